From an optimization exercise on the open Yosys and OpenROAD flow, aimed at small area, a short achievable clock period and few clock cycles per item; shortcuts taken in it are not production practice.
RTL that was checked went through simulation tests only; none was proved equivalent to the original.
Order is by start time. A run may have started before the one above it ended, and the first run may already hold edits.
Some runs may be left out. An edit can pass the tests and still lose a function that they never use.
Function not checked in runs 1 and 9: the RTL went through the layout flow alone.
The flow treats the clock pin as an ideal source, which a real chip does not have.
Power is estimated from default activity; no workload was simulated.

**flow/design.v**
```verilog
package isa_pkg;
    localparam logic [6:0] OPC_OP     = 7'b0110011;
    localparam logic [6:0] OPC_OP_IMM = 7'b0010011;
    localparam logic [6:0] OPC_LUI    = 7'b0110111;
    localparam logic [2:0] F3_ADD_SUB = 3'b000;
    localparam logic [2:0] F3_SLL     = 3'b001;
    localparam logic [2:0] F3_SLT     = 3'b010;
    localparam logic [2:0] F3_SLTU    = 3'b011;
    localparam logic [2:0] F3_XOR     = 3'b100;
    localparam logic [2:0] F3_SRL_SRA = 3'b101;
    localparam logic [2:0] F3_OR      = 3'b110;
    localparam logic [2:0] F3_AND     = 3'b111;
    localparam logic [6:0] FUNCT7_ALT = 7'b0100000;
    localparam int OPC_LSB   = 0;
    localparam int RD_LSB    = 7;
    localparam int F3_LSB    = 12;
    localparam int RS1_LSB   = 15;
    localparam int RS2_LSB   = 20;
    localparam int F7_LSB    = 25;
    localparam int IMM_I_LSB = 20;
    localparam int IMM_U_LSB = 12;
endpackage
module gpr_file (
    input  logic                      sys_clk,
    input  logic                      clr,
    input  logic                      wen,
    input  logic [5-1:0]   wrd,
    input  logic [32-1:0]     wdata,
    input  logic [32-1:1] sel1,
    input  logic [32-1:1] sel2,
    output logic [32-1:0]     rdata1,
    output logic [32-1:0]     rdata2
);
    logic [32-1:0] regs [32-1:1];
    logic [32-1:0] wval;
    assign wval = clr ? '0 : wdata;
    for (genvar i = 1; i < 32; i++) begin : g_reg
        always_ff @(posedge sys_clk) begin
            if (clr || (wen && wrd == i)) regs[i] <= wval;
        end
    end
    always_comb begin
        rdata1 = '0;
        rdata2 = '0;
        for (int i = 1; i < 32; i++) begin
            rdata1 = rdata1 | (regs[i] & {32{sel1[i]}});
            rdata2 = rdata2 | (regs[i] & {32{sel2[i]}});
        end
    end
endmodule
module rv_core_top (
    input  logic                    sys_clk,
    input  logic                    sys_rst_n,
    input  logic                    inst_valid,
    input  logic [32-1:0]   inst,
    output logic                    inst_ready,
    output logic                    wb_valid,
    output logic [5-1:0] wb_rd,
    output logic [32-1:0]   wb_data
);
    localparam int XL = 32;
    localparam int AW = 5;
    localparam int NR = 32;
    logic [6:0]    opcode;
    logic [2:0]    funct3;
    logic [6:0]    funct7;
    logic [AW-1:0] rd, rs1, rs2, rs1_eff;
    logic          is_op, is_imm, is_lui;
    logic          f7_zero, f7_alt, legal, wen_d;
    logic [XL-1:0] imm;
    logic [NR-1:1] sel1, sel2;
    assign opcode = inst[isa_pkg::OPC_LSB +: 7];
    assign rd     = inst[isa_pkg::RD_LSB +: AW];
    assign funct3 = inst[isa_pkg::F3_LSB +: 3];
    assign rs1    = inst[isa_pkg::RS1_LSB +: AW];
    assign rs2    = inst[isa_pkg::RS2_LSB +: AW];
    assign funct7 = inst[isa_pkg::F7_LSB +: 7];
    assign is_op   = opcode == isa_pkg::OPC_OP;
    assign is_imm  = opcode == isa_pkg::OPC_OP_IMM;
    assign is_lui  = opcode == isa_pkg::OPC_LUI;
    assign f7_zero = funct7 == 7'b0;
    assign f7_alt  = funct7 == isa_pkg::FUNCT7_ALT;
    always_comb begin
        legal = is_lui;
        if (is_op) begin
            legal = f7_zero || (f7_alt && (funct3 == isa_pkg::F3_ADD_SUB ||
                                           funct3 == isa_pkg::F3_SRL_SRA));
        end else if (is_imm) begin
            if (funct3 == isa_pkg::F3_SLL)          legal = f7_zero;
            else if (funct3 == isa_pkg::F3_SRL_SRA) legal = f7_zero || f7_alt;
            else                                    legal = 1'b1;
        end
    end
    assign wen_d = inst_valid && legal && (rd != '0);
    assign rs1_eff = is_lui ? '0 : rs1;
    assign imm     = is_op  ? '0 :
                     is_lui ? {inst[isa_pkg::IMM_U_LSB +: 20], 12'b0} :
                              {{(XL-12){inst[XL-1]}}, inst[isa_pkg::IMM_I_LSB +: 12]};
    for (genvar i = 1; i < NR; i++) begin : g_sel
        assign sel1[i] = rs1_eff == i;
        assign sel2[i] = is_op && rs2 == i;
    end
    logic          ex_wen;               
    logic [AW-1:0] ex_rd;
    logic [XL-1:0] ex_a, ex_b;
    logic          ex_sub, ex_sra;
    logic          ex_s_add, ex_s_sll, ex_s_slt, ex_s_sltu;
    logic          ex_s_xor, ex_s_sr, ex_s_or, ex_s_and;
    logic          r_wen;                
    logic [AW-1:0] r_rd;
    logic [XL-1:0] r_data;
    logic          rst_q;                
    logic [XL-1:0] bx, sum, sll_v, sr_v, alu;
    logic          lt, ltu;
    assign bx    = ex_b ^ {XL{ex_sub}};
    assign sum   = ex_a + bx + {{(XL-1){1'b0}}, ex_sub};
    assign lt    = (ex_a[XL-1] ^ ex_b[XL-1]) ? ex_a[XL-1] : sum[XL-1];
    assign ltu   = (ex_a[XL-1] ^ ex_b[XL-1]) ? ex_b[XL-1] : sum[XL-1];
    assign sll_v = ex_a << ex_b[4:0];
    assign sr_v  = XL'($signed({ex_sra & ex_a[XL-1], ex_a}) >>> ex_b[4:0]);
    assign alu = ({XL{ex_s_add}}  & sum)
               | ({XL{ex_s_sll}}  & sll_v)
               | ({XL{ex_s_sr}}   & sr_v)
               | ({XL{ex_s_xor}}  & (ex_a ^ ex_b))
               | ({XL{ex_s_or}}   & (ex_a | ex_b))
               | ({XL{ex_s_and}}  & (ex_a & ex_b))
               | {{(XL-1){1'b0}}, (ex_s_slt & lt) | (ex_s_sltu & ltu)};
    logic [XL-1:0] rf1, rf2, a_n, b_n;
    logic          hit_a_ex, hit_a_r, hit_b_ex, hit_b_r;
    gpr_file i_gpr_file (
        .sys_clk (sys_clk),
        .clr     (!rst_q),
        .wen     (r_wen),
        .wrd     (r_rd),
        .wdata   (r_data),
        .sel1    (sel1),
        .sel2    (sel2),
        .rdata1  (rf1),
        .rdata2  (rf2)
    );
    assign hit_a_ex = ex_wen && ex_rd == rs1_eff;
    assign hit_a_r  = r_wen  && r_rd  == rs1_eff;
    assign hit_b_ex = ex_wen && is_op && ex_rd == rs2;
    assign hit_b_r  = r_wen  && is_op && r_rd  == rs2;
    assign a_n = hit_a_ex ? alu : (hit_a_r ? r_data : rf1);
    assign b_n = hit_b_ex ? alu : (hit_b_r ? r_data : (rf2 | imm));
    always_ff @(posedge sys_clk or negedge sys_rst_n) begin
        if (!sys_rst_n) begin
            rst_q  <= 1'b0;
            ex_wen <= 1'b0;
            r_wen  <= 1'b0;
        end else begin
            rst_q  <= 1'b1;
            ex_wen <= wen_d;
            r_wen  <= ex_wen;
        end
    end
    always_ff @(posedge sys_clk) begin
        ex_rd     <= rd;
        ex_a      <= a_n;
        ex_b      <= b_n;
        ex_sub    <= !is_lui && (funct3 == isa_pkg::F3_SLT || funct3 == isa_pkg::F3_SLTU ||
                                 (is_op && funct3 == isa_pkg::F3_ADD_SUB && inst[30]));
        ex_sra    <= inst[30];
        ex_s_add  <= is_lui || funct3 == isa_pkg::F3_ADD_SUB;
        ex_s_sll  <= !is_lui && funct3 == isa_pkg::F3_SLL;
        ex_s_slt  <= !is_lui && funct3 == isa_pkg::F3_SLT;
        ex_s_sltu <= !is_lui && funct3 == isa_pkg::F3_SLTU;
        ex_s_xor  <= !is_lui && funct3 == isa_pkg::F3_XOR;
        ex_s_sr   <= !is_lui && funct3 == isa_pkg::F3_SRL_SRA;
        ex_s_or   <= !is_lui && funct3 == isa_pkg::F3_OR;
        ex_s_and  <= !is_lui && funct3 == isa_pkg::F3_AND;
        r_rd      <= ex_rd;
        r_data    <= alu;
    end
    assign inst_ready = 1'b1;
    assign wb_valid   = r_wen;
    assign wb_rd      = r_rd;
    assign wb_data    = r_data;
endmodule
```
**flow/run.sh**
```bash
#!/bin/bash
# synth_recipe.tcl (not shown) runs the flow's synth.tcl, then flattens the netlist and writes it again
# the make line also repeats each setting of config.mk as NAME=value (left out here)
make -C /OpenROAD-flow-scripts/flow DESIGN_CONFIG=/design/flow/config.mk WORK_HOME=/design/flow/orfs CLKGATE_MAP_FILE= SYNTH_SCRIPT=/design/flow/synth_recipe.tcl finish
```
**flow/config.mk**
```make
export PLATFORM = sky130hd
export DESIGN_NAME = rv_core_top
export DESIGN_NICKNAME = rv_core_top
export VERILOG_FILES = /design/flow/design.v
export SDC_FILE = /design/flow/constraint.sdc
export NUM_CORES = 4
export LEC_CHECK = 0
export CAP_MARGIN = 20
export CORE_MARGIN = 2
export CORE_UTILIZATION = 45
export PLACE_DENSITY = 0.55
export SLEW_MARGIN = 20
```
**flow/constraint.sdc**
```tcl
create_clock -name core_clock -period 6.5 [get_ports {sys_clk}]
set_input_delay 1.3000 -clock core_clock [delete_from_list [all_inputs] [get_ports {sys_clk}]]
set_output_delay 1.3000 -clock core_clock [all_outputs]
set_load 0.01 [all_outputs]
```
==> flow_results.xml, run 1 <==
<?xml version="1.0" encoding="UTF-8"?>
<metrics>
  <group name="clock_tree">
    <metric name="tritoncts" unit="">built</metric>
    <metric name="clock_tree.htree_level_count" unit="">3</metric>
    <metric name="postCtsResizedCells" unit="">0</metric>
    <metric name="clkSlewWorstSetupHoldPaths" unit="ns">0.06</metric>
    <metric name="post_cts_buffers" unit="">0</metric>
    <metric name="worst_skew_pair.late_latency" unit="ns">0.82</metric>
    <metric name="cts_sinks" unit="">1111</metric>
    <metric name="cts_root_buffer" unit="">sky130_fd_sc_hd__clkbuf_16</metric>
    <metric name="post_cts_hold_buffer_count" unit="">0</metric>
    <metric name="cts_buffers" unit="">115</metric>
    <metric name="cts-root-to-sink-buffers" unit="">3</metric>
  </group>
  <group name="hold_path">
    <metric name="hold_path.class" unit="">register to register</metric>
    <metric name="number_of_cells_traversed_by_the_worst_hold_path" unit="">0</metric>
  </group>
  <group name="finish">
    <metric name="fill_cells" unit="">10156</metric>
    <metric name="nNetsFinal" unit="">4573</metric>
    <metric name="postLayoutCellArea" unit="um^2">62270</metric>
    <metric name="commonest_non_fill_non_tap_cells_in_the_layout" unit="">sky130_fd_sc_hd__edfxtp_1, sky130_fd_sc_hd__a22oi_1, sky130_fd_sc_hd__nand2_1</metric>
    <metric name="drive_gt1_frac" unit="">0.1451</metric>
    <metric name="mostFrequentLayoutCell" unit="">sky130_fd_sc_hd__edfxtp_1</metric>
    <metric name="final_util" unit="">0.5267</metric>
    <metric name="syn_to_final_growth" unit="%">16.04</metric>
    <metric name="filler_free_cell_count_of_the_finished_design" unit="">6094</metric>
  </group>
  <group name="critical_path">
    <metric name="cp_data_arrival_time" unit="ns">6.00</metric>
    <metric name="worst-setup-path-type" unit="">input port to register</metric>
    <metric name="crit_end_category" unit="">register</metric>
    <metric name="worst_setup_path_startpoint" unit="">inst[2]</metric>
    <metric name="r2r_setup_slack" unit="ns">2.04</metric>
    <metric name="startpoint_class" unit="">input port</metric>
    <metric name="path_max_fanout" unit="">13</metric>
    <metric name="worstSetupEndpoint" unit="">ex_a[23]</metric>
    <metric name="critical_path.reg2reg.startpoint" unit="">ex_sub</metric>
    <metric name="worstRegToRegCells" unit="">11</metric>
    <metric name="endpoint_required_time_on_the_critical_path" unit="ns">7.03</metric>
    <metric name="timing.rr.end" unit="">ex_b[24]</metric>
  </group>
  <group name="timing">
    <metric name="rsz0062_at_grt" unit="">false</metric>
    <metric name="worst_hold_slack" unit="ns">0.4237</metric>
    <metric name="final.setup.tns" unit="ns">0</metric>
    <metric name="setup_viol" unit="">0</metric>
    <metric name="slew_violations" unit="">0</metric>
    <metric name="clock_skew" unit="ns">0.07793</metric>
    <metric name="min_period_over_period" unit="">0.8414</metric>
    <metric name="setup_slack" unit="ns">1.031</metric>
    <metric name="timing_hold_violations_final" unit="">0</metric>
    <metric name="timing_worst_slew_pin_value" unit="ns">1.379</metric>
    <metric name="max_clock_freq" unit="MHz">182.8</metric>
    <metric name="period_needed" unit="ns">5.469</metric>
    <metric name="slew_headroom" unit="">0.07991</metric>
  </group>
  <group name="drt">
    <metric name="drt_drc" unit="">0</metric>
    <metric name="vias" unit="">48897</metric>
    <metric name="wl_per_cell" unit="um">50.21</metric>
    <metric name="via_per_inst" unit="">8.024</metric>
    <metric name="drt_pre_antenna_iters" unit="">14</metric>
    <metric name="wirelength" unit="mm">306.0</metric>
    <metric name="antenna_left" unit="">0</metric>
    <metric name="drtIter0Drc" unit="">10932</metric>
  </group>
  <group name="place">
    <metric name="hpwl" unit="mm">192.8</metric>
    <metric name="placed_cells_incl_taps" unit="">5857</metric>
    <metric name="area_after_detailed_placement" unit="um^2">58200</metric>
    <metric name="dpl_worst_slack" unit="ns">0.6502</metric>
    <metric name="place.gp.congestion" unit="">1.022</metric>
    <metric name="placement.io_buffers" unit="">72</metric>
  </group>
  <group name="grt">
    <metric name="grt_use_total" unit="">0.4910</metric>
    <metric name="met2_usage_grt" unit="">0.6760</metric>
    <metric name="grt_remaining_overflow" unit="">0</metric>
    <metric name="grt_pass1_vias" unit="">45026</metric>
    <metric name="met3_usage" unit="">0.2163</metric>
    <metric name="grt_pass1_wl" unit="mm">401.3</metric>
    <metric name="met1_resource_use_gr" unit="">0.6153</metric>
    <metric name="grt_antenna_before_repair" unit="">16</metric>
    <metric name="pin_count_of_the_biggest_net_entering_global_routing" unit="">59</metric>
    <metric name="grt_peak_use_layer" unit="">met2</metric>
  </group>
  <group name="floorplanning">
    <metric name="die_w" unit="um">349.3</metric>
    <metric name="dieArea" unit="um^2">122000</metric>
    <metric name="number_of_i_o_pins" unit="">74</metric>
    <metric name="placementRows" unit="">126</metric>
    <metric name="starting_density_of_the_core" unit="">0.4539</metric>
    <metric name="dieHeight" unit="um">349.3</metric>
    <metric name="core_region_area" unit="um^2">118200</metric>
  </group>
  <group name="yosys">
    <metric name="ys_warn_count" unit="">3</metric>
    <metric name="mappedNetlistArea" unit="um^2">53670</metric>
    <metric name="dominant_register_cell_in_the_synthesized_netlist" unit="">sky130_fd_sc_hd__edfxtp_1</metric>
    <metric name="distinct_cell_type_count_after_synthesis" unit="">91</metric>
    <metric name="yosys_register_bits" unit="">1111</metric>
    <metric name="synth_enable_flop_cells" unit="">992</metric>
    <metric name="syn-mean-instance-area" unit="um^2">12.48</metric>
    <metric name="postSynthCellCount" unit="">4301</metric>
    <metric name="yosysSeqAreaShare" unit="">0.5998</metric>
    <metric name="ys_async_sr_fraction" unit="">0.002700</metric>
  </group>
  <group name="flow_run">
    <metric name="drv.max_cap_violation_count" unit="">0</metric>
  </group>
  <group name="power">
    <metric name="worst_ir_drop_vdd" unit="uV">279.1</metric>
    <metric name="fin_total_pwr" unit="mW">19.43</metric>
    <metric name="pwr_density_cell" unit="nW/um^2">312.0</metric>
    <metric name="p_leak" unit="nW">22.00</metric>
  </group>
  <group name="status">
    <metric name="status" unit="">finished clean</metric>
  </group>
</metrics>
-- kinds of logic after synthesis --
| kind of cell | Yosys count | synth area share |
|---|---|---|
| xor+xnor | 63 | 0.01028 |
| flops | 1111 | 0.5998 |
| fa+ha+maj | 96 | 0.02252 |
| mux | 136 | 0.03875 |
| compound gates | 1496 | 0.2073 |
| simple gates | 947 | 0.08680 |
| buf+inv | 451 | 0.03448 |
| other cells | 1 | 0.00006988 |
-- Yosys cell counts, drive strengths merged, types with 15 or more instances --
cell type,count,share of area
or3,15,0.0017
xnor2,24,0.0039
nor2,249,0.018
nand3,67,0.0062
a21o,17,0.0024
o221ai,25,0.0041
a22oi,688,0.096
nor3,53,0.0049
nand2b,15,0.0017
nor4,29,0.0034
dfxtp,116,0.043
clkbuf,191,0.013
a211oi,18,0.0026
xor2,39,0.0064
ha,95,0.022
a221oi,116,0.019
o22ai,17,0.0020
a21oi,112,0.010
buf,129,0.012
a222oi,72,0.013
mux2i,66,0.012
inv,130,0.0091
nand2,254,0.018
mux4,56,0.024
nand4,133,0.016
and2,43,0.0050
o211ai,33,0.0046
edfxtp,992,0.56
o21ai,187,0.018
a22o,93,0.015
-- per-layer routing --
metal / wire [um] / vias up
met3: 51440 / 1612
li1: - / 17856
met1: 104900 / 24023
met5: 223 / -
met4: 28260 / 18
met2: 121100 / 5388
-- flip-flops by register name, indices dropped and copies added, names as in the netlist --
name / cells
r_wen: 1
ex_s_slt: 1
ex_b: 32
r_data: 32
ex_sra: 1
ex_s_sll: 1
ex_s_sltu: 1
r_rd: 5
i_gpr_file.regs: 992
ex_s_add: 1
rst_q: 1
ex_rd: 5
ex_s_and: 1
ex_a: 32
ex_sub: 1
ex_s_or: 1
ex_wen: 1
ex_s_sr: 1
ex_s_xor: 1
-- worst max-delay path, stage by stage --
cell                              delay, ns
sky130_fd_sc_hd__clkdlybuf4s50_1       0.71
sky130_fd_sc_hd__nand4_2               0.45
sky130_fd_sc_hd__o21ai_4               0.92
sky130_fd_sc_hd__nor2_4                0.36
sky130_fd_sc_hd__buf_4                 0.40
sky130_fd_sc_hd__a22o_1                0.32
sky130_fd_sc_hd__a221oi_1              0.24
sky130_fd_sc_hd__and3_1                0.22
sky130_fd_sc_hd__nand4_1               0.09
sky130_fd_sc_hd__o221ai_1              0.54
sky130_fd_sc_hd__o21ai_0               0.40
-- layout make-up --
cell class | count | area (um^2) | share of cell area
antenna | 17 | 42.54 | 0.0006831
tap | 1536 | 1922 | 0.03086
timing repair buffer | 343 | 3128 | 0.05023
clock buffer | 140 | 3002 | 0.04820
inverter | 131 | 491.7 | 0.007896
clock inverter | 76 | 982.2 | 0.01577
multi-input combinational | 2740 | 20500 | 0.3293
sequential | 1111 | 32200 | 0.5171
-- worst min path at each step --
stage | from | slack (ns) | end
6_report | ex_rd[0] | 0.42 | r_rd[0]
5_1_grt | ex_rd[2] | 0.45 | r_rd[2]
4_1_cts | ex_rd[0] | 0.42 | r_rd[0]
3_5_place_dp | ex_rd[0] | 0.41 | r_rd[0]
3_3_place_gp | ex_rd[0] | 0.42 | r_rd[0]
2_1_floorplan | ex_wen | 0.37 | r_wen
-- where the power goes --
part           total, mW  switching (mW)  internal [mW]
clock               7.06            3.04           4.03
sequential          9.60           0.844           8.75
combinational       2.77            1.90          0.870
total               19.4            5.78           13.6
==> inputs of run 2 (changes only) <==
--- a/flow/design.v
+++ b/flow/design.v
@@ -40,12 +40,32 @@
         end
     end
-    always_comb begin
-        rdata1 = '0;
-        rdata2 = '0;
-        for (int i = 1; i < 32; i++) begin
-            rdata1 = rdata1 | (regs[i] & {32{sel1[i]}});
-            rdata2 = rdata2 | (regs[i] & {32{sel2[i]}});
-        end
-    end
+    localparam int NG = (32 - 1) / 3;    
+    logic [NG:0] n1 [32];
+    logic [NG:0] n2 [32];
+    for (genvar b = 0; b < 32; b++) begin : g_bit
+        for (genvar g = 0; g < NG; g++) begin : g_grp
+            rd_aoi3 i_p1 (
+                .d ({regs[3*g+3][b], regs[3*g+2][b], regs[3*g+1][b]}),
+                .s (sel1[3*g+3:3*g+1]),
+                .y (n1[b][g])
+            );
+            rd_aoi3 i_p2 (
+                .d ({regs[3*g+3][b], regs[3*g+2][b], regs[3*g+1][b]}),
+                .s (sel2[3*g+3:3*g+1]),
+                .y (n2[b][g])
+            );
+        end
+        assign n1[b][NG] = !(regs[32-1][b] && sel1[32-1]);
+        assign n2[b][NG] = !(regs[32-1][b] && sel2[32-1]);
+        assign rdata1[b] = !(&n1[b]);
+        assign rdata2[b] = !(&n2[b]);
+    end
+endmodule
+module rd_aoi3 (
+    input  logic [2:0] d,
+    input  logic [2:0] s,
+    output logic       y
+);
+    assign y = !(|(d & s));
 endmodule
 module rv_core_top (
@@ -62,17 +82,11 @@
     localparam int AW = 5;
     localparam int NR = 32;
-    logic [6:0]    opcode;
-    logic [2:0]    funct3;
-    logic [6:0]    funct7;
-    logic [AW-1:0] rd, rs1, rs2, rs1_eff;
-    logic          is_op, is_imm, is_lui;
-    logic          f7_zero, f7_alt, legal, wen_d;
-    logic [XL-1:0] imm;
-    logic [NR-1:1] sel1, sel2;
+    logic [6:0] opcode;
+    logic [2:0] funct3;
+    logic [6:0] funct7;
+    logic       is_op, is_imm, is_lui;
+    logic       f7_zero, f7_alt, legal;
     assign opcode = inst[isa_pkg::OPC_LSB +: 7];
-    assign rd     = inst[isa_pkg::RD_LSB +: AW];
     assign funct3 = inst[isa_pkg::F3_LSB +: 3];
-    assign rs1    = inst[isa_pkg::RS1_LSB +: AW];
-    assign rs2    = inst[isa_pkg::RS2_LSB +: AW];
     assign funct7 = inst[isa_pkg::F7_LSB +: 7];
     assign is_op   = opcode == isa_pkg::OPC_OP;
@@ -92,16 +106,27 @@
         end
     end
-    assign wen_d = inst_valid && legal && (rd != '0);
-    assign rs1_eff = is_lui ? '0 : rs1;
-    assign imm     = is_op  ? '0 :
-                     is_lui ? {inst[isa_pkg::IMM_U_LSB +: 20], 12'b0} :
-                              {{(XL-12){inst[XL-1]}}, inst[isa_pkg::IMM_I_LSB +: 12]};
-    for (genvar i = 1; i < NR; i++) begin : g_sel
-        assign sel1[i] = rs1_eff == i;
-        assign sel2[i] = is_op && rs2 == i;
-    end
+    logic          id_wen;               
+    logic          id_op, id_lui;
+    logic [31:7]   id_inst;
+    logic [NR-1:1] id_sel1, id_sel2;     
+    logic [AW-1:0] rd, rs1, rs2;
+    logic [2:0]    f3;
+    logic [XL-1:0] imm;
+    logic [NR-1:1] sel1, sel2;
+    logic          sub_d;
+    assign rd  = id_inst[isa_pkg::RD_LSB +: AW];
+    assign f3  = id_inst[isa_pkg::F3_LSB +: 3];
+    assign rs1 = id_inst[isa_pkg::RS1_LSB +: AW];
+    assign rs2 = id_inst[isa_pkg::RS2_LSB +: AW];
+    assign imm = id_lui ? {id_inst[31:12], 12'b0} : {{(XL-12){id_inst[31]}}, id_inst[31:20]};
+    assign sub_d = !id_lui && (f3 == isa_pkg::F3_SLT || f3 == isa_pkg::F3_SLTU ||
+                               (id_op && f3 == isa_pkg::F3_ADD_SUB && id_inst[30]));
+    assign sel1 = id_sel1;
+    assign sel2 = id_sel2;
     logic          ex_wen;               
     logic [AW-1:0] ex_rd;
-    logic [XL-1:0] ex_a, ex_b;
+    logic [XL-1:0] ex_a;
+    logic [XL-1:0] ex_b;                 
+    logic [4:0]    ex_sh;                
     logic          ex_sub, ex_sra;
     logic          ex_s_add, ex_s_sll, ex_s_slt, ex_s_sltu;
@@ -111,12 +136,28 @@
     logic [XL-1:0] r_data;
     logic          rst_q;                
-    logic [XL-1:0] bx, sum, sll_v, sr_v, alu;
-    logic          lt, ltu;
-    assign bx    = ex_b ^ {XL{ex_sub}};
-    assign sum   = ex_a + bx + {{(XL-1){1'b0}}, ex_sub};
-    assign lt    = (ex_a[XL-1] ^ ex_b[XL-1]) ? ex_a[XL-1] : sum[XL-1];
-    assign ltu   = (ex_a[XL-1] ^ ex_b[XL-1]) ? ex_b[XL-1] : sum[XL-1];
-    assign sll_v = ex_a << ex_b[4:0];
-    assign sr_v  = XL'($signed({ex_sra & ex_a[XL-1], ex_a}) >>> ex_b[4:0]);
+    logic [XL-1:0] sum, sll_v, sr_v, alu;
+    logic          lt, ltu, b_msb;
+    localparam int LV = $clog2(XL + 1);
+    logic [XL:0] pg_g [LV+1];
+    logic [XL:0] pg_p [LV+1];
+    assign pg_g[0] = {ex_a & ex_b, ex_sub};
+    assign pg_p[0] = {ex_a ^ ex_b, 1'b0};
+    for (genvar l = 0; l < LV; l++) begin : g_lvl
+        for (genvar i = 0; i <= XL; i++) begin : g_pos
+            if (i >= (1 << l)) begin : g_comb
+                assign pg_g[l+1][i] = pg_g[l][i] | (pg_p[l][i] & pg_g[l][i - (1 << l)]);
+                assign pg_p[l+1][i] = pg_p[l][i] & pg_p[l][i - (1 << l)];
+            end else begin : g_pass
+                assign pg_g[l+1][i] = pg_g[l][i];
+                assign pg_p[l+1][i] = pg_p[l][i];
+            end
+        end
+    end
+    assign sum = pg_p[0][XL:1] ^ pg_g[LV][XL-1:0];
+    assign b_msb = !ex_b[XL-1];
+    assign lt    = (ex_a[XL-1] ^ b_msb) ? ex_a[XL-1] : sum[XL-1];
+    assign ltu   = (ex_a[XL-1] ^ b_msb) ? b_msb      : sum[XL-1];
+    assign sll_v = ex_a << ex_sh;
+    assign sr_v  = XL'($signed({ex_sra & ex_a[XL-1], ex_a}) >>> ex_sh);
     assign alu = ({XL{ex_s_add}}  & sum)
                | ({XL{ex_s_sll}}  & sll_v)
@@ -139,36 +180,45 @@
         .rdata2  (rf2)
     );
-    assign hit_a_ex = ex_wen && ex_rd == rs1_eff;
-    assign hit_a_r  = r_wen  && r_rd  == rs1_eff;
-    assign hit_b_ex = ex_wen && is_op && ex_rd == rs2;
-    assign hit_b_r  = r_wen  && is_op && r_rd  == rs2;
-    assign a_n = hit_a_ex ? alu : (hit_a_r ? r_data : rf1);
-    assign b_n = hit_b_ex ? alu : (hit_b_r ? r_data : (rf2 | imm));
+    assign hit_a_ex = ex_wen && ex_rd == rs1 && !id_lui;
+    assign hit_a_r  = r_wen  && r_rd  == rs1 && !id_lui;
+    assign hit_b_ex = ex_wen && ex_rd == rs2 && id_op;
+    assign hit_b_r  = r_wen  && r_rd  == rs2 && id_op;
+    assign a_n = hit_a_ex ? alu : (hit_a_r ? r_data : (id_lui ? '0 : rf1));
+    assign b_n = hit_b_ex ? alu : (hit_b_r ? r_data : (id_op ? rf2 : imm));
     always_ff @(posedge sys_clk or negedge sys_rst_n) begin
         if (!sys_rst_n) begin
             rst_q  <= 1'b0;
+            id_wen <= 1'b0;
             ex_wen <= 1'b0;
             r_wen  <= 1'b0;
         end else begin
             rst_q  <= 1'b1;
-            ex_wen <= wen_d;
+            id_wen <= inst_valid && legal && (inst[isa_pkg::RD_LSB +: AW] != '0);
+            ex_wen <= id_wen;
             r_wen  <= ex_wen;
         end
     end
     always_ff @(posedge sys_clk) begin
+        id_op     <= is_op;
+        id_lui    <= is_lui;
+        id_inst   <= inst[31:7];
+        for (int i = 1; i < NR; i++) begin
+            id_sel1[i] <= inst[isa_pkg::RS1_LSB +: AW] == i;
+            id_sel2[i] <= inst[isa_pkg::RS2_LSB +: AW] == i;
+        end
         ex_rd     <= rd;
         ex_a      <= a_n;
-        ex_b      <= b_n;
-        ex_sub    <= !is_lui && (funct3 == isa_pkg::F3_SLT || funct3 == isa_pkg::F3_SLTU ||
-                                 (is_op && funct3 == isa_pkg::F3_ADD_SUB && inst[30]));
-        ex_sra    <= inst[30];
-        ex_s_add  <= is_lui || funct3 == isa_pkg::F3_ADD_SUB;
-        ex_s_sll  <= !is_lui && funct3 == isa_pkg::F3_SLL;
-        ex_s_slt  <= !is_lui && funct3 == isa_pkg::F3_SLT;
-        ex_s_sltu <= !is_lui && funct3 == isa_pkg::F3_SLTU;
-        ex_s_xor  <= !is_lui && funct3 == isa_pkg::F3_XOR;
-        ex_s_sr   <= !is_lui && funct3 == isa_pkg::F3_SRL_SRA;
-        ex_s_or   <= !is_lui && funct3 == isa_pkg::F3_OR;
-        ex_s_and  <= !is_lui && funct3 == isa_pkg::F3_AND;
+        ex_b      <= b_n ^ {XL{sub_d}};
+        ex_sh     <= (f3[1:0] == 2'b01) ? b_n[4:0] : 5'b0;    
+        ex_sub    <= sub_d;
+        ex_sra    <= id_inst[30];
+        ex_s_add  <= id_lui || f3 == isa_pkg::F3_ADD_SUB;
+        ex_s_sll  <= !id_lui && f3 == isa_pkg::F3_SLL;
+        ex_s_slt  <= !id_lui && f3 == isa_pkg::F3_SLT;
+        ex_s_sltu <= !id_lui && f3 == isa_pkg::F3_SLTU;
+        ex_s_xor  <= !id_lui && f3 == isa_pkg::F3_XOR;
+        ex_s_sr   <= !id_lui && f3 == isa_pkg::F3_SRL_SRA;
+        ex_s_or   <= !id_lui && f3 == isa_pkg::F3_OR;
+        ex_s_and  <= !id_lui && f3 == isa_pkg::F3_AND;
         r_rd      <= ex_rd;
         r_data    <= alu;
==> flow/flow/run.sh (new file) <==
#!/bin/bash
# The standard layout (standard.sh) with two changes:
#  - synthesis leaves additions to ABC instead of mapping them onto the
#    library's full/half adder cells (ADDER_MAP_FILE empty); registers are
#    untouched by this;
#  - clock tree synthesis uses one clock buffer size, clusters of up to 16
#    sinks and no dummy loads.
# standard.sh runs ORFS's make; its output goes to standard.log and each
# step's full log to orfs/logs/.
set -o pipefail
export CTS_ARGS="-sink_clustering_enable -repair_clock_nets -buf_list sky130_fd_sc_hd__clkbuf_8 -dont_use_dummy_load -sink_clustering_size 16 -sink_clustering_max_diameter 60"
bash standard.sh finish ADDER_MAP_FILE= > standard.log 2>&1
==> flow/standard.sh (new file) <==
#!/bin/bash
# synth_recipe.tcl (not shown) runs the flow's synth.tcl, then flattens the netlist and writes it again
# the make line also repeats each setting of config.mk as NAME=value (left out here)
make -C /OpenROAD-flow-scripts/flow DESIGN_CONFIG=/design/flow/config.mk WORK_HOME=/design/flow/orfs CLKGATE_MAP_FILE= SYNTH_SCRIPT=/design/flow/synth_recipe.tcl "${@:-finish}"
--- a/flow/config.mk
+++ b/flow/config.mk
@@ -10,3 +10,6 @@
 export CORE_UTILIZATION = 45
 export PLACE_DENSITY = 0.55
+export SETUP_SLACK_MARGIN = 3.5
 export SLEW_MARGIN = 20
+export SYNTH_HIERARCHICAL = 1
+export TNS_END_PERCENT = 5
removed: flow/run.sh
==> run 2 against run 1 <==
Net effect: critical endpoint is now ex_a[0]; synthesized area down 2.0%; flip-flop and latch count up 95; combinational power rose by 6%; still clean on timing, DRC and antenna; design area down 6.9%; highest routed layer unchanged; non-clock buffer count is 115 lower; first-iteration DRC count is 22% lower; clock power decreased by 45%; synthesized cell count down 12%.
==> flow_results.xml, run 2 <==
<?xml version="1.0" encoding="UTF-8"?>
<metrics>
  <group name="status">
    <metric name="status" unit="">finished clean</metric>
  </group>
  <group name="place">
    <metric name="hpwl" unit="mm">125.9</metric>
    <metric name="place.gp.congestion" unit="">1.026</metric>
    <metric name="placement.io_buffers" unit="">72</metric>
  </group>
  <group name="yosys">
    <metric name="postSynthCellCount" unit="">3779</metric>
    <metric name="complex_gate_fraction_of_the_synthesized_area" unit="">0.1989</metric>
    <metric name="ys_async_sr_fraction" unit="">0.003317</metric>
    <metric name="syn-mean-instance-area" unit="um^2">13.91</metric>
    <metric name="yosys.area_share.xor_xnor" unit="">0.01833</metric>
    <metric name="synth.most_common_cell" unit="">sky130_fd_sc_hd__edfxtp_1</metric>
    <metric name="synth.area.mux_share" unit="">0.04108</metric>
    <metric name="synthAdderAreaFrac" unit="">0.003856</metric>
    <metric name="ys_warn_count" unit="">16</metric>
    <metric name="main_combinational_cell_family_by_area_after_synthesis" unit="">compound AO/OA/AOI/OAI gates</metric>
    <metric name="top_cells_by_area_synth" unit="">sky130_fd_sc_hd__edfxtp_1, sky130_fd_sc_hd__a222oi_1, sky130_fd_sc_hd__dfxtp_1</metric>
    <metric name="distinct_cell_type_count_after_synthesis" unit="">82</metric>
    <metric name="dominant_register_cell_in_the_synthesized_netlist" unit="">sky130_fd_sc_hd__edfxtp_1</metric>
    <metric name="synth.top_cells.by_count" unit="">sky130_fd_sc_hd__edfxtp_1, sky130_fd_sc_hd__a222oi_1, sky130_fd_sc_hd__nand2_1</metric>
    <metric name="synth_top_cell_area_share" unit="">0.5666</metric>
    <metric name="post_synth_and_or_nand_nor_area_fraction" unit="">0.07138</metric>
    <metric name="mappedNetlistArea" unit="um^2">52570</metric>
    <metric name="synth_area_leader_cell" unit="">sky130_fd_sc_hd__edfxtp_1</metric>
    <metric name="yosys_register_bits" unit="">1206</metric>
    <metric name="synth_enable_flop_cells" unit="">992</metric>
    <metric name="yosysSeqAreaShare" unit="">0.6485</metric>
  </group>
  <group name="power">
    <metric name="p_leak" unit="nW">20.10</metric>
    <metric name="fin_total_pwr" unit="mW">17.19</metric>
    <metric name="worst_ir_drop_vdd" unit="uV">169.0</metric>
    <metric name="pwr_density_cell" unit="nW/um^2">296.5</metric>
  </group>
  <group name="timing">
    <metric name="clock_skew" unit="ns">0.1236</metric>
    <metric name="slew_headroom" unit="">0.3485</metric>
    <metric name="min_period_over_period" unit="">0.5038</metric>
    <metric name="rsz0062_at_grt" unit="">true</metric>
    <metric name="final.setup.tns" unit="ns">0</metric>
    <metric name="slew_violations" unit="">0</metric>
    <metric name="max_clock_freq" unit="MHz">305.3</metric>
    <metric name="timing_worst_slew_pin_value" unit="ns">0.9772</metric>
    <metric name="setup_viol" unit="">0</metric>
    <metric name="period_needed" unit="ns">3.275</metric>
    <metric name="timing_hold_violations_final" unit="">0</metric>
  </group>
  <group name="clock_tree">
    <metric name="cts-root-to-sink-buffers" unit="">3</metric>
    <metric name="worst_skew_pair.late_latency" unit="ns">0.85</metric>
    <metric name="post_cts_hold_buffer_count" unit="">0</metric>
    <metric name="cts_root_buffer" unit="">sky130_fd_sc_hd__clkbuf_8</metric>
    <metric name="tritoncts" unit="">built</metric>
    <metric name="clock_tree.htree_level_count" unit="">3</metric>
    <metric name="cts_buffers" unit="">104</metric>
    <metric name="cts_sinks" unit="">1206</metric>
    <metric name="clkSlewWorstSetupHoldPaths" unit="ns">0.08</metric>
  </group>
  <group name="grt">
    <metric name="grt_use_total" unit="">0.3447</metric>
    <metric name="grt_pass1_wl" unit="mm">294.3</metric>
    <metric name="grt_remaining_overflow" unit="">0</metric>
    <metric name="grt_antenna_before_repair" unit="">7</metric>
    <metric name="pin_count_of_the_biggest_net_entering_global_routing" unit="">76</metric>
    <metric name="grt_pass1_vias" unit="">39104</metric>
  </group>
  <group name="finish">
    <metric name="nNetsFinal" unit="">3969</metric>
    <metric name="drive_gt1_frac" unit="">0.1297</metric>
    <metric name="largest_register_ff_count" unit="">992</metric>
    <metric name="mostFrequentLayoutCell" unit="">sky130_fd_sc_hd__edfxtp_1</metric>
    <metric name="syn_to_final_growth" unit="%">10.27</metric>
    <metric name="fill_cells" unit="">10042</metric>
    <metric name="multiInputGateArea" unit="um^2">18070</metric>
    <metric name="commonest_non_fill_non_tap_cells_in_the_layout" unit="">sky130_fd_sc_hd__edfxtp_1, sky130_fd_sc_hd__a222oi_1, sky130_fd_sc_hd__nand2_1</metric>
    <metric name="max_flop_register" unit="">i_gpr_file.regs</metric>
    <metric name="ff_latch_area" unit="um^2">34240</metric>
  </group>
  <group name="drt">
    <metric name="drt_pre_antenna_iters" unit="">17</metric>
    <metric name="wirelength" unit="mm">213.9</metric>
    <metric name="wl_per_cell" unit="um">39.17</metric>
    <metric name="via_per_inst" unit="">7.492</metric>
    <metric name="drtIter0Drc" unit="">8547</metric>
    <metric name="antenna_left" unit="">0</metric>
    <metric name="vias" unit="">40899</metric>
    <metric name="drt_drc" unit="">0</metric>
  </group>
  <group name="floorplanning">
    <metric name="dieArea" unit="um^2">119600</metric>
    <metric name="number_of_i_o_pins" unit="">74</metric>
    <metric name="starting_density_of_the_core" unit="">0.4530</metric>
    <metric name="placementRows" unit="">125</metric>
    <metric name="core_region_area" unit="um^2">116000</metric>
    <metric name="dieHeight" unit="um">345.8</metric>
    <metric name="die_w" unit="um">345.8</metric>
  </group>
  <group name="critical_path">
    <metric name="cp_slowest_cell" unit="">sky130_fd_sc_hd__or2_2</metric>
    <metric name="path_max_fanout" unit="">33</metric>
    <metric name="crit_end_category" unit="">register</metric>
    <metric name="startpoint_class" unit="">register</metric>
    <metric name="cp_data_arrival_time" unit="ns">3.92</metric>
    <metric name="worst-path-buf-inv" unit="">2</metric>
    <metric name="worst-setup-path-type" unit="">register to register</metric>
    <metric name="crit_path_max_incr_delay" unit="ns">0.69</metric>
    <metric name="critical_path.most_common_cell" unit="">sky130_fd_sc_hd__a21oi_1</metric>
    <metric name="critPathTopFamily" unit="">compound AO/OA/AOI/OAI gates</metric>
    <metric name="endpoint_required_time_on_the_critical_path" unit="ns">7.15</metric>
    <metric name="critical_path.cell_chain" unit="">buf_4 -&gt; or2_2 -&gt; a21oi_1 -&gt; a21oi_1 -&gt; a21oi_1 -&gt; o21ai_0 -&gt; a21oi_1 -&gt; o41ai_4 -&gt; buf_4 -&gt; mux2_1</metric>
  </group>
  <group name="hold_path">
    <metric name="hold_path.class" unit="">register to register</metric>
  </group>
  <group name="flow_run">
    <metric name="drv.max_cap_violation_count" unit="">0</metric>
  </group>
</metrics>
[run 2: layout make-up]
cell class	count	area share
diodes	3	0.0001295
clock buffers	104	0.02469
inverters	56	0.003755
multi-input cells	2338	0.3117
flip-flops and latches	1206	0.5906
well taps	1524	0.03289
repair buffers	228	0.03619
[run 2: final timing paths]
path | startpoint | end | slack [ns] | cells past startpoint
worst max-delay path | ex_s_xor | ex_a[0] | 3.23 | 10
worst min-delay path | id_inst[8] | ex_rd[1] | 0.34 | 0
worst max register to register | ex_s_xor | ex_a[0] | 3.23 | 10
worst min register to register | id_inst[8] | ex_rd[1] | 0.34 | 0
max in group asynchronous | sys_rst_n | r_wen | 5.64 | 1
min in group asynchronous | sys_rst_n | r_wen | 0.68 | 1
[run 2: routing by layer]
layer | routed length, um | part of all wire | GRT usage
met1 | 81980 | 0.38 | 0.4665
met2 | 92090 | 0.43 | 0.5082
met3 | 29700 | 0.14 | 0.1102
met4 | 9869 | 0.046 | 0.1512
met5 | 214 | 0.0010 | 0
[run 2: modules after synthesis (local to each module, per instance)]
module,times used,cells,flip-flops and latches
gpr_file,1,1348,992
rd_aoi3,640,1,0
rv_core_top,1,1791,214
[run 2: worst register-to-register path, delay by kind of cell (launching register included)]
kind                   cells  cell delay [ns]
buffers and inverters      2             0.46
AOI/OAI and AO/OA          6             1.39
DFF                        1             0.31
and+or+nand+nor            1             0.72
muxes                      1             0.27
[run 2: cell families after synthesis]
group / Yosys count
buf+inv: 236
fa+ha+maj: 20
simple gates: 766
mux: 178
flops: 1206
compound gates: 1262
xor+xnor: 110
other cells: 1
[run 2: through the flow]
stage / util / instances / area, um^2 / hold slack [ns] / setup WS, ns
detailed placement: 0.4804 / 5323 / 55750 / 0.3121 / 2.693
global route: 0.4995 / 5457 / 57970 / 0.3549 / 3.189
global placement: 0.4802 / 5323 / 55730 / 0.3100 / 2.655
floorplan: - / 3780 / 52580 / 0.3096 / 2.874
CTS: 0.4952 / 5439 / 57470 / 0.3397 / 3.228
finish: 0.4995 / 5459 / 57970 / 0.3359 / 3.225
[run 2: power breakdown]
| part | switching (mW) | internal [mW] | total, mW |
|---|---|---|---|
| clock | 2.45 | 1.42 | 3.86 |
| combinational | 1.93 | 1.02 | 2.95 |
| sequential | 0.815 | 9.56 | 10.4 |
[run 2: repair_timing]
item                                    in CTS  in global routing
gates cloned                                 0                  3
endpoints found under the setup margin     159                109
resized for setup                           71                 85
pin swaps                                    6                 13
setup buffers                               12                 14
Testbench counts for the RTL of run 2, summed over its fixed seeds: cycles 20,024, items 20,000.
==> inputs of run 3 (changes only) <==
==> flow/flow/run.sh (replaced) <==
#!/bin/bash
# The standard layout (standard.sh) with these changes:
#  - synthesis leaves additions to ABC instead of mapping them onto the
#    library's full/half adder cells (ADDER_MAP_FILE empty); registers are
#    untouched by this;
#  - the port buffers are buf_4 cells instead of delay buffers;
#  - clock tree synthesis uses one clock buffer size, clusters of up to 16
#    sinks and no dummy loads.
# standard.sh runs ORFS's make; its output goes to standard.log and each
# step's full log to orfs/logs/.
set -o pipefail
export CTS_ARGS="-sink_clustering_enable -repair_clock_nets -buf_list sky130_fd_sc_hd__clkbuf_8 -dont_use_dummy_load -sink_clustering_size 16 -sink_clustering_max_diameter 60"
export BUFFER_PORTS_ARGS="-buffer_cell sky130_fd_sc_hd__buf_4"
bash standard.sh finish ADDER_MAP_FILE= > standard.log 2>&1
--- a/flow/config.mk
+++ b/flow/config.mk
@@ -13,3 +13,3 @@
 export SLEW_MARGIN = 20
 export SYNTH_HIERARCHICAL = 1
-export TNS_END_PERCENT = 5
+export TNS_END_PERCENT = 0
==> run 3 against run 2 <==
Net effect: highest routed layer unchanged; routed wire length fell by 1.5%; worst setup slack got worse by 0.0012 ns; maximum frequency barely moved; first-iteration DRC count fell by 0.56%; clock power barely moved; design area fell by 0.90%; largest power group unchanged; synthesized area did not move; clock-buffer cell count did not move; total power fell by 0.54%.
==> flow_results.xml, run 3 <==
<?xml version="1.0" encoding="UTF-8"?>
<metrics>
  <group name="status">
    <metric name="status" unit="">finished clean</metric>
  </group>
  <group name="yosys">
    <metric name="yosys_register_bits" unit="">1206</metric>
    <metric name="synth.most_common_cell" unit="">sky130_fd_sc_hd__edfxtp_1</metric>
    <metric name="ys_warn_count" unit="">16</metric>
    <metric name="ys_async_sr_fraction" unit="">0.003317</metric>
    <metric name="synth_area_leader_cell" unit="">sky130_fd_sc_hd__edfxtp_1</metric>
    <metric name="yosysSeqAreaShare" unit="">0.6485</metric>
    <metric name="synth_enable_flop_cells" unit="">992</metric>
    <metric name="postSynthCellCount" unit="">3779</metric>
    <metric name="dominant_register_cell_in_the_synthesized_netlist" unit="">sky130_fd_sc_hd__edfxtp_1</metric>
    <metric name="synth_top_cell_area_share" unit="">0.5666</metric>
    <metric name="mappedNetlistArea" unit="um^2">52570</metric>
    <metric name="synth.top_cells.by_count" unit="">sky130_fd_sc_hd__edfxtp_1, sky130_fd_sc_hd__a222oi_1, sky130_fd_sc_hd__nand2_1</metric>
    <metric name="top_cells_by_area_synth" unit="">sky130_fd_sc_hd__edfxtp_1, sky130_fd_sc_hd__a222oi_1, sky130_fd_sc_hd__dfxtp_1</metric>
    <metric name="syn-mean-instance-area" unit="um^2">13.91</metric>
    <metric name="distinct_cell_type_count_after_synthesis" unit="">82</metric>
  </group>
  <group name="grt">
    <metric name="pin_count_of_the_biggest_net_entering_global_routing" unit="">75</metric>
    <metric name="grt_remaining_overflow" unit="">0</metric>
    <metric name="grt_use_total" unit="">0.3405</metric>
    <metric name="grt_antenna_before_repair" unit="">5</metric>
    <metric name="grt_pass1_vias" unit="">38897</metric>
    <metric name="grt_pass1_wl" unit="mm">291.2</metric>
  </group>
  <group name="clock_tree">
    <metric name="cts-root-to-sink-buffers" unit="">3</metric>
    <metric name="tritoncts" unit="">built</metric>
    <metric name="cts_sinks" unit="">1206</metric>
    <metric name="cts_buffers" unit="">104</metric>
    <metric name="post_cts_hold_buffer_count" unit="">0</metric>
    <metric name="worst_skew_pair.late_latency" unit="ns">0.82</metric>
    <metric name="clkSlewWorstSetupHoldPaths" unit="ns">0.10</metric>
    <metric name="cts_root_buffer" unit="">sky130_fd_sc_hd__clkbuf_8</metric>
    <metric name="clock_tree.htree_level_count" unit="">3</metric>
  </group>
  <group name="power">
    <metric name="pwr_density_cell" unit="nW/um^2">297.6</metric>
    <metric name="worst_ir_drop_vdd" unit="uV">162.5</metric>
    <metric name="p_leak" unit="nW">20.03</metric>
  </group>
  <group name="floorplanning">
    <metric name="core_region_area" unit="um^2">116000</metric>
    <metric name="starting_density_of_the_core" unit="">0.4530</metric>
    <metric name="die_w" unit="um">345.8</metric>
    <metric name="number_of_i_o_pins" unit="">74</metric>
    <metric name="placementRows" unit="">125</metric>
    <metric name="dieHeight" unit="um">345.8</metric>
    <metric name="dieArea" unit="um^2">119600</metric>
  </group>
  <group name="critical_path">
    <metric name="worstRegToRegCells" unit="">12</metric>
    <metric name="critical_path.cell_chain" unit="">maj3_2 -&gt; maj3_2 -&gt; a211oi_4 -&gt; o211ai_1 -&gt; a21oi_2 -&gt; o21ai_2 -&gt; o31ai_4 -&gt; a211oi_2 -&gt; o41ai_4 -&gt; buf_4 -&gt; mux2i_2 -&gt; xnor2_1</metric>
    <metric name="path_max_fanout" unit="">4</metric>
    <metric name="critical_path.most_common_cell" unit="">sky130_fd_sc_hd__maj3_2</metric>
    <metric name="worst-path-buf-inv" unit="">1</metric>
    <metric name="cp_data_arrival_time" unit="ns">3.92</metric>
    <metric name="critical_path.reg2reg.startpoint" unit="">ex_a[0]</metric>
    <metric name="startpoint_class" unit="">register</metric>
    <metric name="crit_end_category" unit="">register</metric>
    <metric name="cp_slowest_cell" unit="">sky130_fd_sc_hd__maj3_2</metric>
    <metric name="path_depth" unit="">12</metric>
    <metric name="worst_setup_path_startpoint" unit="">ex_a[0]</metric>
    <metric name="crit_path_max_incr_delay" unit="ns">0.39</metric>
    <metric name="endpoint_required_time_on_the_critical_path" unit="ns">7.14</metric>
    <metric name="worst-setup-path-type" unit="">register to register</metric>
    <metric name="r2r_setup_slack" unit="ns">3.22</metric>
    <metric name="timing.rr.end" unit="">ex_b[0]</metric>
    <metric name="critPathTopFamily" unit="">compound AO/OA/AOI/OAI gates</metric>
    <metric name="worstSetupEndpoint" unit="">ex_b[0]</metric>
  </group>
  <group name="timing">
    <metric name="final.setup.tns" unit="ns">0</metric>
    <metric name="setup_viol" unit="">0</metric>
    <metric name="timing_worst_slew_pin_value" unit="ns">1.011</metric>
    <metric name="max_clock_freq" unit="MHz">305.2</metric>
    <metric name="slew_violations" unit="">0</metric>
    <metric name="slew_headroom" unit="">0.3232</metric>
    <metric name="period_needed" unit="ns">3.276</metric>
    <metric name="rsz0062_at_grt" unit="">true</metric>
    <metric name="clock_skew" unit="ns">0.1310</metric>
    <metric name="min_period_over_period" unit="">0.5040</metric>
    <metric name="timing_hold_violations_final" unit="">0</metric>
  </group>
  <group name="finish">
    <metric name="drive_gt1_frac" unit="">0.1361</metric>
    <metric name="syn_to_final_growth" unit="%">9.280</metric>
    <metric name="final_util" unit="">0.4950</metric>
    <metric name="mostFrequentLayoutCell" unit="">sky130_fd_sc_hd__edfxtp_1</metric>
    <metric name="commonest_non_fill_non_tap_cells_in_the_layout" unit="">sky130_fd_sc_hd__edfxtp_1, sky130_fd_sc_hd__a222oi_1, sky130_fd_sc_hd__nand2_1</metric>
    <metric name="nNetsFinal" unit="">3953</metric>
    <metric name="max_flop_register" unit="">i_gpr_file.regs</metric>
    <metric name="fill_cells" unit="">10043</metric>
    <metric name="largest_register_ff_count" unit="">992</metric>
  </group>
  <group name="flow_run">
    <metric name="drv.max_cap_violation_count" unit="">0</metric>
  </group>
  <group name="drt">
    <metric name="wl_per_cell" unit="um">38.63</metric>
    <metric name="antenna_left" unit="">0</metric>
    <metric name="vias" unit="">40593</metric>
    <metric name="drt_pre_antenna_iters" unit="">14</metric>
    <metric name="drt_drc" unit="">0</metric>
    <metric name="wirelength" unit="mm">210.6</metric>
    <metric name="via_per_inst" unit="">7.447</metric>
    <metric name="drtIter0Drc" unit="">8499</metric>
  </group>
  <group name="hold_path">
    <metric name="hold_path.class" unit="">input port to async pin</metric>
  </group>
  <group name="place">
    <metric name="placement.io_buffers" unit="">72</metric>
    <metric name="place.gp.congestion" unit="">1.025</metric>
    <metric name="hpwl" unit="mm">124.9</metric>
  </group>
</metrics>
## run 3: logic make-up (layout without fill, tap and decap cells)
family / after synthesis / count (layout) / synth area share
XOR/XNOR: 110 / 110 / 0.01833
AO/OA/AOI/OAI: 1262 / 1262 / 0.1989
AND/OR/NAND/NOR: 766 / 766 / 0.07138
adder cells (fa/ha/maj): 20 / 20 / 0.003856
flip-flops: 1206 / 1206 / 0.6485
buffers and inverters: 236 / 372 / 0.01792
multiplexers: 178 / 178 / 0.04108
other: 1 / 13 / 0.00007133
## run 3: final cells by class
type | instances | area, um^2 | share of cell area
timing repair buffer | 212 | 1668 | 0.02903
multi-input combinational | 2338 | 18040 | 0.3139
inverter | 56 | 210.2 | 0.003659
sequential | 1206 | 34170 | 0.5948
tap | 1524 | 1907 | 0.03319
antenna | 11 | 27.53 | 0.0004791
clock buffer | 104 | 1431 | 0.02492
## run 3: worst min path at each step
stage / from / end / slack, ns / cells after the start
after floorplan: id_inst[7] / ex_rd[0] / 0.31 / 0
after global placement: id_inst[10] / ex_rd[3] / 0.31 / 0
after detailed placement: id_inst[7] / ex_rd[0] / 0.31 / 0
after CTS: sys_rst_n / r_wen / 0.24 / 1
after global routing: sys_rst_n / rst_q / 0.26 / 1
final: sys_rst_n / r_wen / 0.28 / 1
## run 3: Yosys stat by module, one instance, submodules excluded
module,cells,flops+latches
rd_aoi3,1,0
rv_core_top,1791,214
gpr_file,1348,992
## run 3: stage by stage
step / power, mW / setup WS [ns] / instances / cell area (um^2) / hold WS, ns
detailed placement: 13.20 / 2.770 / 5324 / 55590 / 0.3143
finish: 17.10 / 3.224 / 5451 / 57450 / 0.2765
floorplan: 11.84 / 2.874 / 3780 / 52580 / 0.3096
global route: 17.66 / 3.181 / 5441 / 57420 / 0.2631
global placement: 13.17 / 2.778 / 5324 / 55560 / 0.3112
CTS: 16.97 / 3.235 / 5437 / 57230 / 0.2367
## run 3: power by group
group / switching (mW) / leakage, nW / internal [mW] / total (mW)
Sequential: 0.804 / 12.0 / 9.55 / 10.4
Combinational: 1.91 / 7.31 / 0.979 / 2.89
Clock: 2.43 / 0.748 / 1.42 / 3.85
## run 3: per-layer routing
metal | track usage | wire (um) | up-vias
met4 | 0.1557 | 9911 | 4
met1 | 0.4592 | 80070 | 20209
met3 | 0.1083 | 30130 | 586
met2 | 0.5006 | 90330 | 3185
li1 | - | - | 16609
met5 | 0.009604 | 150 | -
## run 3: timing repair
| item | CTS | global route |
|---|---|---|
| endpoints found under the setup margin | 128 | 141 |
| resized for setup | 35 | 40 |
| pin swaps | 7 | 9 |
| setup buffers | 9 | 3 |
## run 3: worst reg2reg max path, cell delays in order (launching register included)
cell	delay, ns
sky130_fd_sc_hd__dfxtp_4	0.36
sky130_fd_sc_hd__maj3_2	0.32
sky130_fd_sc_hd__maj3_2	0.39
sky130_fd_sc_hd__a211oi_4	0.31
sky130_fd_sc_hd__o211ai_1	0.22
sky130_fd_sc_hd__a21oi_2	0.30
sky130_fd_sc_hd__o21ai_2	0.11
sky130_fd_sc_hd__o31ai_4	0.27
sky130_fd_sc_hd__a211oi_2	0.12
sky130_fd_sc_hd__o41ai_4	0.31
sky130_fd_sc_hd__buf_4	0.21
sky130_fd_sc_hd__mux2i_2	0.09
sky130_fd_sc_hd__xnor2_1	0.15
==> inputs of run 4 (changes only) <==
--- a/flow/design.v
+++ b/flow/design.v
@@ -138,21 +138,22 @@
     logic [XL-1:0] sum, sll_v, sr_v, alu;
     logic          lt, ltu, b_msb;
-    localparam int LV = $clog2(XL + 1);
-    logic [XL:0] pg_g [LV+1];
-    logic [XL:0] pg_p [LV+1];
-    assign pg_g[0] = {ex_a & ex_b, ex_sub};
-    assign pg_p[0] = {ex_a ^ ex_b, 1'b0};
-    for (genvar l = 0; l < LV; l++) begin : g_lvl
-        for (genvar i = 0; i <= XL; i++) begin : g_pos
+    logic [XL-1:0] ks_g [6];
+    logic [XL-1:0] ks_p [6];
+    logic [XL-1:0] ab_x;
+    assign ab_x     = ex_a ^ ex_b;
+    assign ks_g[0]  = {ex_a[XL-2:0] & ex_b[XL-2:0], ex_sub};
+    assign ks_p[0]  = {ab_x[XL-2:0], 1'b0};
+    for (genvar l = 0; l < 5; l++) begin : g_lvl
+        for (genvar i = 0; i < XL; i++) begin : g_pos
             if (i >= (1 << l)) begin : g_comb
-                assign pg_g[l+1][i] = pg_g[l][i] | (pg_p[l][i] & pg_g[l][i - (1 << l)]);
-                assign pg_p[l+1][i] = pg_p[l][i] & pg_p[l][i - (1 << l)];
+                assign ks_g[l+1][i] = ks_g[l][i] | (ks_p[l][i] & ks_g[l][i - (1 << l)]);
+                assign ks_p[l+1][i] = ks_p[l][i] & ks_p[l][i - (1 << l)];
             end else begin : g_pass
-                assign pg_g[l+1][i] = pg_g[l][i];
-                assign pg_p[l+1][i] = pg_p[l][i];
+                assign ks_g[l+1][i] = ks_g[l][i];
+                assign ks_p[l+1][i] = ks_p[l][i];
             end
         end
     end
-    assign sum = pg_p[0][XL:1] ^ pg_g[LV][XL-1:0];
+    assign sum = ab_x ^ ks_g[5];
     assign b_msb = !ex_b[XL-1];
     assign lt    = (ex_a[XL-1] ^ b_msb) ? ex_a[XL-1] : sum[XL-1];
--- a/flow/flow/run.sh
+++ b/flow/flow/run.sh
@@ -6,5 +6,7 @@
 #  - the port buffers are buf_4 cells instead of delay buffers;
 #  - clock tree synthesis uses one clock buffer size, clusters of up to 16
-#    sinks and no dummy loads.
+#    sinks and no dummy loads;
+#  - after clock tree synthesis, flow/post_cts.tcl runs a few more rounds of
+#    setup repair on the worst path.
 # standard.sh runs ORFS's make; its output goes to standard.log and each
 # step's full log to orfs/logs/.
@@ -12,3 +14,4 @@
 export CTS_ARGS="-sink_clustering_enable -repair_clock_nets -buf_list sky130_fd_sc_hd__clkbuf_8 -dont_use_dummy_load -sink_clustering_size 16 -sink_clustering_max_diameter 60"
 export BUFFER_PORTS_ARGS="-buffer_cell sky130_fd_sc_hd__buf_4"
+export POST_CTS_TCL="$(pwd)/flow/post_cts.tcl"
 bash standard.sh finish ADDER_MAP_FILE= > standard.log 2>&1
==> flow/flow/post_cts.tcl (new file) <==
# Extra setup repair after clock tree synthesis: a few more rounds that work
# only on the worst path, free to change a cell's footprint, without the
# delay cells.
log_cmd estimate_parasitics -placement
set_dont_use [get_lib_cells {*/sky130_fd_sc_hd__clkdlybuf* */sky130_fd_sc_hd__dlygate* */sky130_fd_sc_hd__dlymetal*}]
foreach round {1 2 3} {
  log_cmd repair_timing -setup -setup_margin 4.0 -repair_tns 0 -verbose
}
log_cmd detailed_placement
check_placement -verbose
log_cmd estimate_parasitics -placement
report_worst_slack -max
==> run 4 against run 3 <==
Net effect: still clean; design area rose by 3.2%; clock power grew 2%; sequential power barely moved; cell count increased by 1.1%; worst setup slack improved by 0.21 ns; core utilization increased by 1.5 points; maximum frequency up 6.9%; hold slack improved by 0.016 ns; non-clock buffer count rose by 123; critical endpoint is now ex_b[6]; highest routed layer unchanged.
==> flow_results.xml, run 4 <==
<?xml version="1.0" encoding="UTF-8"?>
<metrics>
  <group name="floorplanning">
    <metric name="die_w" unit="um">346.5</metric>
    <metric name="dieHeight" unit="um">346.5</metric>
    <metric name="starting_density_of_the_core" unit="">0.4542</metric>
    <metric name="dieArea" unit="um^2">120000</metric>
    <metric name="placementRows" unit="">125</metric>
    <metric name="core_region_area" unit="um^2">116200</metric>
    <metric name="number_of_i_o_pins" unit="">74</metric>
  </group>
  <group name="finish">
    <metric name="syn_to_final_growth" unit="%">12.28</metric>
    <metric name="final_util" unit="">0.5100</metric>
    <metric name="largest_register_ff_count" unit="">992</metric>
    <metric name="commonest_non_fill_non_tap_cells_in_the_layout" unit="">sky130_fd_sc_hd__edfxtp_1, sky130_fd_sc_hd__a222oi_1, sky130_fd_sc_hd__nor2_1</metric>
    <metric name="drive_gt1_frac" unit="">0.1954</metric>
    <metric name="max_flop_register" unit="">i_gpr_file.regs</metric>
    <metric name="mostFrequentLayoutCell" unit="">sky130_fd_sc_hd__edfxtp_1</metric>
    <metric name="fill_cells" unit="">9892</metric>
    <metric name="postLayoutCellArea" unit="um^2">59270</metric>
    <metric name="nNetsFinal" unit="">4018</metric>
  </group>
  <group name="yosys">
    <metric name="ys_warn_count" unit="">16</metric>
    <metric name="synth.most_common_cell" unit="">sky130_fd_sc_hd__edfxtp_1</metric>
    <metric name="postSynthCellCount" unit="">3715</metric>
    <metric name="synth_top_cell_area_share" unit="">0.5644</metric>
    <metric name="synth.top_cells.by_count" unit="">sky130_fd_sc_hd__edfxtp_1, sky130_fd_sc_hd__a222oi_1, sky130_fd_sc_hd__nor2_1</metric>
    <metric name="ys_async_sr_fraction" unit="">0.003317</metric>
    <metric name="synth_area_leader_cell" unit="">sky130_fd_sc_hd__edfxtp_1</metric>
    <metric name="syn-mean-instance-area" unit="um^2">14.21</metric>
    <metric name="yosys_register_bits" unit="">1206</metric>
    <metric name="top_cells_by_area_synth" unit="">sky130_fd_sc_hd__edfxtp_1, sky130_fd_sc_hd__a222oi_1, sky130_fd_sc_hd__dfxtp_1</metric>
    <metric name="dominant_register_cell_in_the_synthesized_netlist" unit="">sky130_fd_sc_hd__edfxtp_1</metric>
    <metric name="distinct_cell_type_count_after_synthesis" unit="">89</metric>
    <metric name="synth_enable_flop_cells" unit="">992</metric>
    <metric name="mappedNetlistArea" unit="um^2">52780</metric>
    <metric name="yosysSeqAreaShare" unit="">0.6459</metric>
  </group>
  <group name="timing">
    <metric name="slew_headroom" unit="">0.2164</metric>
    <metric name="timing_worst_slew_pin_value" unit="ns">1.168</metric>
    <metric name="max_clock_freq" unit="MHz">326.3</metric>
    <metric name="min_period_over_period" unit="">0.4714</metric>
    <metric name="worst_hold_slack" unit="ns">0.2924</metric>
    <metric name="setup_slack" unit="ns">3.436</metric>
    <metric name="timing_hold_violations_final" unit="">0</metric>
    <metric name="slew_violations" unit="">0</metric>
    <metric name="setup_viol" unit="">0</metric>
    <metric name="final.setup.tns" unit="ns">0</metric>
    <metric name="clock_skew" unit="ns">0.1159</metric>
    <metric name="rsz0062_at_grt" unit="">true</metric>
    <metric name="period_needed" unit="ns">3.064</metric>
  </group>
  <group name="hold_path">
    <metric name="hold_path.class" unit="">register to register</metric>
  </group>
  <group name="critical_path">
    <metric name="crit_end_category" unit="">register</metric>
    <metric name="worst-setup-path-type" unit="">register to register</metric>
    <metric name="endpoint_required_time_on_the_critical_path" unit="ns">7.14</metric>
    <metric name="path_max_fanout" unit="">6</metric>
    <metric name="startpoint_class" unit="">register</metric>
    <metric name="cp_data_arrival_time" unit="ns">3.70</metric>
  </group>
  <group name="place">
    <metric name="place.gp.congestion" unit="">0.9703</metric>
    <metric name="placement.io_buffers" unit="">72</metric>
    <metric name="area_after_detailed_placement" unit="um^2">55910</metric>
    <metric name="hpwl" unit="mm">126.7</metric>
    <metric name="dpl_worst_slack" unit="ns">2.374</metric>
  </group>
  <group name="grt">
    <metric name="grt_use_total" unit="">0.3633</metric>
    <metric name="grt_antenna_before_repair" unit="">10</metric>
    <metric name="grt_pass1_vias" unit="">40649</metric>
    <metric name="grt_remaining_overflow" unit="">0</metric>
    <metric name="pin_count_of_the_biggest_net_entering_global_routing" unit="">67</metric>
    <metric name="grt_pass1_wl" unit="mm">308.0</metric>
  </group>
  <group name="clock_tree">
    <metric name="tritoncts" unit="">built</metric>
    <metric name="clkSlewWorstSetupHoldPaths" unit="ns">0.10</metric>
    <metric name="worst_skew_pair.late_latency" unit="ns">0.84</metric>
    <metric name="cts_sinks" unit="">1206</metric>
  </group>
  <group name="drt">
    <metric name="drtIter0Drc" unit="">9008</metric>
    <metric name="antenna_left" unit="">0</metric>
    <metric name="via_per_inst" unit="">7.623</metric>
    <metric name="wl_per_cell" unit="um">40.55</metric>
    <metric name="drt_drc" unit="">0</metric>
    <metric name="vias" unit="">41995</metric>
    <metric name="drt_pre_antenna_iters" unit="">13</metric>
    <metric name="wirelength" unit="mm">223.4</metric>
  </group>
  <group name="power">
    <metric name="pwr_density_cell" unit="nW/um^2">296.4</metric>
    <metric name="p_leak" unit="nW">20.88</metric>
    <metric name="worst_ir_drop_vdd" unit="uV">183.6</metric>
  </group>
  <group name="flow_run">
    <metric name="drv.max_cap_violation_count" unit="">0</metric>
  </group>
  <group name="status">
    <metric name="status" unit="">finished clean</metric>
  </group>
</metrics>
[run 4: cell count changes in the layout (fill, tap and decap cells not counted), moves of 22 or more]
cell,delta
sky130_fd_sc_hd__buf_1,+52
sky130_fd_sc_hd__mux2i_1,-42
sky130_fd_sc_hd__a21oi_1,-27
sky130_fd_sc_hd__dfxtp_2,+56
sky130_fd_sc_hd__buf_2,+25
sky130_fd_sc_hd__mux2_2,-22
sky130_fd_sc_hd__nand2_1,-29
sky130_fd_sc_hd__buf_6,+29
sky130_fd_sc_hd__o21ai_0,-62
sky130_fd_sc_hd__mux4_2,+43
sky130_fd_sc_hd__dfxtp_1,-76
[run 4: worst paths after layout]
check                            start       end  slack (ns)  cells after the start
setup reg to reg              ex_sh[0]   ex_b[6]        3.44                     11
min in group asynchronous    sys_rst_n     rst_q        0.30                      1
setup / recovery              ex_sh[0]   ex_b[6]        3.44                     11
hold / removal             id_inst[11]  ex_rd[4]        0.29                      0
hold reg to reg            id_inst[11]  ex_rd[4]        0.29                      0
max in group asynchronous    sys_rst_n    id_wen        5.95                      1
[run 4: Yosys stat by module, one instance, submodules excluded]
module	area (um^2)	flops+latches	cells
gpr_file	32210	992	1348
rd_aoi3	10.01	0	1
rv_core_top	14170	214	1727
[run 4: through the flow]
step	std cells	power, mW
global placement	5274	13.37
global route	5506	18.10
detailed placement	5274	13.40
floorplan	3716	11.91
finish	5509	17.57
[run 4: worst max-delay path: stages (launching register included)]
cell and delay, ns:
sky130_fd_sc_hd__dfxtp_4 0.44, sky130_fd_sc_hd__buf_6 0.16, sky130_fd_sc_hd__buf_12 0.14, sky130_fd_sc_hd__buf_1 0.13
sky130_fd_sc_hd__mux4_2 0.55, sky130_fd_sc_hd__mux2i_1 0.22, sky130_fd_sc_hd__o21ai_0 0.25, sky130_fd_sc_hd__mux2_2 0.40
sky130_fd_sc_hd__a21oi_1 0.21, sky130_fd_sc_hd__o21ai_1 0.14, sky130_fd_sc_hd__mux2i_1 0.23, sky130_fd_sc_hd__xnor2_1 0.08
[run 4: cell type report]
class / instances / area [um^2] / share of cell area
timing repair buffer: 335 / 2680 / 0.04522
tap: 1524 / 1907 / 0.03217
multi-input combinational: 2280 / 18670 / 0.3151
clock buffer: 107 / 1473 / 0.02485
sequential: 1206 / 34310 / 0.5790
antenna: 4 / 10.01 / 0.0001689
inverter: 53 / 210.2 / 0.003547
[run 4: routing by layer]
layer,part of all wire,GRT usage,wire length (um)
met5,0.00034,0,76
met4,0.067,0.2094,14880
met3,0.13,0.08922,30120
met2,0.43,0.5356,95670
met1,0.37,0.4898,82670
[run 4: report_power, final]
group          total, mW  switching, mW  internal, mW  leakage [nW]
sequential          10.4          0.830          9.59          12.0
combinational       3.22           2.08          1.13          8.10
clock               3.93           2.47          1.46         0.769
total               17.6           5.39          12.2          20.9
[run 4: cells by family after synthesis]
| family | Yosys count | synth area share |
|---|---|---|
| XOR/XNOR | 107 | 0.01847 |
| AO/OA/AOI/OAI | 1224 | 0.1962 |
| flip-flops | 1206 | 0.6459 |
| multiplexers | 158 | 0.04682 |
| buffers and inverters | 230 | 0.01792 |
| other | 1 | 0.00007105 |
| AND/OR/NAND/NOR | 782 | 0.07322 |
| adder cells (fa/ha/maj) | 7 | 0.001375 |
Testbench counts for the RTL of run 4, summed over its fixed seeds: cycles 20,024, items 20,000.
==> inputs of run 5 (changes only) <==
--- a/flow/design.v
+++ b/flow/design.v
@@ -135,4 +135,5 @@
     logic [AW-1:0] r_rd;
     logic [XL-1:0] r_data;
+    logic [XL-1:0] w_data;               
     logic          rst_q;                
     logic [XL-1:0] sum, sll_v, sr_v, alu;
@@ -175,5 +176,5 @@
         .wen     (r_wen),
         .wrd     (r_rd),
-        .wdata   (r_data),
+        .wdata   (w_data),
         .sel1    (sel1),
         .sel2    (sel2),
@@ -224,4 +225,5 @@
         r_rd      <= ex_rd;
         r_data    <= alu;
+        w_data    <= alu & {XL{ex_wen}};
     end
     assign inst_ready = 1'b1;
==> run 5 against run 4 <==
Net effect: critical path depth decreased by 3; critical path type unchanged; worst setup slack improved by 0.029 ns; critical endpoint is now ex_b[22]; clock power about the same.
==> flow_results.xml, run 5 <==
<?xml version="1.0" encoding="UTF-8"?>
<metrics>
  <group name="floorplanning">
    <metric name="dieArea" unit="um^2">122100</metric>
    <metric name="core_region_area" unit="um^2">118200</metric>
    <metric name="die_w" unit="um">349.4</metric>
    <metric name="starting_density_of_the_core" unit="">0.4540</metric>
    <metric name="number_of_i_o_pins" unit="">74</metric>
    <metric name="placementRows" unit="">126</metric>
    <metric name="dieHeight" unit="um">349.4</metric>
  </group>
  <group name="timing">
    <metric name="rsz0062_at_grt" unit="">true</metric>
    <metric name="timing_hold_violations_final" unit="">0</metric>
    <metric name="final.setup.tns" unit="ns">0</metric>
    <metric name="setup_viol" unit="">0</metric>
    <metric name="slew_headroom" unit="">0.1582</metric>
    <metric name="slew_violations" unit="">0</metric>
    <metric name="clock_skew" unit="ns">0.1493</metric>
    <metric name="min_period_over_period" unit="">0.4670</metric>
    <metric name="timing_worst_slew_pin_value" unit="ns">1.263</metric>
    <metric name="period_needed" unit="ns">3.036</metric>
    <metric name="setup_slack" unit="ns">3.464</metric>
    <metric name="max_clock_freq" unit="MHz">329.4</metric>
  </group>
  <group name="place">
    <metric name="dpl_worst_slack" unit="ns">2.563</metric>
    <metric name="hpwl" unit="mm">128.9</metric>
    <metric name="placement.io_buffers" unit="">72</metric>
    <metric name="place.gp.congestion" unit="">1.007</metric>
    <metric name="placed_cells_incl_taps" unit="">5414</metric>
  </group>
  <group name="yosys">
    <metric name="dominant_register_cell_in_the_synthesized_netlist" unit="">sky130_fd_sc_hd__edfxtp_1</metric>
    <metric name="postSynthCellCount" unit="">3858</metric>
    <metric name="synth.most_common_cell" unit="">sky130_fd_sc_hd__edfxtp_1</metric>
    <metric name="syn-mean-instance-area" unit="um^2">13.91</metric>
    <metric name="ys_warn_count" unit="">16</metric>
    <metric name="synth_enable_flop_cells" unit="">992</metric>
    <metric name="yosysSeqAreaShare" unit="">0.6470</metric>
    <metric name="synth.top_cells.by_count" unit="">sky130_fd_sc_hd__edfxtp_1, sky130_fd_sc_hd__a222oi_1, sky130_fd_sc_hd__nor2_1</metric>
    <metric name="ys_async_sr_fraction" unit="">0.003231</metric>
    <metric name="synth_area_leader_cell" unit="">sky130_fd_sc_hd__edfxtp_1</metric>
    <metric name="mappedNetlistArea" unit="um^2">53680</metric>
    <metric name="yosys_register_bits" unit="">1238</metric>
    <metric name="distinct_cell_type_count_after_synthesis" unit="">94</metric>
    <metric name="synth_top_cell_area_share" unit="">0.5549</metric>
    <metric name="top_cells_by_area_synth" unit="">sky130_fd_sc_hd__edfxtp_1, sky130_fd_sc_hd__a222oi_1, sky130_fd_sc_hd__dfxtp_1</metric>
  </group>
  <group name="finish">
    <metric name="nNetsFinal" unit="">4049</metric>
    <metric name="commonest_non_fill_non_tap_cells_in_the_layout" unit="">sky130_fd_sc_hd__edfxtp_1, sky130_fd_sc_hd__a222oi_1, sky130_fd_sc_hd__nor2_1</metric>
    <metric name="max_flop_register" unit="">i_gpr_file.regs</metric>
    <metric name="largest_register_ff_count" unit="">992</metric>
    <metric name="syn_to_final_growth" unit="%">9.689</metric>
    <metric name="drive_gt1_frac" unit="">0.1503</metric>
    <metric name="mostFrequentLayoutCell" unit="">sky130_fd_sc_hd__edfxtp_1</metric>
    <metric name="filler_free_cell_count_of_the_finished_design" unit="">5550</metric>
  </group>
  <group name="drt">
    <metric name="drtIter0Drc" unit="">8230</metric>
    <metric name="antenna_left" unit="">0</metric>
    <metric name="via_per_inst" unit="">7.462</metric>
    <metric name="wirelength" unit="mm">215.8</metric>
    <metric name="drt_drc" unit="">0</metric>
    <metric name="wl_per_cell" unit="um">38.89</metric>
    <metric name="vias" unit="">41416</metric>
    <metric name="drt_pre_antenna_iters" unit="">14</metric>
  </group>
  <group name="critical_path">
    <metric name="crit_end_category" unit="">register</metric>
    <metric name="critical_path.most_common_cell" unit="">sky130_fd_sc_hd__o21ai_0</metric>
    <metric name="path_max_fanout" unit="">17</metric>
    <metric name="r2r_setup_slack" unit="ns">3.46</metric>
    <metric name="startpoint_class" unit="">register</metric>
    <metric name="worst-setup-path-type" unit="">register to register</metric>
    <metric name="endpoint_required_time_on_the_critical_path" unit="ns">7.13</metric>
    <metric name="cp_slowest_cell" unit="">sky130_fd_sc_hd__clkinv_1</metric>
    <metric name="crit_path_max_incr_delay" unit="ns">0.77</metric>
    <metric name="critical_path.reg2reg.startpoint" unit="">ex_s_and</metric>
    <metric name="cp_data_arrival_time" unit="ns">3.66</metric>
    <metric name="critical_path.cell_chain" unit="">buf_4 -&gt; clkinv_1 -&gt; a31oi_1 -&gt; nor2_1 -&gt; o21ai_0 -&gt; a221o_1 -&gt; o21ai_0 -&gt; xnor2_1</metric>
    <metric name="timing.rr.end" unit="">ex_b[22]</metric>
    <metric name="worstRegToRegCells" unit="">8</metric>
    <metric name="worst_setup_path_startpoint" unit="">ex_s_and</metric>
  </group>
  <group name="clock_tree">
    <metric name="tritoncts" unit="">built</metric>
    <metric name="clkSlewWorstSetupHoldPaths" unit="ns">0.09</metric>
    <metric name="cts_sinks" unit="">1238</metric>
    <metric name="worst_skew_pair.late_latency" unit="ns">0.84</metric>
  </group>
  <group name="grt">
    <metric name="pin_count_of_the_biggest_net_entering_global_routing" unit="">72</metric>
    <metric name="grt_antenna_before_repair" unit="">7</metric>
    <metric name="grt_remaining_overflow" unit="">0</metric>
    <metric name="grt_pass1_wl" unit="mm">300.5</metric>
    <metric name="grt_pass1_vias" unit="">39869</metric>
    <metric name="grt_use_total" unit="">0.3471</metric>
  </group>
  <group name="power">
    <metric name="worst_ir_drop_vdd" unit="uV">179.5</metric>
    <metric name="p_leak" unit="nW">20.50</metric>
    <metric name="pwr_density_cell" unit="nW/um^2">261.9</metric>
  </group>
  <group name="status">
    <metric name="status" unit="">finished clean</metric>
  </group>
  <group name="flow_run">
    <metric name="drv.max_cap_violation_count" unit="">0</metric>
  </group>
  <group name="hold_path">
    <metric name="hold_path.class" unit="">input port to async pin</metric>
  </group>
</metrics>
run 5: cell count changes in the layout (fill, tap and decap cells not counted), sizes merged, moves of 14 or more:
| cell | previous run | this run |
|---|---|---|
| buf | 326 | 232 |
| o21ai | 154 | 137 |
| a21oi | 147 | 195 |
| and2 | 7 | 34 |
| dfxtp | 210 | 242 |
| mux2i | 68 | 94 |
| a211oi | 16 | 30 |
| nor2 | 232 | 256 |
| mux4 | 69 | 23 |
run 5: routing by layer:
| layer | up-vias | wire length (um) | share of wire | track usage |
|---|---|---|---|---|
| li1 | 16945 | - | - | - |
| met4 | 4 | 8473 | 0.039 | 0.1404 |
| met3 | 525 | 29990 | 0.14 | 0.1119 |
| met2 | 3083 | 93560 | 0.43 | 0.5154 |
| met5 | - | 27 | 0.00013 | 0 |
| met1 | 20859 | 83790 | 0.39 | 0.4712 |
run 5: cell families (layout without fill, tap and decap cells):
| group | count (synthesis) | after routing | share of synthesized area |
|---|---|---|---|
| AND/OR/NAND/NOR | 836 | 836 | 0.07731 |
| other | 1 | 4 | 0.00006986 |
| multiplexers | 149 | 149 | 0.03389 |
| buffers and inverters | 238 | 391 | 0.02210 |
| AO/OA/AOI/OAI | 1270 | 1270 | 0.1985 |
| XOR/XNOR | 110 | 110 | 0.01809 |
| flip-flops | 1238 | 1238 | 0.6470 |
| adder cells (fa/ha/maj) | 16 | 16 | 0.003030 |
run 5: Yosys stat by module, one instance, submodules excluded:
module       flip-flops and latches  cell area, um^2  copies in the design
rv_core_top                     246            15070                     1
gpr_file                        992            32210                     1
rd_aoi3                           0            10.01                   640
run 5: area by class of cell:
cell class	count	area (um^2)
antenna	2	5.005
clock buffer	105	1445
fill	10255	59360
inverter	50	190.2
multi-input combinational	2383	18500
sequential	1238	34850
tap	1536	1922
timing repair buffer	236	1971
run 5: report_power, final:
part | internal, mW | switching, mW | leakage [nW] | total (mW)
sequential | 8.88 | 0.443 | 12.3 | 9.32
clock | 1.43 | 2.49 | 0.755 | 3.92
combinational | 0.756 | 1.42 | 7.42 | 2.18
run 5: worst max-delay path by stage:
stage | endpoint | cells past startpoint
global route | ex_b[4] | 8
floorplan | i_gpr_file.regs[20][0] | 3
detailed placement | ex_b[16] | 9
global placement | ex_b[16] | 9
finish | ex_b[22] | 8
run 5: worst max-delay path: cells and delay by family (launching register included):
family | cells | cell delay, ns
AOI/OAI and AO/OA | 4 | 1.29
and+or+nand+nor | 1 | 0.05
DFF | 1 | 0.32
xor gates and xnor gates | 1 | 0.14
buffers and inverters | 2 | 1.08
run 5: metrics by stage:
| step | cell area, um^2 | hold slack, ns | util | total power [mW] |
|---|---|---|---|---|
| floorplan | 53690 | 0.3096 | - | 10.55 |
| global placement | 56470 | 0.3120 | 0.4776 | 11.48 |
| detailed placement | 56490 | 0.3121 | 0.4778 | 11.48 |
| global route | 58880 | 0.2276 | 0.4980 | 15.89 |
| finish | 58880 | 0.2526 | 0.4980 | 15.42 |
Testbench counts for the RTL of run 5, summed over its fixed seeds: cycles 20,024, items 20,000.
==> inputs of run 6 (changes only) <==
--- a/flow/config.mk
+++ b/flow/config.mk
@@ -6,10 +6,10 @@
 export NUM_CORES = 4
 export LEC_CHECK = 0
-export CAP_MARGIN = 20
+export CAP_MARGIN = 40
 export CORE_MARGIN = 2
 export CORE_UTILIZATION = 45
 export PLACE_DENSITY = 0.55
 export SETUP_SLACK_MARGIN = 3.5
-export SLEW_MARGIN = 20
+export SLEW_MARGIN = 60
 export SYNTH_HIERARCHICAL = 1
 export TNS_END_PERCENT = 0
==> run 6 against run 5 <==
Net effect: still clean on timing, DRC and antenna; synthesized cell count is the same; sequential power is essentially flat; maximum frequency grew 0.34%; non-clock buffer count grew 42; total power grew 0.28%; design area grew 1.6%; clock-buffer cell count is the same; highest routed layer unchanged; register-to-register slack is essentially flat; via count grew 0.50%; combinational power grew 3%.
==> flow_results.xml, run 6 <==
<?xml version="1.0" encoding="UTF-8"?>
<metrics>
  <group name="yosys">
    <metric name="synth.most_common_cell" unit="">sky130_fd_sc_hd__edfxtp_1</metric>
    <metric name="mappedNetlistArea" unit="um^2">53680</metric>
    <metric name="complex_gate_fraction_of_the_synthesized_area" unit="">0.1985</metric>
    <metric name="synth_enable_flop_cells" unit="">992</metric>
    <metric name="syn-mean-instance-area" unit="um^2">13.91</metric>
    <metric name="post_synth_and_or_nand_nor_area_fraction" unit="">0.07731</metric>
    <metric name="synth_top_cell_area_share" unit="">0.5549</metric>
    <metric name="synthAdderAreaFrac" unit="">0.003030</metric>
    <metric name="synth_area_leader_cell" unit="">sky130_fd_sc_hd__edfxtp_1</metric>
    <metric name="yosys_register_bits" unit="">1238</metric>
    <metric name="ys_warn_count" unit="">16</metric>
    <metric name="main_combinational_cell_family_by_area_after_synthesis" unit="">compound AO/OA/AOI/OAI gates</metric>
    <metric name="distinct_cell_type_count_after_synthesis" unit="">94</metric>
    <metric name="synth.area.mux_share" unit="">0.03389</metric>
    <metric name="yosys.area_share.xor_xnor" unit="">0.01809</metric>
    <metric name="ys_async_sr_fraction" unit="">0.003231</metric>
    <metric name="dominant_register_cell_in_the_synthesized_netlist" unit="">sky130_fd_sc_hd__edfxtp_1</metric>
    <metric name="postSynthCellCount" unit="">3858</metric>
    <metric name="yosysSeqAreaShare" unit="">0.6470</metric>
    <metric name="synth.top_cells.by_count" unit="">sky130_fd_sc_hd__edfxtp_1, sky130_fd_sc_hd__a222oi_1, sky130_fd_sc_hd__nor2_1</metric>
    <metric name="top_cells_by_area_synth" unit="">sky130_fd_sc_hd__edfxtp_1, sky130_fd_sc_hd__a222oi_1, sky130_fd_sc_hd__dfxtp_1</metric>
  </group>
  <group name="finish">
    <metric name="max_flop_register" unit="">i_gpr_file.regs</metric>
    <metric name="largest_register_ff_count" unit="">992</metric>
    <metric name="commonest_non_fill_non_tap_cells_in_the_layout" unit="">sky130_fd_sc_hd__edfxtp_1, sky130_fd_sc_hd__a222oi_1, sky130_fd_sc_hd__nor2_1</metric>
    <metric name="syn_to_final_growth" unit="%">11.43</metric>
    <metric name="nNetsFinal" unit="">4091</metric>
    <metric name="drive_gt1_frac" unit="">0.1630</metric>
    <metric name="mostFrequentLayoutCell" unit="">sky130_fd_sc_hd__edfxtp_1</metric>
    <metric name="fill_cells" unit="">10119</metric>
  </group>
  <group name="timing">
    <metric name="slew_violations" unit="">0</metric>
    <metric name="slew_headroom" unit="">0.5568</metric>
    <metric name="max_clock_freq" unit="MHz">330.5</metric>
    <metric name="period_needed" unit="ns">3.025</metric>
    <metric name="rsz0062_at_grt" unit="">true</metric>
    <metric name="timing_hold_violations_final" unit="">0</metric>
    <metric name="setup_slack" unit="ns">3.475</metric>
    <metric name="setup_viol" unit="">0</metric>
    <metric name="final.setup.tns" unit="ns">0</metric>
    <metric name="min_period_over_period" unit="">0.4654</metric>
    <metric name="timing_worst_slew_pin_value" unit="ns">0.6648</metric>
    <metric name="clock_skew" unit="ns">0.1445</metric>
  </group>
  <group name="critical_path">
    <metric name="worstRegToRegCells" unit="">8</metric>
    <metric name="cp_slowest_cell" unit="">sky130_fd_sc_hd__nand4_1</metric>
    <metric name="crit_path_max_incr_delay" unit="ns">0.57</metric>
    <metric name="critPathTopFamily" unit="">compound AO/OA/AOI/OAI gates</metric>
    <metric name="path_max_fanout" unit="">32</metric>
    <metric name="startpoint_class" unit="">register</metric>
    <metric name="critical_path.cell_chain" unit="">buf_12 -&gt; a222oi_1 -&gt; nand4_1 -&gt; a2111o_1 -&gt; a221oi_2 -&gt; nor3_1 -&gt; a21oi_1 -&gt; xnor2_1</metric>
    <metric name="r2r_setup_slack" unit="ns">3.47</metric>
    <metric name="path_depth" unit="">8</metric>
    <metric name="crit_end_category" unit="">register</metric>
    <metric name="endpoint_required_time_on_the_critical_path" unit="ns">7.19</metric>
    <metric name="worst-path-buf-inv" unit="">1</metric>
    <metric name="worst-setup-path-type" unit="">register to register</metric>
    <metric name="timing.rr.end" unit="">ex_b[4]</metric>
    <metric name="cp_data_arrival_time" unit="ns">3.71</metric>
    <metric name="critical_path.reg2reg.startpoint" unit="">id_sel2[12]</metric>
  </group>
  <group name="drt">
    <metric name="wirelength" unit="mm">216.3</metric>
    <metric name="wl_per_cell" unit="um">38.67</metric>
    <metric name="antenna_left" unit="">0</metric>
    <metric name="via_per_inst" unit="">7.442</metric>
    <metric name="drtIter0Drc" unit="">8648</metric>
    <metric name="drt_drc" unit="">0</metric>
    <metric name="drt_pre_antenna_iters" unit="">13</metric>
    <metric name="vias" unit="">41622</metric>
  </group>
  <group name="floorplanning">
    <metric name="core_region_area" unit="um^2">118200</metric>
    <metric name="starting_density_of_the_core" unit="">0.4540</metric>
    <metric name="number_of_i_o_pins" unit="">74</metric>
    <metric name="dieHeight" unit="um">349.4</metric>
    <metric name="placementRows" unit="">126</metric>
    <metric name="dieArea" unit="um^2">122100</metric>
    <metric name="die_w" unit="um">349.4</metric>
  </group>
  <group name="grt">
    <metric name="met1_resource_use_gr" unit="">0.4770</metric>
    <metric name="grt_pass1_vias" unit="">40058</metric>
    <metric name="grt_pass1_wl" unit="mm">301.0</metric>
    <metric name="pin_count_of_the_biggest_net_entering_global_routing" unit="">72</metric>
    <metric name="grt_use_total" unit="">0.3477</metric>
    <metric name="met2_usage_grt" unit="">0.5136</metric>
    <metric name="grt_antenna_before_repair" unit="">5</metric>
    <metric name="grt_peak_use_layer" unit="">met2</metric>
    <metric name="grt_remaining_overflow" unit="">0</metric>
    <metric name="met3_usage" unit="">0.1027</metric>
  </group>
  <group name="power">
    <metric name="worst_ir_drop_vdd" unit="uV">170.9</metric>
    <metric name="pwr_density_cell" unit="nW/um^2">258.5</metric>
    <metric name="p_leak" unit="nW">20.85</metric>
  </group>
  <group name="clock_tree">
    <metric name="worst_skew_pair.late_latency" unit="ns">0.84</metric>
    <metric name="clkSlewWorstSetupHoldPaths" unit="ns">0.08</metric>
    <metric name="tritoncts" unit="">built</metric>
    <metric name="cts_sinks" unit="">1238</metric>
  </group>
  <group name="status">
    <metric name="status" unit="">finished clean</metric>
  </group>
  <group name="place">
    <metric name="hpwl" unit="mm">130.5</metric>
    <metric name="placement.io_buffers" unit="">72</metric>
    <metric name="place.gp.congestion" unit="">1.007</metric>
    <metric name="dpl_worst_slack" unit="ns">2.895</metric>
  </group>
  <group name="hold_path">
    <metric name="hold_path.class" unit="">input port to async pin</metric>
  </group>
  <group name="flow_run">
    <metric name="drv.max_cap_violation_count" unit="">0</metric>
  </group>
</metrics>
## run 6: cell counts after synthesis
Identical to the previous run, type by type.
## run 6: how the worst max path moves through the flow
stage	from	end	slack, ns
5_1_grt	id_sel2[10]	ex_b[4]	3.39
6_report	id_sel2[12]	ex_b[4]	3.47
3_5_place_dp	ex_sh[0]	ex_b[20]	2.90
2_1_floorplan	r_rd[2]	i_gpr_file.regs[20][0]	2.85
3_3_place_gp	ex_sh[0]	ex_b[16]	2.54
## run 6: cell type report
| cell class | instances | area, um^2 | share of cell area |
|---|---|---|---|
| antenna | 3 | 7.507 | 0.0001255 |
| clock buffer | 105 | 1445 | 0.02416 |
| inverter | 50 | 195.2 | 0.003263 |
| multi-input combinational | 2383 | 18640 | 0.3115 |
| sequential | 1238 | 34850 | 0.5827 |
| tap | 1536 | 1922 | 0.03213 |
| timing repair buffer | 278 | 2760 | 0.04614 |
## run 6: cells by family after synthesis
| logic type | Yosys count |
|---|---|
| muxes | 149 |
| DFF | 1238 |
| buffers and inverters | 238 |
| other | 1 |
| xor gates and xnor gates | 110 |
| adders and majority gates | 16 |
| and+or+nand+nor | 836 |
| AOI/OAI and AO/OA | 1270 |
## run 6: per-stage QoR
stage	hold slack, ns	area [um^2]	cells	utilization	total power, mW
detailed placement	0.3121	57390	5444	0.4854	11.51
global placement	0.3120	56470	5414	0.4776	11.48
finish	0.2706	59820	5593	0.5059	15.46
global route	0.2616	59810	5591	0.5059	15.93
floorplan	0.3096	53690	3859	-	10.55
## run 6: modules after synthesis, one instance, submodules excluded
module | times used | flip-flops and latches | cells inside
gpr_file | 1 | 992 | 1348
rd_aoi3 | 640 | 0 | 1
rv_core_top | 1 | 246 | 1870
## run 6: report_power, final
part | switching [mW] | total, mW | internal [mW] | leakage (nW)
Clock | 2.47 | 3.90 | 1.43 | 0.755
Combinational | 1.44 | 2.24 | 0.799 | 7.77
Sequential | 0.445 | 9.32 | 8.88 | 12.3
## run 6: per-layer routing
metal	up-vias	wire (um)	share of wire
li1	17023	-	-
met1	20999	85040	0.39
met2	3062	93000	0.43
met3	534	29060	0.13
met4	4	9165	0.042
met5	-	27	0.00012
## run 6: worst reg2reg max path: cells and delay by family, from the launching register on
family	cells	cell delay, ns
AO/OA/AOI/OAI	4	1.53
XOR/XNOR	1	0.15
buffers and inverters	1	0.20
flip-flops	1	0.33
AND/OR/NAND/NOR	2	0.68
==> inputs of run 7 (changes only) <==
--- a/flow/config.mk
+++ b/flow/config.mk
@@ -6,10 +6,10 @@
 export NUM_CORES = 4
 export LEC_CHECK = 0
-export CAP_MARGIN = 40
+export CAP_MARGIN = 20
 export CORE_MARGIN = 2
 export CORE_UTILIZATION = 45
 export PLACE_DENSITY = 0.55
 export SETUP_SLACK_MARGIN = 3.5
-export SLEW_MARGIN = 60
+export SLEW_MARGIN = 20
 export SYNTH_HIERARCHICAL = 1
-export TNS_END_PERCENT = 0
+export TNS_END_PERCENT = 3
==> run 7 against run 6 <==
Net effect: clock power about the same; global-route usage down 0.076 points; worst setup slack worse by 0.0036 ns; register-to-register slack about the same; non-clock buffer count down 41; routed wire length down 0.17%; synthesized cell count unchanged; total power down 0.32%; synthesized area unchanged; via count down 0.66%; maximum frequency down 0.12%; largest cell class unchanged; largest power group unchanged.
==> flow_results.xml, run 7 <==
<?xml version="1.0" encoding="UTF-8"?>
<metrics>
  <group name="critical_path">
    <metric name="worst-setup-path-type" unit="">register to register</metric>
    <metric name="startpoint_class" unit="">register</metric>
    <metric name="path_max_fanout" unit="">32</metric>
    <metric name="endpoint_required_time_on_the_critical_path" unit="ns">7.11</metric>
    <metric name="crit_end_category" unit="">register</metric>
    <metric name="cp_data_arrival_time" unit="ns">3.64</metric>
  </group>
  <group name="finish">
    <metric name="drive_gt1_frac" unit="">0.1498</metric>
    <metric name="nNetsFinal" unit="">4050</metric>
    <metric name="multiInputGateArea" unit="um^2">18490</metric>
    <metric name="max_flop_register" unit="">i_gpr_file.regs</metric>
    <metric name="syn_to_final_growth" unit="%">9.668</metric>
    <metric name="fill_cells" unit="">10258</metric>
    <metric name="ff_latch_area" unit="um^2">34850</metric>
    <metric name="commonest_non_fill_non_tap_cells_in_the_layout" unit="">sky130_fd_sc_hd__edfxtp_1, sky130_fd_sc_hd__a222oi_1, sky130_fd_sc_hd__nor2_1</metric>
    <metric name="mostFrequentLayoutCell" unit="">sky130_fd_sc_hd__edfxtp_1</metric>
    <metric name="largest_register_ff_count" unit="">992</metric>
    <metric name="final_util" unit="">0.4979</metric>
  </group>
  <group name="floorplanning">
    <metric name="die_w" unit="um">349.4</metric>
    <metric name="core_region_area" unit="um^2">118200</metric>
    <metric name="number_of_i_o_pins" unit="">74</metric>
    <metric name="placementRows" unit="">126</metric>
    <metric name="dieArea" unit="um^2">122100</metric>
    <metric name="starting_density_of_the_core" unit="">0.4540</metric>
    <metric name="dieHeight" unit="um">349.4</metric>
  </group>
  <group name="timing">
    <metric name="rsz0062_at_grt" unit="">true</metric>
    <metric name="min_period_over_period" unit="">0.4660</metric>
    <metric name="final.setup.tns" unit="ns">0</metric>
    <metric name="max_clock_freq" unit="MHz">330.1</metric>
    <metric name="clock_skew" unit="ns">0.1467</metric>
    <metric name="setup_viol" unit="">0</metric>
    <metric name="timing_hold_violations_final" unit="">0</metric>
    <metric name="slew_violations" unit="">0</metric>
    <metric name="slew_headroom" unit="">0.1702</metric>
    <metric name="period_needed" unit="ns">3.029</metric>
    <metric name="timing_worst_slew_pin_value" unit="ns">1.245</metric>
  </group>
  <group name="grt">
    <metric name="grt_use_total" unit="">0.3469</metric>
    <metric name="met1_resource_use_gr" unit="">0.4695</metric>
    <metric name="met3_usage" unit="">0.1124</metric>
    <metric name="pin_count_of_the_biggest_net_entering_global_routing" unit="">72</metric>
    <metric name="grt_antenna_before_repair" unit="">6</metric>
    <metric name="grt_pass1_vias" unit="">39872</metric>
    <metric name="grt_remaining_overflow" unit="">0</metric>
    <metric name="grt_peak_use_layer" unit="">met2</metric>
    <metric name="met2_usage_grt" unit="">0.5153</metric>
    <metric name="grt_pass1_wl" unit="mm">300.3</metric>
  </group>
  <group name="yosys">
    <metric name="postSynthCellCount" unit="">3858</metric>
    <metric name="dominant_register_cell_in_the_synthesized_netlist" unit="">sky130_fd_sc_hd__edfxtp_1</metric>
    <metric name="top_cells_by_area_synth" unit="">sky130_fd_sc_hd__edfxtp_1, sky130_fd_sc_hd__a222oi_1, sky130_fd_sc_hd__dfxtp_1</metric>
    <metric name="mappedNetlistArea" unit="um^2">53680</metric>
    <metric name="synth_top_cell_area_share" unit="">0.5549</metric>
    <metric name="distinct_cell_type_count_after_synthesis" unit="">94</metric>
    <metric name="synth.top_cells.by_count" unit="">sky130_fd_sc_hd__edfxtp_1, sky130_fd_sc_hd__a222oi_1, sky130_fd_sc_hd__nor2_1</metric>
    <metric name="synth_enable_flop_cells" unit="">992</metric>
    <metric name="ys_warn_count" unit="">16</metric>
    <metric name="synth.most_common_cell" unit="">sky130_fd_sc_hd__edfxtp_1</metric>
    <metric name="syn-mean-instance-area" unit="um^2">13.91</metric>
    <metric name="synth_area_leader_cell" unit="">sky130_fd_sc_hd__edfxtp_1</metric>
    <metric name="ys_async_sr_fraction" unit="">0.003231</metric>
    <metric name="yosysSeqAreaShare" unit="">0.6470</metric>
    <metric name="yosys_register_bits" unit="">1238</metric>
  </group>
  <group name="place">
    <metric name="placement.io_buffers" unit="">72</metric>
    <metric name="hpwl" unit="mm">128.9</metric>
    <metric name="place.gp.congestion" unit="">1.007</metric>
  </group>
  <group name="flow_run">
    <metric name="drv.max_cap_violation_count" unit="">0</metric>
  </group>
  <group name="hold_path">
    <metric name="hold_path.class" unit="">input port to async pin</metric>
  </group>
  <group name="clock_tree">
    <metric name="cts_sinks" unit="">1238</metric>
    <metric name="tritoncts" unit="">built</metric>
    <metric name="clkSlewWorstSetupHoldPaths" unit="ns">0.10</metric>
    <metric name="worst_skew_pair.late_latency" unit="ns">0.84</metric>
  </group>
  <group name="drt">
    <metric name="wirelength" unit="mm">215.9</metric>
    <metric name="wl_per_cell" unit="um">38.89</metric>
    <metric name="antenna_left" unit="">0</metric>
    <metric name="vias" unit="">41346</metric>
    <metric name="via_per_inst" unit="">7.447</metric>
    <metric name="drt_pre_antenna_iters" unit="">11</metric>
    <metric name="drt_drc" unit="">0</metric>
    <metric name="drtIter0Drc" unit="">8052</metric>
  </group>
  <group name="status">
    <metric name="status" unit="">finished clean</metric>
  </group>
  <group name="power">
    <metric name="p_leak" unit="nW">20.49</metric>
    <metric name="pwr_density_cell" unit="nW/um^2">261.8</metric>
    <metric name="worst_ir_drop_vdd" unit="uV">178.9</metric>
  </group>
</metrics>
==> run 7: per-layer routing <==
metal / up-vias / wire [um] / part of all wire
met1: 20745 / 83570 / 0.39
met3: 537 / 30430 / 0.14
li1: 16950 / - / -
met2: 3110 / 93070 / 0.43
met5: - / 27 / 0.00013
met4: 4 / 8819 / 0.041
==> run 7: stage by stage <==
stage | instance area, um^2 | std cells | hold WS (ns) | setup WS, ns | power [mW]
final | 58870 | 5552 | 0.2515 | 3.471 | 15.42
after global routing | 58870 | 5550 | 0.2276 | 3.420 | 15.88
after detailed placement | 56490 | 5414 | 0.3121 | 2.563 | 11.48
after global placement | 56470 | 5414 | 0.3120 | 2.537 | 11.48
after floorplan | 53690 | 3859 | 0.3096 | 2.854 | 10.55
==> run 7: modules after synthesis (local to each module, per instance) <==
module       area [um^2]  cells inside  times used
gpr_file           32210          1348           1
rv_core_top        15070          1870           1
rd_aoi3            10.01             1         640
==> run 7: area by class of cell <==
| cell class | instances | share of cell area |
|---|---|---|
| Antenna cell | 3 | 0.0001275 |
| Clock buffer | 105 | 0.02455 |
| Inverter | 50 | 0.003230 |
| Multi-Input combinational cell | 2383 | 0.3140 |
| Sequential cell | 1238 | 0.5919 |
| Tap cell | 1536 | 0.03264 |
| Timing Repair Buffer | 237 | 0.03354 |
==> run 7: worst paths after layout <==
path,startpoint,endpoint,slack [ns],cells past startpoint
min in group core_clock,id_inst[8],ex_rd[1],0.33,0
setup reg to reg,id_sel2[7],ex_b[0],3.47,8
hold / removal,sys_rst_n,rst_q,0.25,1
hold reg to reg,id_inst[8],ex_rd[1],0.33,0
max in group asynchronous,sys_rst_n,ex_wen,6.06,1
setup / recovery,id_sel2[7],ex_b[0],3.47,8
==> run 7: report_power, final <==
group	total [mW]	internal, mW	switching [mW]
Combinational	2.18	0.754	1.42
Clock	3.92	1.43	2.49
Sequential	9.32	8.88	0.441
==> run 7: critical path, cell delays in order (launching register included) <==
cell	delay [ns]
sky130_fd_sc_hd__dfxtp_1	0.32
sky130_fd_sc_hd__buf_6	0.22
sky130_fd_sc_hd__a222oi_1	0.39
sky130_fd_sc_hd__nand4_1	0.49
sky130_fd_sc_hd__a2111o_1	0.57
sky130_fd_sc_hd__a221oi_4	0.38
sky130_fd_sc_hd__o21a_1	0.22
sky130_fd_sc_hd__a31oi_1	0.06
sky130_fd_sc_hd__xnor2_1	0.14
==> run 7: cells by family (layout without fill, tap and decap cells) <==
family                   Yosys count  count (layout)  synth area share
flip-flops                      1238            1238            0.6470
other                              1               5        0.00006986
AND/OR/NAND/NOR                  836             836           0.07731
multiplexers                     149             149           0.03389
buffers and inverters            238             392           0.02210
AO/OA/AOI/OAI                   1270            1270            0.1985
XOR/XNOR                         110             110           0.01809
adder cells (fa/ha/maj)           16              16          0.003030
==> inputs of run 8 (changes only) <==
--- a/flow/config.mk
+++ b/flow/config.mk
@@ -6,10 +6,10 @@
 export NUM_CORES = 4
 export LEC_CHECK = 0
-export CAP_MARGIN = 20
+export CAP_MARGIN = 40
 export CORE_MARGIN = 2
 export CORE_UTILIZATION = 45
 export PLACE_DENSITY = 0.55
 export SETUP_SLACK_MARGIN = 3.5
-export SLEW_MARGIN = 20
+export SLEW_MARGIN = 60
 export SYNTH_HIERARCHICAL = 1
 export TNS_END_PERCENT = 3
==> run 8 against run 7 <==
Net effect: highest routed layer unchanged; largest power group unchanged; core utilization is 0.80 points higher; design area is 1.6% higher; via count is 0.67% higher; die area stayed put; still clean on timing, DRC and antenna.
==> flow_results.xml, run 8 <==
<?xml version="1.0" encoding="UTF-8"?>
<metrics>
  <group name="yosys">
    <metric name="distinct_cell_type_count_after_synthesis" unit="">94</metric>
    <metric name="synth_top_cell_area_share" unit="">0.5549</metric>
    <metric name="syn-mean-instance-area" unit="um^2">13.91</metric>
    <metric name="yosys_register_bits" unit="">1238</metric>
    <metric name="mappedNetlistArea" unit="um^2">53680</metric>
    <metric name="top_cells_by_area_synth" unit="">sky130_fd_sc_hd__edfxtp_1, sky130_fd_sc_hd__a222oi_1, sky130_fd_sc_hd__dfxtp_1</metric>
    <metric name="synth.most_common_cell" unit="">sky130_fd_sc_hd__edfxtp_1</metric>
    <metric name="dominant_register_cell_in_the_synthesized_netlist" unit="">sky130_fd_sc_hd__edfxtp_1</metric>
    <metric name="postSynthCellCount" unit="">3858</metric>
    <metric name="synth_area_leader_cell" unit="">sky130_fd_sc_hd__edfxtp_1</metric>
    <metric name="synth.top_cells.by_count" unit="">sky130_fd_sc_hd__edfxtp_1, sky130_fd_sc_hd__a222oi_1, sky130_fd_sc_hd__nor2_1</metric>
    <metric name="ys_async_sr_fraction" unit="">0.003231</metric>
    <metric name="yosysSeqAreaShare" unit="">0.6470</metric>
    <metric name="ys_warn_count" unit="">16</metric>
    <metric name="synth_enable_flop_cells" unit="">992</metric>
  </group>
  <group name="grt">
    <metric name="grt_pass1_vias" unit="">40058</metric>
    <metric name="pin_count_of_the_biggest_net_entering_global_routing" unit="">72</metric>
    <metric name="grt_antenna_before_repair" unit="">5</metric>
    <metric name="grt_use_total" unit="">0.3477</metric>
    <metric name="grt_pass1_wl" unit="mm">301.0</metric>
    <metric name="grt_remaining_overflow" unit="">0</metric>
  </group>
  <group name="finish">
    <metric name="largest_register_ff_count" unit="">992</metric>
    <metric name="filler_free_cell_count_of_the_finished_design" unit="">5593</metric>
    <metric name="max_flop_register" unit="">i_gpr_file.regs</metric>
    <metric name="mostFrequentLayoutCell" unit="">sky130_fd_sc_hd__edfxtp_1</metric>
    <metric name="final_util" unit="">0.5059</metric>
    <metric name="commonest_non_fill_non_tap_cells_in_the_layout" unit="">sky130_fd_sc_hd__edfxtp_1, sky130_fd_sc_hd__a222oi_1, sky130_fd_sc_hd__nor2_1</metric>
    <metric name="drive_gt1_frac" unit="">0.1630</metric>
    <metric name="syn_to_final_growth" unit="%">11.43</metric>
    <metric name="fill_cells" unit="">10119</metric>
    <metric name="nNetsFinal" unit="">4091</metric>
  </group>
  <group name="drt">
    <metric name="highest_layer" unit="">met5</metric>
    <metric name="antenna_left" unit="">0</metric>
    <metric name="vias" unit="">41622</metric>
    <metric name="dr_wl_met2" unit="mm">93.00</metric>
    <metric name="via_per_inst" unit="">7.442</metric>
    <metric name="drt_pre_antenna_iters" unit="">13</metric>
    <metric name="wl_per_cell" unit="um">38.67</metric>
    <metric name="route.layer.met1.wl" unit="mm">85.04</metric>
    <metric name="drt_drc" unit="">0</metric>
    <metric name="wirelength" unit="mm">216.3</metric>
    <metric name="met3_wirelength_from_detailed_routing" unit="mm">29.06</metric>
    <metric name="drtIter0Drc" unit="">8648</metric>
  </group>
  <group name="floorplanning">
    <metric name="number_of_i_o_pins" unit="">74</metric>
    <metric name="dieHeight" unit="um">349.4</metric>
    <metric name="placementRows" unit="">126</metric>
    <metric name="die_w" unit="um">349.4</metric>
    <metric name="core_region_area" unit="um^2">118200</metric>
    <metric name="dieArea" unit="um^2">122100</metric>
    <metric name="starting_density_of_the_core" unit="">0.4540</metric>
  </group>
  <group name="status">
    <metric name="status" unit="">finished clean</metric>
  </group>
  <group name="place">
    <metric name="place.gp.congestion" unit="">1.007</metric>
    <metric name="placed_cells_incl_taps" unit="">5444</metric>
    <metric name="placement.io_buffers" unit="">72</metric>
    <metric name="hpwl" unit="mm">130.5</metric>
  </group>
  <group name="critical_path">
    <metric name="crit_end_category" unit="">register</metric>
    <metric name="worst-path-buf-inv" unit="">1</metric>
    <metric name="r2r_setup_slack" unit="ns">3.47</metric>
    <metric name="critPathTopFamily" unit="">compound AO/OA/AOI/OAI gates</metric>
    <metric name="cp_slowest_cell" unit="">sky130_fd_sc_hd__nand4_1</metric>
    <metric name="endpoint_required_time_on_the_critical_path" unit="ns">7.19</metric>
    <metric name="startpoint_class" unit="">register</metric>
    <metric name="worst_setup_path_startpoint" unit="">id_sel2[12]</metric>
    <metric name="cp_data_arrival_time" unit="ns">3.71</metric>
    <metric name="crit_path_max_incr_delay" unit="ns">0.57</metric>
    <metric name="worstRegToRegCells" unit="">8</metric>
    <metric name="critical_path.cell_chain" unit="">buf_12 -&gt; a222oi_1 -&gt; nand4_1 -&gt; a2111o_1 -&gt; a221oi_2 -&gt; nor3_1 -&gt; a21oi_1 -&gt; xnor2_1</metric>
    <metric name="critical_path.reg2reg.startpoint" unit="">id_sel2[12]</metric>
    <metric name="path_max_fanout" unit="">32</metric>
    <metric name="worstSetupEndpoint" unit="">ex_b[4]</metric>
    <metric name="path_depth" unit="">8</metric>
    <metric name="timing.rr.end" unit="">ex_b[4]</metric>
    <metric name="worst-setup-path-type" unit="">register to register</metric>
  </group>
  <group name="timing">
    <metric name="timing_hold_violations_final" unit="">0</metric>
    <metric name="period_needed" unit="ns">3.025</metric>
    <metric name="setup_viol" unit="">0</metric>
    <metric name="rsz0062_at_grt" unit="">true</metric>
    <metric name="min_period_over_period" unit="">0.4654</metric>
    <metric name="slew_headroom" unit="">0.5568</metric>
    <metric name="worst_hold_slack" unit="ns">0.2706</metric>
    <metric name="max_clock_freq" unit="MHz">330.5</metric>
    <metric name="timing_worst_slew_pin_value" unit="ns">0.6648</metric>
    <metric name="clock_skew" unit="ns">0.1445</metric>
    <metric name="slew_violations" unit="">0</metric>
    <metric name="final.setup.tns" unit="ns">0</metric>
  </group>
  <group name="clock_tree">
    <metric name="clkSlewWorstSetupHoldPaths" unit="ns">0.08</metric>
    <metric name="worst_skew_pair.late_latency" unit="ns">0.84</metric>
    <metric name="cts_sinks" unit="">1238</metric>
    <metric name="tritoncts" unit="">built</metric>
  </group>
  <group name="power">
    <metric name="pwr_density_cell" unit="nW/um^2">258.5</metric>
    <metric name="p_leak" unit="nW">20.85</metric>
    <metric name="worst_ir_drop_vdd" unit="uV">170.9</metric>
  </group>
  <group name="flow_run">
    <metric name="drv.max_cap_violation_count" unit="">0</metric>
  </group>
  <group name="hold_path">
    <metric name="hold_path.class" unit="">input port to async pin</metric>
  </group>
</metrics>
[run 8: layer usage]
metal,vias up,track usage
met4,4,0.1492
met5,-,0.001177
li1,17023,-
met1,20999,0.4770
met2,3062,0.5136
met3,534,0.1027
[run 8: worst register-to-register path: stages, from the launching register on]
cell	delay (ns)
sky130_fd_sc_hd__dfxtp_1	0.33
sky130_fd_sc_hd__buf_12	0.20
sky130_fd_sc_hd__a222oi_1	0.49
sky130_fd_sc_hd__nand4_1	0.57
sky130_fd_sc_hd__a2111o_1	0.53
sky130_fd_sc_hd__a221oi_2	0.29
sky130_fd_sc_hd__nor3_1	0.11
sky130_fd_sc_hd__a21oi_1	0.22
sky130_fd_sc_hd__xnor2_1	0.15
[run 8: modules after synthesis, one instance, submodules excluded]
module | cells inside | copies in the design | flops+latches | area (um^2)
rv_core_top | 1870 | 1 | 246 | 15070
gpr_file | 1348 | 1 | 992 | 32210
rd_aoi3 | 1 | 640 | 0 | 10.01
[run 8: metrics by stage]
stage               total power, mW  area, um^2  setup WS (ns)
detailed placement            11.51       57390          2.895
global placement              11.48       56470          2.537
global route                  15.93       59810          3.391
finish                        15.46       59820          3.475
floorplan                     10.55       53690          2.854
[run 8: where the power goes]
group          internal [mW]  switching, mW
clock network           1.43           2.47
logic                  0.799           1.44
registers               8.88          0.445
total                   11.1           4.36
[run 8: layout make-up]
type,count,area (um^2),share of cell area
Inverter,50,195.2,0.003263
Multi-Input combinational cell,2383,18640,0.3115
Timing Repair Buffer,278,2760,0.04614
Tap cell,1536,1922,0.03213
Clock buffer,105,1445,0.02416
Antenna cell,3,7.507,0.0001255
Sequential cell,1238,34850,0.5827
[run 8: worst min path at each step]
stage / start / endpoint / slack [ns] / cells after the start
global route: sys_rst_n / r_wen / 0.26 / 1
finish: sys_rst_n / r_wen / 0.27 / 1
global placement: id_inst[7] / ex_rd[0] / 0.31 / 0
floorplan: id_inst[7] / ex_rd[0] / 0.31 / 0
detailed placement: id_inst[7] / ex_rd[0] / 0.31 / 0
[run 8: cells by family (layout without fill, tap and decap cells)]
| group | Yosys count | after routing | share of synthesized area |
|---|---|---|---|
| xor gates and xnor gates | 110 | 110 | 0.01809 |
| buffers and inverters | 238 | 433 | 0.02210 |
| DFF | 1238 | 1238 | 0.6470 |
| muxes | 149 | 149 | 0.03389 |
| and+or+nand+nor | 836 | 836 | 0.07731 |
| adders and majority gates | 16 | 16 | 0.003030 |
| other | 1 | 5 | 0.00006986 |
| AOI/OAI and AO/OA | 1270 | 1270 | 0.1985 |
==> inputs of run 9 (changes only) <==
--- a/flow/design.v
+++ b/flow/design.v
@@ -131,5 +131,6 @@
     logic          ex_sub, ex_sra;
     logic          ex_s_add, ex_s_sll, ex_s_slt, ex_s_sltu;
-    logic          ex_s_xor, ex_s_sr, ex_s_or, ex_s_and;
+    logic          ex_s_sr;
+    logic [3:0]    ex_lut;               
     logic          r_wen;                
     logic [AW-1:0] r_rd;
@@ -160,4 +161,8 @@
     assign lt    = (ex_a[XL-1] ^ b_msb) ? ex_a[XL-1] : sum[XL-1];
     assign ltu   = (ex_a[XL-1] ^ b_msb) ? b_msb      : sum[XL-1];
+    logic [XL-1:0] lop;
+    for (genvar i = 0; i < XL; i++) begin : g_lop
+        assign lop[i] = ex_lut[{ex_a[i], ex_b[i]}];
+    end
     assign sll_v = ex_a << ex_sh;
     assign sr_v  = XL'($signed({ex_sra & ex_a[XL-1], ex_a}) >>> ex_sh);
@@ -165,7 +170,5 @@
                | ({XL{ex_s_sll}}  & sll_v)
                | ({XL{ex_s_sr}}   & sr_v)
-               | ({XL{ex_s_xor}}  & (ex_a ^ ex_b))
-               | ({XL{ex_s_or}}   & (ex_a | ex_b))
-               | ({XL{ex_s_and}}  & (ex_a & ex_b))
+               | lop
                | {{(XL-1){1'b0}}, (ex_s_slt & lt) | (ex_s_sltu & ltu)};
     logic [XL-1:0] rf1, rf2, a_n, b_n;
@@ -219,8 +222,9 @@
         ex_s_slt  <= !id_lui && f3 == isa_pkg::F3_SLT;
         ex_s_sltu <= !id_lui && f3 == isa_pkg::F3_SLTU;
-        ex_s_xor  <= !id_lui && f3 == isa_pkg::F3_XOR;
         ex_s_sr   <= !id_lui && f3 == isa_pkg::F3_SRL_SRA;
-        ex_s_or   <= !id_lui && f3 == isa_pkg::F3_OR;
-        ex_s_and  <= !id_lui && f3 == isa_pkg::F3_AND;
+        ex_lut    <= id_lui                  ? 4'b0000 :
+                     f3 == isa_pkg::F3_XOR   ? 4'b0110 :
+                     f3 == isa_pkg::F3_OR    ? 4'b1110 :
+                     f3 == isa_pkg::F3_AND   ? 4'b1000 : 4'b0000;
         r_rd      <= ex_rd;
         r_data    <= alu;
--- a/flow/config.mk
+++ b/flow/config.mk
@@ -6,10 +6,10 @@
 export NUM_CORES = 4
 export LEC_CHECK = 0
-export CAP_MARGIN = 40
+export CAP_MARGIN = 20
 export CORE_MARGIN = 2
 export CORE_UTILIZATION = 45
 export PLACE_DENSITY = 0.55
 export SETUP_SLACK_MARGIN = 3.5
-export SLEW_MARGIN = 60
+export SLEW_MARGIN = 20
 export SYNTH_HIERARCHICAL = 1
 export TNS_END_PERCENT = 3
==> run 9 against run 8 <==
Net effect: highest routed layer unchanged; die area rose by 0.15%; combinational power is 4% higher; synthesized area increased by 0.15%; flip-flop and latch count shrank 1; via count up 0.17%; synthesized cell count fell by 0.26%; still clean on timing, DRC and antenna; critical path depth grew 2; clock power barely moved; clock skew fell by 0.028 ns.
==> flow_results.xml, run 9 <==
<?xml version="1.0" encoding="UTF-8"?>
<metrics>
  <group name="power">
    <metric name="netsw" unit="mW">4.429</metric>
    <metric name="worst_ir_drop_vdd" unit="uV">179.3</metric>
    <metric name="pwr-share-clk" unit="">0.252</metric>
    <metric name="seqPwrFrac" unit="">0.598</metric>
    <metric name="pwr_density_cell" unit="nW/um^2">260.0</metric>
    <metric name="p_leak" unit="nW">21.00</metric>
    <metric name="p_sw_frac" unit="">0.2841</metric>
    <metric name="internal_power" unit="mW">11.16</metric>
    <metric name="comb_power_share" unit="">0.150</metric>
  </group>
  <group name="place">
    <metric name="placement.io_buffers" unit="">72</metric>
    <metric name="hpwl" unit="mm">131.4</metric>
    <metric name="place.gp.congestion" unit="">0.9610</metric>
    <metric name="area_after_detailed_placement" unit="um^2">56830</metric>
  </group>
  <group name="critical_path">
    <metric name="worst-setup-path-type" unit="">register to register</metric>
    <metric name="startpoint_class" unit="">register</metric>
    <metric name="cp_data_arrival_time" unit="ns">3.60</metric>
    <metric name="crit_end_category" unit="">register</metric>
    <metric name="endpoint_required_time_on_the_critical_path" unit="ns">7.06</metric>
    <metric name="path_max_fanout" unit="">3</metric>
  </group>
  <group name="finish">
    <metric name="nNetsFinal" unit="">4084</metric>
    <metric name="largest_register_ff_count" unit="">992</metric>
    <metric name="postLayoutCellArea" unit="um^2">59950</metric>
    <metric name="syn_to_final_growth" unit="%">11.51</metric>
    <metric name="max_flop_register" unit="">i_gpr_file.regs</metric>
    <metric name="drive_gt1_frac" unit="">0.1754</metric>
    <metric name="commonest_non_fill_non_tap_cells_in_the_layout" unit="">sky130_fd_sc_hd__edfxtp_1, sky130_fd_sc_hd__a222oi_1, sky130_fd_sc_hd__nor2_1</metric>
    <metric name="mostFrequentLayoutCell" unit="">sky130_fd_sc_hd__edfxtp_1</metric>
  </group>
  <group name="grt">
    <metric name="pin_count_of_the_biggest_net_entering_global_routing" unit="">65</metric>
    <metric name="grt_pass1_wl" unit="mm">303.6</metric>
    <metric name="grt_use_total" unit="">0.3530</metric>
    <metric name="grt_pass1_vias" unit="">39320</metric>
    <metric name="grt_antenna_before_repair" unit="">18</metric>
    <metric name="grt_remaining_overflow" unit="">0</metric>
  </group>
  <group name="yosys">
    <metric name="dominant_register_cell_in_the_synthesized_netlist" unit="">sky130_fd_sc_hd__edfxtp_1</metric>
    <metric name="mappedNetlistArea" unit="um^2">53760</metric>
    <metric name="yosys_register_bits" unit="">1237</metric>
    <metric name="synth_enable_flop_cells" unit="">992</metric>
    <metric name="distinct_cell_type_count_after_synthesis" unit="">91</metric>
    <metric name="ys_async_sr_fraction" unit="">0.003234</metric>
    <metric name="synth_area_leader_cell" unit="">sky130_fd_sc_hd__edfxtp_1</metric>
    <metric name="yosysSeqAreaShare" unit="">0.6457</metric>
    <metric name="syn-mean-instance-area" unit="um^2">13.97</metric>
    <metric name="postSynthCellCount" unit="">3848</metric>
    <metric name="ys_warn_count" unit="">16</metric>
    <metric name="synth.most_common_cell" unit="">sky130_fd_sc_hd__edfxtp_1</metric>
    <metric name="synth.top_cells.by_count" unit="">sky130_fd_sc_hd__edfxtp_1, sky130_fd_sc_hd__a222oi_1, sky130_fd_sc_hd__dfxtp_1</metric>
    <metric name="top_cells_by_area_synth" unit="">sky130_fd_sc_hd__edfxtp_1, sky130_fd_sc_hd__a222oi_1, sky130_fd_sc_hd__dfxtp_1</metric>
    <metric name="synth_top_cell_area_share" unit="">0.5541</metric>
  </group>
  <group name="timing">
    <metric name="period_needed" unit="ns">3.041</metric>
    <metric name="slew_violations" unit="">0</metric>
    <metric name="max_clock_freq" unit="MHz">328.9</metric>
    <metric name="rsz0062_at_grt" unit="">true</metric>
    <metric name="slew_headroom" unit="">0.2504</metric>
    <metric name="final.setup.tns" unit="ns">0</metric>
    <metric name="timing_hold_violations_final" unit="">0</metric>
    <metric name="setup_viol" unit="">0</metric>
    <metric name="clock_skew" unit="ns">0.1168</metric>
    <metric name="min_period_over_period" unit="">0.4678</metric>
    <metric name="timing_worst_slew_pin_value" unit="ns">1.124</metric>
  </group>
  <group name="floorplanning">
    <metric name="placementRows" unit="">126</metric>
    <metric name="starting_density_of_the_core" unit="">0.4547</metric>
    <metric name="die_w" unit="um">349.7</metric>
    <metric name="dieHeight" unit="um">349.7</metric>
    <metric name="core_region_area" unit="um^2">118200</metric>
    <metric name="number_of_i_o_pins" unit="">74</metric>
    <metric name="dieArea" unit="um^2">122300</metric>
  </group>
  <group name="drt">
    <metric name="vias" unit="">41692</metric>
    <metric name="wl_per_cell" unit="um">39.44</metric>
    <metric name="drtIter0Drc" unit="">9206</metric>
    <metric name="wirelength" unit="mm">220.4</metric>
    <metric name="via_per_inst" unit="">7.461</metric>
    <metric name="drt_drc" unit="">0</metric>
    <metric name="antenna_left" unit="">0</metric>
    <metric name="drt_pre_antenna_iters" unit="">11</metric>
  </group>
  <group name="hold_path">
    <metric name="hold_path.class" unit="">input port to async pin</metric>
  </group>
  <group name="clock_tree">
    <metric name="cts_sinks" unit="">1237</metric>
    <metric name="clkSlewWorstSetupHoldPaths" unit="ns">0.11</metric>
    <metric name="worst_skew_pair.late_latency" unit="ns">0.83</metric>
    <metric name="tritoncts" unit="">built</metric>
  </group>
  <group name="status">
    <metric name="status" unit="">finished clean</metric>
  </group>
  <group name="flow_run">
    <metric name="drv.max_cap_violation_count" unit="">0</metric>
  </group>
</metrics>
==> run 9: worst max-delay path, cell delays in order (launching register included) <==
cell and delay, ns:
sky130_fd_sc_hd__dfxtp_4 0.38, sky130_fd_sc_hd__buf_6 0.12, sky130_fd_sc_hd__buf_8 0.12, sky130_fd_sc_hd__buf_4 0.13, sky130_fd_sc_hd__a222oi_1 0.34, sky130_fd_sc_hd__nand4_1 0.39
sky130_fd_sc_hd__a2111o_1 0.46, sky130_fd_sc_hd__a221oi_2 0.37, sky130_fd_sc_hd__a21oi_1 0.11, sky130_fd_sc_hd__mux2i_1 0.24, sky130_fd_sc_hd__nor2_1 0.11
==> run 9: per-module statistics from Yosys (local to each module, per instance) <==
module | cells inside | flip-flops and latches | copies in the design
rd_aoi3 | 1 | 0 | 640
gpr_file | 1348 | 992 | 1
rv_core_top | 1860 | 245 | 1
==> run 9: cell type report <==
| class | count | area, um^2 |
|---|---|---|
| Inverter | 72 | 282.8 |
| Timing Repair Buffer | 291 | 2580 |
| Timing Repair inverter | 1 | 5.005 |
| Sequential cell | 1237 | 34880 |
| Clock buffer | 105 | 1445 |
| Fill cell | 10186 | 58290 |
| Tap cell | 1536 | 1922 |
| Antenna cell | 5 | 12.51 |
| Multi-Input combinational cell | 2341 | 18820 |
==> run 9: path summary, 6_finish.rpt <==
check,from,end,slack (ns),cells past startpoint
max in group asynchronous,sys_rst_n,ex_wen,6.01,1
worst min-delay path,sys_rst_n,rst_q,0.31,1
worst max-delay path,id_sel2[16],ex_sh[1],3.46,10
worst min register to register,id_inst[8],ex_rd[1],0.34,0
worst max register to register,id_sel2[16],ex_sh[1],3.46,10
min in group core_clock,id_inst[8],ex_rd[1],0.34,0
==> run 9: kinds of logic (layout without fill, tap and decap cells) <==
group,after synthesis,after routing,synth area share
compound gates,1242,1242,0.1952
xor+xnor,112,112,0.01825
fa+ha+maj,8,8,0.001513
buf+inv,271,469,0.02004
flops,1237,1237,0.6457
mux,145,145,0.04401
other cells,1,7,0.00006975
simple gates,832,832,0.07524
==> run 9: per-stage QoR <==
stage	std cells	hold slack, ns	worst slack [ns]	util	power (mW)
after floorplan	3849	0.3096	2.853	-	10.58
after global placement	5402	0.3169	2.435	0.4806	11.54
after detailed placement	5402	0.3146	2.393	0.4806	11.56
after global routing	5587	0.2870	3.391	0.5070	16.04
final	5588	0.3118	3.459	0.5070	15.59
==> run 9: power groups by stage <==
stage | Sequential, mW | Clock (mW) | Combinational [mW]
final | 9.32 | 3.93 | 2.34
after global routing | 9.36 | 4.23 | 2.46
after detailed placement | 9.50 | 0 | 2.06
after global placement | 9.49 | 0 | 2.06
after floorplan | 9.27 | 0 | 1.32
==> run 9: metal layers <==
layer / track usage / up-vias / wire, um
met2: 0.5153 / 3309 / 93840
met4: 0.1735 / 10 / 12370
met5: 0 / - / 57
met3: 0.1099 / 499 / 32500
li1: - / 17010 / -
met1: 0.4775 / 20864 / 81590

==> separate check: timing with driven ports <==
Ports are ideal in the flow. The routed layouts listed here were re-timed in OpenROAD.
Step 1, drivers: a clkbuf_16 drives sys_clk and a buf_2 each remaining input, both assumed.
Step 2 moves the port delays by t, midway between the first and last clock arrival at a register: inputs arrive t later, outputs are due t later. That takes back most of the time a late clock gives input paths.
Three values: no drivers, after step 1, after step 2; two values: the first two.
| run | t, ns | setup WS [ns] | hold WS [ns] | latest minus earliest clock arrival (ns) | pins driven straight from the clock port |
|---|---|---|---|---|---|
| run 1 | 0.866 | 1.031 / 1.085 / 0.219 | 0.424 / 0.424 / 0.424 | 0.080 / 0.080 | 1 |
| run 2 | 0.856 | 3.225 / 3.159 / 3.225 | 0.336 / 0.336 / 0.336 | 0.124 / 0.123 | 1 |
| run 3 | 0.829 | 3.224 / 3.224 / 3.224 | 0.277 / 0.252 / 0.333 | 0.138 / 0.137 | 1 |
| run 4 | 0.869 | 3.436 / 3.436 / 3.381 | 0.292 / 0.246 / 0.292 | 0.118 / 0.117 | 1 |
| run 5 | 0.836 | 3.464 / 3.464 / 3.464 | 0.253 / 0.224 / 0.327 | 0.150 / 0.150 | 1 |
| run 6 | 0.839 | 3.475 / 3.475 / 3.475 | 0.271 / 0.239 / 0.335 | 0.144 / 0.145 | 1 |
| run 7 | 0.835 | 3.471 / 3.471 / 3.471 | 0.251 / 0.223 / 0.327 | 0.148 / 0.147 | 1 |
| run 8 | 0.839 | 3.475 / 3.475 / 3.475 | 0.271 / 0.239 / 0.335 | 0.144 / 0.145 | 1 |
| run 9 | 0.860 | 3.459 / 3.459 / 3.179 | 0.312 / 0.255 / 0.342 | 0.133 / 0.133 | 1 |
After both steps setup and hold are still met in every run listed. The setup slack of run 1, which loses most, moves by +0.054 ns with the drivers and by -0.812 ns with both steps.
